From an optimization exercise on the open Yosys and OpenROAD flow, aimed at small area and a short achievable clock period; shortcuts taken in it are not production practice. RTL that was checked went through simulation tests only; none was proved equivalent to the original. Runs are listed by start time; runs that overlapped did not see each other's results, and the first one shown may already differ from the original design. Some runs may be left out. An edit can pass the tests and still lose a function that they never use. No functional check of the RTL was part of run 2. Power figures rest on the tool's default switching activity, not on a simulated workload.

$ cat run.sh
#!/bin/bash
# synth_recipe.tcl (not shown) runs the flow's synth.tcl, then flattens the netlist and writes it again
# the make line also repeats each setting of config.mk as NAME=value (left out here)
make -C /OpenROAD-flow-scripts/flow DESIGN_CONFIG=/design/flow/config.mk WORK_HOME=/design/flow/orfs CLKGATE_MAP_FILE= SYNTH_SCRIPT=/design/flow/synth_recipe.tcl finish
$ cat config.mk
export PLATFORM = sky130hd
export DESIGN_NAME = int_exec_unit
export DESIGN_NICKNAME = int_exec_unit
export VERILOG_FILES = /design/flow/design.v
export SDC_FILE = /design/flow/constraint.sdc
export NUM_CORES = 4
export LEC_CHECK = 0
export CAP_MARGIN = 20
export CORE_MARGIN = 2
export CORE_UTILIZATION = 40
export SLEW_MARGIN = 20
$ cat constraint.sdc
create_clock -name core_clock -period 9.0 [get_ports {clk_i}]
set_input_delay 1.8000 -clock core_clock [delete_from_list [all_inputs] [get_ports {clk_i}]]
set_output_delay 1.8000 -clock core_clock [all_outputs]
set_load 0.01 [all_outputs]
$ cat design.v
`default_nettype none
package rv_exec_pkg;
  typedef logic [31:0] xlen_t;
  typedef logic [4:0]  reg_addr_t;
  typedef struct packed {
    logic [6:0] funct7;
    reg_addr_t  rs2;
    reg_addr_t  rs1;
    logic [2:0] funct3;
    reg_addr_t  rd;
    logic [6:0] opcode;
  } instr_r_t;
  typedef struct packed {
    logic [11:0] imm;
    reg_addr_t   rs1;
    logic [2:0]  funct3;
    reg_addr_t   rd;
    logic [6:0]  opcode;
  } instr_i_t;
  typedef union packed {
    instr_r_t r;
    instr_i_t i;
  } instr_u;
  localparam logic [6:0] OPC_OP     = 7'b0110011;
  localparam logic [6:0] OPC_OP_IMM = 7'b0010011;
  localparam logic [2:0] F3_ADD  = 3'b000;
  localparam logic [2:0] F3_SLL  = 3'b001;
  localparam logic [2:0] F3_SLT  = 3'b010;
  localparam logic [2:0] F3_SLTU = 3'b011;
  localparam logic [2:0] F3_XOR  = 3'b100;
  localparam logic [2:0] F3_SR   = 3'b101;
  localparam logic [2:0] F3_OR   = 3'b110;
  localparam logic [2:0] F3_AND  = 3'b111;
  typedef enum logic [3:0] {
    ALU_ADD,
    ALU_SUB,
    ALU_SLL,
    ALU_SLT,
    ALU_SLTU,
    ALU_XOR,
    ALU_SRL,
    ALU_SRA,
    ALU_OR,
    ALU_AND
  } alu_op_e;
  typedef struct packed {
    alu_op_e   alu_op;
    reg_addr_t rs1;
    reg_addr_t rs2;
    reg_addr_t rd;
    logic      use_imm;
    xlen_t     imm;
    logic      write_en;
  } exec_op_t;
  typedef struct packed {
    logic      we;
    reg_addr_t rd;
    xlen_t     data;
  } wb_t;
endpackage
`default_nettype wire
`timescale 1ns/10ps
`default_nettype none
module instr_decoder (
  input  rv_exec_pkg::instr_u   instr_i,
  output rv_exec_pkg::exec_op_t op_o,
  output logic                  illegal_o
);
  function automatic rv_exec_pkg::alu_op_e alu_from_funct3(
    input logic [2:0] funct3,
    input logic       alt
  );
    rv_exec_pkg::alu_op_e op;
    case (funct3)
      rv_exec_pkg::F3_ADD:  op = alt ? rv_exec_pkg::ALU_SUB : rv_exec_pkg::ALU_ADD;
      rv_exec_pkg::F3_SLL:  op = rv_exec_pkg::ALU_SLL;
      rv_exec_pkg::F3_SLT:  op = rv_exec_pkg::ALU_SLT;
      rv_exec_pkg::F3_SLTU: op = rv_exec_pkg::ALU_SLTU;
      rv_exec_pkg::F3_XOR:  op = rv_exec_pkg::ALU_XOR;
      rv_exec_pkg::F3_SR:   op = alt ? rv_exec_pkg::ALU_SRA : rv_exec_pkg::ALU_SRL;
      rv_exec_pkg::F3_OR:   op = rv_exec_pkg::ALU_OR;
      default:              op = rv_exec_pkg::ALU_AND;
    endcase
    alu_from_funct3 = op;
  endfunction
  logic       is_op;
  logic       is_op_imm;
  logic [2:0] funct3;
  logic [6:0] funct7;
  logic [6:0] imm_hi;
  logic       alt_ok;
  logic       funct7_ok;
  logic       shift_ok;
  assign is_op     = (instr_i.r.opcode == rv_exec_pkg::OPC_OP);
  assign is_op_imm = (instr_i.r.opcode == rv_exec_pkg::OPC_OP_IMM);
  assign funct3    = instr_i.r.funct3;
  assign funct7    = instr_i.r.funct7;
  assign imm_hi = instr_i.i.imm[11:5];
  assign alt_ok = (funct3 == rv_exec_pkg::F3_ADD) || (funct3 == rv_exec_pkg::F3_SR);
  assign funct7_ok = (funct7 == 7'h00) || ((funct7 == 7'h20) && alt_ok);
  always_comb begin
    case (funct3)
      rv_exec_pkg::F3_SLL: shift_ok = (imm_hi == 7'h00);
      rv_exec_pkg::F3_SR:  shift_ok = (imm_hi == 7'h00) || (imm_hi == 7'h20);
      default:             shift_ok = 1'b1;
    endcase
  end
  always_comb begin
    op_o         = '0;
    op_o.alu_op  = rv_exec_pkg::ALU_ADD;
    op_o.rs1     = instr_i.r.rs1;
    op_o.rd      = instr_i.r.rd;
    op_o.imm     = {{20{instr_i.i.imm[11]}}, instr_i.i.imm};
    illegal_o    = 1'b0;
    if (is_op) begin
      op_o.rs2    = instr_i.r.rs2;
      op_o.alu_op = alu_from_funct3(funct3, funct7[5]);
      illegal_o   = ~funct7_ok;
    end else if (is_op_imm) begin
      op_o.use_imm = 1'b1;
      op_o.alu_op  = alu_from_funct3(funct3, (funct3 == rv_exec_pkg::F3_SR) & imm_hi[5]);
      illegal_o    = ~shift_ok;
    end else begin
      illegal_o = 1'b1;
    end
    op_o.write_en = ~illegal_o;
  end
endmodule
`default_nettype wire
`timescale 1ns/10ps
`default_nettype none
module register_file (
  input  logic                   clk_i,
  input  logic                   write_enable_i,
  input  rv_exec_pkg::reg_addr_t write_addr_i,
  input  rv_exec_pkg::reg_addr_t read_addr1_i,
  input  rv_exec_pkg::reg_addr_t read_addr2_i,
  input  rv_exec_pkg::xlen_t     write_data_i,
  output rv_exec_pkg::xlen_t     read_data1_o,
  output rv_exec_pkg::xlen_t     read_data2_o
);
  rv_exec_pkg::xlen_t rf_mem [32];
  always_ff @(posedge clk_i) begin
    if (write_enable_i) begin
      rf_mem[write_addr_i] <= write_data_i;
    end
  end
  always_comb begin
    if (read_addr1_i == '0) begin
      read_data1_o = '0;
    end else begin
      read_data1_o = rf_mem[read_addr1_i];
    end
  end
  always_comb begin
    if (read_addr2_i == '0) begin
      read_data2_o = '0;
    end else begin
      read_data2_o = rf_mem[read_addr2_i];
    end
  end
endmodule
`default_nettype wire
`timescale 1ns/10ps
`default_nettype none
module int_alu (
  input  rv_exec_pkg::exec_op_t op_i,
  input  rv_exec_pkg::xlen_t    rs1_data_i,
  input  rv_exec_pkg::xlen_t    rs2_data_i,
  output rv_exec_pkg::xlen_t    result_o
);
  rv_exec_pkg::xlen_t operand_a;
  rv_exec_pkg::xlen_t operand_b;
  logic [4:0]         shamt;
  logic               lt_signed;
  logic               lt_unsigned;
  assign operand_a = rs1_data_i;
  assign operand_b = op_i.use_imm ? op_i.imm : rs2_data_i;
  assign shamt = operand_b[4:0];
  assign lt_signed   = $signed(operand_a) < $signed(operand_b);
  assign lt_unsigned = operand_a < operand_b;
  always_comb begin
    case (op_i.alu_op)
      rv_exec_pkg::ALU_ADD:  result_o = operand_a + operand_b;
      rv_exec_pkg::ALU_SUB:  result_o = operand_a - operand_b;
      rv_exec_pkg::ALU_SLL:  result_o = operand_a << shamt;
      rv_exec_pkg::ALU_SLT:  result_o = {31'b0, lt_signed};
      rv_exec_pkg::ALU_SLTU: result_o = {31'b0, lt_unsigned};
      rv_exec_pkg::ALU_XOR:  result_o = operand_a ^ operand_b;
      rv_exec_pkg::ALU_SRL:  result_o = operand_a >> shamt;
      rv_exec_pkg::ALU_SRA:  result_o = $unsigned($signed(operand_a) >>> shamt);
      rv_exec_pkg::ALU_OR:   result_o = operand_a | operand_b;
      rv_exec_pkg::ALU_AND:  result_o = operand_a & operand_b;
      default:               result_o = '0;
    endcase
  end
endmodule
`default_nettype wire
`timescale 1ns/10ps
`default_nettype none
module writeback_stage (
  input  logic                   clk_i,
  input  logic                   rst_n_i,
  input  logic                   instr_valid_i,
  input  logic                   illegal_i,
  input  rv_exec_pkg::reg_addr_t rd_i,
  input  rv_exec_pkg::xlen_t     result_i,
  output rv_exec_pkg::wb_t       wb_o,
  output logic                   result_valid_o,
  output rv_exec_pkg::reg_addr_t result_rd_o,
  output rv_exec_pkg::xlen_t     result_o,
  output logic                   illegal_o
);
  logic take;
  assign take = instr_valid_i & ~illegal_i;
  assign wb_o.we   = take;
  assign wb_o.rd   = rd_i;
  assign wb_o.data = result_i;
  always_ff @(posedge clk_i or negedge rst_n_i) begin
    if (!rst_n_i) begin
      result_valid_o <= 1'b0;
      illegal_o      <= 1'b0;
      result_rd_o    <= '0;
      result_o       <= '0;
    end else begin
      result_valid_o <= take;
      illegal_o      <= instr_valid_i & illegal_i;
      if (take) begin
        result_rd_o <= rd_i;
        result_o    <= result_i;
      end
    end
  end
endmodule
`default_nettype wire
`timescale 1ns/10ps
`default_nettype none
module int_exec_unit (
  input  logic                   clk_i,
  input  logic                   rst_n_i,
  input  logic                   instr_valid_i,
  input  rv_exec_pkg::instr_u    instr_i,
  output logic                   result_valid_o,
  output rv_exec_pkg::reg_addr_t result_rd_o,
  output rv_exec_pkg::xlen_t     result_o,
  output logic                   illegal_o
);
  rv_exec_pkg::exec_op_t dec_op;
  logic                  dec_illegal;
  rv_exec_pkg::xlen_t    rs1_data;
  rv_exec_pkg::xlen_t    rs2_data;
  rv_exec_pkg::xlen_t    alu_result;
  rv_exec_pkg::wb_t      wb;
  instr_decoder u_decoder (
    .instr_i   (instr_i),
    .op_o      (dec_op),
    .illegal_o (dec_illegal)
  );
  register_file u_regfile (
    .clk_i          (clk_i),
    .write_enable_i (wb.we),
    .write_addr_i   (wb.rd),
    .read_addr1_i   (dec_op.rs1),
    .read_addr2_i   (dec_op.rs2),
    .write_data_i   (wb.data),
    .read_data1_o   (rs1_data),
    .read_data2_o   (rs2_data)
  );
  int_alu u_alu (
    .op_i       (dec_op),
    .rs1_data_i (rs1_data),
    .rs2_data_i (rs2_data),
    .result_o   (alu_result)
  );
  writeback_stage u_writeback (
    .clk_i          (clk_i),
    .rst_n_i        (rst_n_i),
    .instr_valid_i  (instr_valid_i),
    .illegal_i      (dec_illegal),
    .rd_i           (dec_op.rd),
    .result_i       (alu_result),
    .wb_o           (wb),
    .result_valid_o (result_valid_o),
    .result_rd_o    (result_rd_o),
    .result_o       (result_o),
    .illegal_o      (illegal_o)
  );
endmodule
`default_nettype wire
==> results of run 1 <==
-- cell usage after synthesis, drive strengths merged, types with 11 or more instances --
master / instances / share of area [%]
mux4: 191 / 7.2
a221o: 102 / 1.7
o21ai: 214 / 1.8
nor2: 240 / 1.5
nor4: 20 / 0.22
ha: 98 / 2.1
nand2: 711 / 4.5
o2111ai: 14 / 0.21
o21bai: 12 / 0.15
o211ai: 71 / 0.90
or2: 11 / 0.12
a32oi: 12 / 0.18
a2111oi: 16 / 0.24
dfrtp: 39 / 1.6
o31ai: 14 / 0.18
and2: 11 / 0.12
nor3: 57 / 0.52
or3: 14 / 0.15
edfxtp: 1024 / 52
a22oi: 145 / 1.8
nand2b: 22 / 0.23
a221oi: 47 / 0.69
o221ai: 23 / 0.35
a21oi: 324 / 2.7
clkbuf: 261 / 1.6
a211oi: 87 / 1.1
a21o: 28 / 0.35
a22o: 22 / 0.32
nor2b: 59 / 0.62
mux2: 41 / 0.78
buf: 164 / 1.5
nand3: 210 / 1.8
a31oi: 69 / 0.73
mux2i: 284 / 4.9
o311ai: 12 / 0.18
nand4: 36 / 0.38
and3: 62 / 0.65
inv: 102 / 0.64
o22ai: 49 / 0.53
-- layout by cell type (no fill, tap or decap), types with 39 or more instances in the layout --
cell type,n
clkbuf_16,114
o21ai_0,206
buf_12,58
mux4_2,191
edfxtp_1,1024
buf_4,341
mux2_2,41
a22oi_1,145
a221oi_1,47
nand2_1,708
nor3_1,51
nor2_1,194
o22ai_1,48
inv_1,99
and3_1,62
a221o_1,102
a211oi_1,86
mux2i_1,278
nor2_4,42
nand3_1,210
a21oi_1,320
a31oi_1,69
o211ai_1,71
ha_1,98
clkdlybuf4s50_1,67
nor2b_1,56
dfrtp_1,39
-- area by class of cell --
| cell class | count | area [um2] | area share [%] |
|---|---|---|---|
| Sequential cell | 1063 | 31700 | 46.3 |
| Multi-Input combinational cell | 3509 | 25900 | 37.8 |
| Timing Repair Buffer | 471 | 4440 | 6.48 |
| Clock buffer | 139 | 2950 | 4.30 |
| Tap cell | 1930 | 2410 | 3.52 |
| Clock inverter | 65 | 728 | 1.06 |
| Inverter | 104 | 393 | 0.573 |
| Antenna cell | 1 | 2.50 | 0.00365 |
-- sequential cells by signal (all words and copies together) (netlist names) --
name,count
u_writeback.result_rd_o,5
u_writeback.result_o,32
u_writeback.illegal_o,1
u_regfile.rf_mem,1024
u_writeback.result_valid_o,1
-- kinds of logic after synthesis --
family | count (synthesis) | share of synthesized area, %
flip-flops | 1063 | 53.4
AO/OA/AOI/OAI | 1376 | 16.0
adder cells (fa/ha/maj) | 100 | 2.13
XOR/XNOR | 8 | 0.118
buffers and inverters | 529 | 3.76
multiplexers | 516 | 12.9
AND/OR/NAND/NOR | 1509 | 11.7
-- final timing paths --
check | to | slack, ns | from | cells after the start
max in group asynchronous | u_writeback.result_o[25]$_DFFE_PN0P_ | 7.08 | rst_n_i | 1
hold / removal | u_writeback.result_rd_o[2]$_DFFE_PN0P_ | 0.48 | u_writeback.result_rd_o[2]$_DFFE_PN0P_ | 2
min in group asynchronous | u_writeback.illegal_o$_DFF_PN0_ | 1.23 | rst_n_i | 1
setup reg to reg | u_regfile.rf_mem[12][0]$_DFFE_PP_ | 2.67 | u_regfile.rf_mem[7][2]$_DFFE_PP_ | 20
setup / recovery | u_regfile.rf_mem[26][31]$_DFFE_PP_ | 0.30 | instr_i[6] | 27
hold reg to reg | u_writeback.result_rd_o[2]$_DFFE_PN0P_ | 0.48 | u_writeback.result_rd_o[2]$_DFFE_PN0P_ | 2
-- stage by stage --
step,hold slack (ns),total power (uW)
3_5_place_dp,0.462,7300
5_1_grt,0.506,12200
6_report,0.478,12000
3_3_place_gp,0.462,7300
4_1_cts,0.477,11900
2_1_floorplan,0.514,6520
-- layer usage --
metal  track usage, %  vias up  share of wire [%]
met5            0.287        -              0.035
met4             19.3       12                6.6
met3             8.34      808                 13
met2             52.2     3952                 43
met1             46.1    25100                 37
li1                 -    20300                  -
-- worst min-delay path: cells and delay by family (launching register included) --
kind,cells,cell delay [ns]
flops,1,0.34
simple gates,2,0.10
-- power groups by stage --
| stage | clock (uW) | combinational (uW) | sequential, uW |
|---|---|---|---|
| global route | 4930 | 1720 | 5590 |
| CTS | 4740 | 1610 | 5600 |
| floorplan | 0 | 807 | 5710 |
| finish | 4710 | 1670 | 5600 |
| detailed placement | 0 | 1600 | 5700 |
| global placement | 0 | 1610 | 5700 |
==> flow_summary_export.csv, run 1 <==
group,metric,value,unit
outcome,outcome,"finished clean",
floorplan,ioPinCount,74,
global_route,grt_util_all_layers,34.7,%
placed_design,placed_area,64900,um2
power_and_ir_drop,powerDensity,175,nW/um2
yosys,ys_ff_latch,1063,
yosys,synth_edf_count,1024,
route,via_per_inst,6.89,
sta,worstMarginPinSlew,1.23,ns
clock_tree,clkLatencyLatePin,0.77,ns
route,wire_per_inst,37.0,um
power_and_ir_drop,swShare,26.4,%
worst_setup_path,crit_type,"in2reg",
worst_setup_path,setup.worst_path.start_class,"input port",
clock_tree,post_cts_buffers,0,
sta,relSlewSlack,17.7,%
power_and_ir_drop,p_switching,3160,uW
sta,setup_viol,0,
finish,fin_util,46.4,%
sta,timing.final.hold_violations,0,
route,via_count,50200,
sta,max_freq,0.115,GHz
clock_tree,cts_buffers,113,
sta,finalCritPeriodShare,96.6,%
finish,design_area,68500,um2
yosys,synth-async-reset-ratio,3.67,%
finish,final_layout_size_suffix_gt1_share,17.1,%
worst_setup_path,critPathCaptureType,"register",
placed_design,place.gp.congestion,1.05,
power_and_ir_drop,power_frac_comb,13.9,%
clock_tree,cts_tree,"built",
worst_setup_path,crit_top_cell,"buf_4",
yosys,synth_seq_area_share,53.4,%
worst_setup_path,required,9.46,ns
placed_design,dpl_worst_slack,-0.559,ns
worst_setup_path,crit_buf_inv,7,
flow_run,cap_viol_max_count,0,
floorplan,die_w,389,um
global_route,grt_pass1_vias,47900,
floorplan,die_area,152000,um2
clock_tree,cts_resized,0,
clock_tree,clock-root-buffer,"clkbuf_16",
placed_design,port_buffers,73,
clock_tree,clockBufferDepth,3,
yosys,yosys_warnings,4,
sta,min_period,8.70,ns
yosys,synthCells,5101,
worst_setup_path,path_max_fanout,48,
worst_setup_path,critical_path.top_delay_family,"compound AO/OA/AOI/OAI gates",
finish,fin_nets,5397,
power_and_ir_drop,power_leakage,0.0237,uW
floorplan,core,148000,um2
clock_tree,cts.clk_slew.worst_paths,0.06,ns
sta,fin_skew,0.0812,ns
route,ant_nets,0,
floorplan,start_util,40.2,%
worst_setup_path,worst-endpoint-arrival,9.16,ns
finish,area_delta_synth_final,15.4,%
sta,grt_setup_unrepaired,"no",
yosys,syn_avg_cell_area,11.6,um2
worst_setup_path,cpPeakStageDelay,0.72,ns
clock_tree,hold_buffers,0,
clock_tree,cts_max_level,3,
yosys,yosysUniqueCellTypes,104,
power_and_ir_drop,seqPwrFrac,46.7,%
yosys,synth_flop_cell,"edfxtp_1",
clock_tree,cts_sinks,1063,
placed_design,dp_hpwl,176000,um
global_route,grt_start_max_net_pins,88,
route,drt_iter0_markers,8499,
power_and_ir_drop,peakVddDrop,172,uV
power_and_ir_drop,clkPwrFrac,39.3,%
floorplan,rows,141,
finish,final_cells,7282,
worst_setup_path,crit_slowest_cell,"or4b_4",
global_route,grt_overflow_total,0,
global_route,antenna_found_initial,9,
yosys,synthesis.area,59400,um2
finish,fillers,13300,
power_and_ir_drop,power.internal,8810,uW
sta,setup_slack,0.305,ns
floorplan,fp.dieH,389,um
sta,timing_max_transition_violations_final,0,
global_route,grt_pass1_wl,372000,um
hold_path,hold_class,"reg2reg",
route,drc_errors,0,
sta,fin_tns_setup,0,ns
route,routed_wl,270000,um
placed_design,placed_cells,7077,
route,dr.pass1.iters,6,
==> run 2, diff against run 1 <==
==> design.v (replaced) <==
`default_nettype none
package rv_exec_pkg;
  typedef logic [31:0] xlen_t;
  typedef logic [4:0]  reg_addr_t;
  typedef struct packed {
    logic [6:0] funct7;
    reg_addr_t  rs2;
    reg_addr_t  rs1;
    logic [2:0] funct3;
    reg_addr_t  rd;
    logic [6:0] opcode;
  } instr_r_t;
  typedef struct packed {
    logic [11:0] imm;
    reg_addr_t   rs1;
    logic [2:0]  funct3;
    reg_addr_t   rd;
    logic [6:0]  opcode;
  } instr_i_t;
  typedef union packed {
    instr_r_t r;
    instr_i_t i;
  } instr_u;
  localparam logic [6:0] OPC_OP     = 7'b0110011;
  localparam logic [6:0] OPC_OP_IMM = 7'b0010011;
  localparam logic [2:0] F3_ADD  = 3'b000;
  localparam logic [2:0] F3_SLL  = 3'b001;
  localparam logic [2:0] F3_SLT  = 3'b010;
  localparam logic [2:0] F3_SLTU = 3'b011;
  localparam logic [2:0] F3_XOR  = 3'b100;
  localparam logic [2:0] F3_SR   = 3'b101;
  localparam logic [2:0] F3_OR   = 3'b110;
  localparam logic [2:0] F3_AND  = 3'b111;
  typedef enum logic [3:0] {
    ALU_ADD,
    ALU_SUB,
    ALU_SLL,
    ALU_SLT,
    ALU_SLTU,
    ALU_XOR,
    ALU_SRL,
    ALU_SRA,
    ALU_OR,
    ALU_AND
  } alu_op_e;
  typedef struct packed {
    alu_op_e   alu_op;
    reg_addr_t rs1;
    reg_addr_t rs2;
    reg_addr_t rd;
    logic      use_imm;
    xlen_t     imm;
    logic      write_en;
  } exec_op_t;
  typedef struct packed {
    logic      we;
    reg_addr_t rd;
    xlen_t     data;
  } wb_t;
endpackage
`default_nettype wire
`timescale 1ns/10ps
`default_nettype none
module int_exec_unit (
  input  logic                   clk_i,
  input  logic                   rst_n_i,
  input  logic                   instr_valid_i,
  input  rv_exec_pkg::instr_u    instr_i,
  output logic                   result_valid_o,
  output rv_exec_pkg::reg_addr_t result_rd_o,
  output rv_exec_pkg::xlen_t     result_o,
  output logic                   illegal_o
);
  logic [6:0] opcode;
  logic [2:0] f3;
  logic [6:0] f7;
  logic [4:0] rs1, rs2, rd;
  logic       is_op, is_imm, legal, take;
  assign opcode = instr_i[6:0];
  assign f3     = instr_i[14:12];
  assign f7     = instr_i[31:25];
  assign rs1    = instr_i[19:15];
  assign rs2    = instr_i[24:20];
  assign rd     = instr_i[11:7];
  assign is_op  = (opcode == 7'b0110011);
  assign is_imm = (opcode == 7'b0010011);
  always_comb begin
    legal = 1'b0;
    if (is_op) begin
      legal = (f7 == 7'h00) || ((f7 == 7'h20) && (f3 == 3'd0 || f3 == 3'd5));
    end else if (is_imm) begin
      case (f3)
        3'd1:    legal = (f7 == 7'h00);
        3'd5:    legal = (f7 == 7'h00) || (f7 == 7'h20);
        default: legal = 1'b1;
      endcase
    end
  end
  assign take = instr_valid_i & legal;
  logic arith, inv;
  assign arith = (f3 == 3'd0) | (f3 == 3'd2) | (f3 == 3'd3);
  assign inv   = ((f3 == 3'd0) & is_op & instr_i[30]) | (f3 == 3'd2) | (f3 == 3'd3);
  logic [31:0] rf [1:31];
  logic [31:1] sel1, sel2;
  logic [31:0] r1, r2;
  always_comb begin
    for (int i = 1; i < 32; i++) begin
      sel1[i] = (rs1 == 5'(i));
      sel2[i] = (rs2 == 5'(i)) & is_op;
    end
  end
  always_comb begin
    r1 = '0;
    r2 = is_imm ? {{20{instr_i[31]}}, instr_i[31:20]} : 32'd0;
    for (int i = 1; i < 32; i++) begin
      r1 = r1 | ({32{sel1[i]}} & rf[i]);
      r2 = r2 | ({32{sel2[i]}} & rf[i]);
    end
  end
  logic        valid_q;      
  logic [4:0]  rd_q;         
  logic        illegal_q;
  logic [31:0] p_q, g_q;     
  logic        cin_q;
  logic        sum_q, slt_q, sltu_q;    
  logic        f1, f2;
  logic [31:0] x1, x2, x2i;
  assign f1  = valid_q & (rd_q == rs1) & (rs1 != 5'd0);
  assign f2  = valid_q & (rd_q == rs2) & (rs2 != 5'd0) & is_op;
  assign x1  = f1 ? result_o : r1;
  assign x2  = f2 ? result_o : r2;
  assign x2i = x2 ^ {32{inv}};
  logic [31:0] ar, sr, sr_rev, passv, p_d, g_d;
  logic        fill;
  always_comb begin
    for (int i = 0; i < 32; i++) ar[i] = (f3 == 3'd1) ? x1[31-i] : x1[i];
  end
  assign fill = (f3 == 3'd5) & instr_i[30] & x1[31];
  logic [31:0] s0, s1, s2, s3;
  assign s0 = x2[0] ? {fill, ar[31:1]}          : ar;
  assign s1 = x2[1] ? {{2{fill}}, s0[31:2]}     : s0;
  assign s2 = x2[2] ? {{4{fill}}, s1[31:4]}     : s1;
  assign s3 = x2[3] ? {{8{fill}}, s2[31:8]}     : s2;
  assign sr = x2[4] ? {{16{fill}}, s3[31:16]}   : s3;
  always_comb begin
    for (int i = 0; i < 32; i++) sr_rev[i] = sr[31-i];
  end
  always_comb begin
    if (!take) begin
      passv = result_o;    
    end else begin
      case (f3)
        3'd1:    passv = sr_rev;
        3'd4:    passv = x1 ^ x2;
        3'd5:    passv = sr;
        3'd6:    passv = x1 | x2;
        default: passv = x1 & x2;
      endcase
    end
  end
  always_comb begin
    if (take && arith) begin
      p_d    = x1 ^ x2i;
      g_d    = x1 & x2i;
      g_d[0] = (x1[0] & x2i[0]) | ((x1[0] ^ x2i[0]) & inv);
    end else begin
      p_d = passv;
      g_d = '0;
    end
  end
  always_ff @(posedge clk_i or negedge rst_n_i) begin
    if (!rst_n_i) begin
      valid_q   <= 1'b0;
      illegal_q <= 1'b0;
      rd_q      <= '0;
      sum_q     <= 1'b0;
      slt_q     <= 1'b0;
      sltu_q    <= 1'b0;
    end else begin
      valid_q   <= take;
      illegal_q <= instr_valid_i & ~legal;
      if (take) rd_q <= rd;
      sum_q     <= ~(take & ((f3 == 3'd2) | (f3 == 3'd3)));
      slt_q     <= take & (f3 == 3'd2);
      sltu_q    <= take & (f3 == 3'd3);
    end
  end
  always_ff @(posedge clk_i) begin
    p_q   <= p_d;
    g_q   <= g_d;
    cin_q <= take & arith & inv;
  end
  logic [31:0] gg [0:5];
  logic [31:0] pp [0:5];
  logic [31:0] sum;
  logic        lt, ltu;
  always_comb begin
    gg[0] = g_q;
    pp[0] = p_q;
    for (int l = 0; l < 5; l++) begin
      for (int i = 0; i < 32; i++) begin
        if (i >= (1 << l)) begin
          gg[l+1][i] = gg[l][i] | (pp[l][i] & gg[l][i - (1 << l)]);
          pp[l+1][i] = pp[l][i] & pp[l][i - (1 << l)];
        end else begin
          gg[l+1][i] = gg[l][i];
          pp[l+1][i] = pp[l][i];
        end
      end
    end
  end
  assign sum = p_q ^ {gg[5][30:0], cin_q};
  assign ltu = ~gg[5][31];
  assign lt  = p_q[31] ? sum[31] : g_q[31];
  assign result_o = ({32{sum_q}} & sum)
                  | {31'd0, (slt_q & lt) | (sltu_q & ltu)};
  always_ff @(posedge clk_i) begin
    for (int i = 1; i < 32; i++) begin
      if (valid_q && rd_q == 5'(i)) rf[i] <= result_o;
    end
  end
  assign result_valid_o = valid_q;
  assign result_rd_o    = rd_q;
  assign illegal_o      = illegal_q;
endmodule
`default_nettype wire
--- a/config.mk
+++ b/config.mk
@@ -10,2 +10,3 @@
 export CORE_UTILIZATION = 40
+export SETUP_SLACK_MARGIN = 4.0
 export SLEW_MARGIN = 20
==> run 2 against run 1 <==
  * Sequential share of layout area down 3.7 points
  * Combinational power rose by 13%
  * Sequential cell count grew 4
  * Clock skew shrank 0.043 ns
  * Utilization increased by 6.5 points
  * Register-to-register slack improved by 1.4 ns
  * Synthesized cell count is 5.1% lower
  * Setup slack improved by 3.5 ns
  * Critical path type is now reg2out
  * Die area decreased by 5.2%
==> flow_summary_export.csv, run 2 <==
group,metric,value,unit
outcome,outcome,"finished clean",
placed_design,place.gp.congestion,1.10,
clock_tree,cts_max_level,3,
finish,area_delta_synth_final,31.3,%
floorplan,core,140000,um2
route,wire_per_inst,49.1,um
worst_setup_path,crit_buf_inv,1,
placed_design,dpl_worst_slack,1.08,ns
finish,final_common_cell,"edfxtp_1",
worst_setup_path,required,7.20,ns
finish,fin_nets,5559,
finish,regMostFlops,"rf",
placed_design,port_buffers,73,
yosys,synth_seq_area_share,55.7,%
floorplan,die_area,144000,um2
sta,fin_tns_setup,0,ns
worst_setup_path,rrSetupSlack,4.08,ns
worst_setup_path,setup.worst_path.start_class,"register",
global_route,groute.layer.met2.usage,64.5,%
power_and_ir_drop,power_leakage,0.0271,uW
worst_setup_path,crit_chain,"nand4_1 -> a311oi_4 -> o31ai_4 -> or2_4 -> buf_2",
clock_tree,cts_tree,"built",
global_route,globalRoute.busiestLayer,"met2",
route,via_count,59600,
power_and_ir_drop,peakVddDrop,154,uV
yosys,yosysUniqueCellTypes,123,
clock_tree,clock-root-buffer,"clkbuf_16",
global_route,grt_pass1_vias,52100,
yosys,synth_edf_count,992,
worst_setup_path,crit_type,"reg2out",
clock_tree,clockBufferDepth,3,
yosys,syn_avg_cell_area,11.6,um2
power_and_ir_drop,clkPwrFrac,39.9,%
power_and_ir_drop,power_frac_comb,15.2,%
power_and_ir_drop,swShare,27.9,%
worst_setup_path,crit_slowest_cell,"a311oi_4",
yosys,synthesis.area,56300,um2
power_and_ir_drop,seqPwrFrac,44.9,%
sta,max_freq,0.191,GHz
sta,timing.final.hold_violations,0,
worst_setup_path,critPathCaptureType,"output pin",
global_route,use_met1,56.7,%
yosys,synth_area_leaders,"edfxtp_1, and3_1, a22oi_1",
finish,reg_top3,"rf (992), g_q (32), p_q (32)",
hold_path,worstHoldPathCells,2,
yosys,yosys_warnings,4,
floorplan,ioPinCount,74,
flow_run,cap_viol_max_count,0,
finish,largest_reg_flops,992,
power_and_ir_drop,power.internal,8930,uW
sta,min_period,5.24,ns
floorplan,fp.dieH,379,um
sta,finalCritPeriodShare,58.3,%
yosys,synthCells,4841,
yosys,synth-async-reset-ratio,0.937,%
clock_tree,cts_buffers,112,
global_route,grt_pass1_wl,463000,um
placed_design,dp_hpwl,218000,um
global_route,antenna_found_initial,41,
yosys,ys_ff_latch,1067,
worst_setup_path,critical_path.top_delay_family,"compound AO/OA/AOI/OAI gates",
worst_setup_path,cpPeakStageDelay,0.83,ns
floorplan,rows,137,
sta,setup_viol,0,
global_route,use_met3,25.5,%
worst_setup_path,path_max_fanout,8,
route,dr.pass1.iters,13,
sta,fin_skew,0.0379,ns
finish,final_cell_mix,"edfxtp_1, buf_4, and3_1",
yosys,synth_flop_cell,"edfxtp_1",
yosys,synth_area_leader_cell,"edfxtp_1",
sta,timing_max_transition_violations_final,0,
hold_path,hold_path_end,"rd_q[0]$_DFFE_PN0P_",
route,drt_iter0_markers,14600,
worst_setup_path,rr_worst_depth,14,
route,drc_errors,0,
power_and_ir_drop,powerDensity,168,nW/um2
sta,grt_setup_unrepaired,"yes",
yosys,synthTopCellsByCount,"edfxtp_1, and3_1, a22oi_1, nand2_1, clkbuf_1",
sta,relSlewSlack,9.15,%
hold_path,hold_start,"rd_q[0]$_DFFE_PN0P_",
floorplan,die_w,379,um
floorplan,start_util,40.3,%
worst_setup_path,r2r_start,"p_q[29]$_DFF_P_",
route,routed_wl,366000,um
yosys,yosysMostFrequentCell,"edfxtp_1",
power_and_ir_drop,p_switching,3460,uW
global_route,grt_start_max_net_pins,48,
clock_tree,cts_sinks,1067,
route,via_per_inst,8.00,
sta,worstMarginPinSlew,1.36,ns
clock_tree,cts.clk_slew.worst_paths,0.08,ns
worst_setup_path,worst-endpoint-arrival,3.44,ns
route,ant_nets,0,
worst_setup_path,r2r_end,"p_q[0]$_DFF_P_",
global_route,grt_overflow_total,0,
global_route,grt_util_all_layers,47.9,%
sta,setup_slack,3.76,ns
finish,final_layout_size_suffix_gt1_share,29.9,%
clock_tree,clkLatencyLatePin,0.79,ns
clock_tree,hold_buffers,0,
hold_path,hold_class,"reg2reg",
yosys,yosys.area.top_type_share,53.0,%
-- run 2: cell types whose count changed after synthesis, sizes merged, moves of 65 or more --
cell and delta:
a21oi -198, and3 +410, a221o -83, nand4 +115, dfxtp +65, a2111oi +100, mux4 -191, mux2i -255
a22oi +219, nand2 -466, a22o +102, a221oi +85
-- run 2: routing by layer --
layer	wire, um	part of all wire [%]
met5	844	0.23
met4	39400	11
met3	68400	19
met2	138000	38
met1	119000	33
-- run 2: final cells by class --
type,count,area [um2]
Clock buffer,129,2890
Antenna cell,52,130
Tap cell,1876,2350
Inverter,94,432
Sequential cell,1067,31400
Clock inverter,82,895
Timing Repair inverter,1,5.00
Fill cell,11900,65700
Multi-Input combinational cell,3289,26400
Timing Repair Buffer,864,9320
-- run 2: worst register-to-register path, stage by stage (launching register included) --
cell and delay [ns]:
dfxtp_1 0.47, a21o_1 0.28, a21o_1 0.18, a21oi_1 0.57, o2111ai_1 0.33, a21oi_4 0.39, or2_4 0.26, buf_4 0.41
nor2_1 0.07, a21oi_1 0.59, a211oi_1 0.18, a311oi_1 0.42, o22ai_1 0.22, nor3_2 0.29, a221o_1 0.19
-- run 2: worst max path at each step --
stage	start	end	slack, ns	depth (start not counted)
floorplan	instr_i[20]	p_q[14]$_DFF_P_	3.86	19
global route	instr_i[22]	p_q[28]$_DFF_P_	3.72	20
global placement	instr_i[19]	p_q[6]$_DFF_P_	0.98	14
CTS	p_q[1]$_DFF_P_	result_o[20]	3.79	9
detailed placement	instr_i[19]	p_q[6]$_DFF_P_	1.08	14
finish	p_q[29]$_DFF_P_	result_o[0]	3.76	5
-- run 2: power groups by stage --
stage / clock network, uW / registers (uW) / logic (uW)
after floorplan: 0 / 5630 / 685
after global placement: 0 / 5670 / 1300
after detailed placement: 0 / 5670 / 1300
after CTS: 4890 / 5560 / 1580
after global routing: 5080 / 5560 / 1880
final: 4940 / 5570 / 1880
-- run 2: repair_timing --
| item | CTS | global route |
|---|---|---|
| pin swaps | 143 | 143 |
| setup buffers | 268 | 170 |
| gates cloned | 22 | 34 |
| resized for setup | 744 | 412 |
| endpoints found under the setup margin | 99 | 55 |
-- run 2: cells by family after synthesis --
logic type | count (synthesis) | synth area share [%]
buf+inv | 499 | 4.03
xor+xnor | 58 | 0.916
mux | 41 | 0.845
simple gates | 1640 | 16.7
fa+ha+maj | 95 | 2.11
flops | 1067 | 55.7
compound gates | 1441 | 19.6
-- run 2: stage by stage --
stage               total power, uW  cells  cell area (um2)  hold slack (ns)  util [%]
finish                        12400   7454            73800            0.695      52.9
global route                  12500   7403            73700            0.729      52.8
CTS                           12000   7197            69800            0.680      50.0
detailed placement             6970   6696            60500            0.673      43.4
global placement               6970   6695            60500            0.655      43.4
floorplan                      6320   4841            56500            0.710         -
==> run 3, diff against run 2 <==
==> design.v (replaced) <==
`default_nettype none
package rv_exec_pkg;
  typedef logic [31:0] xlen_t;
  typedef logic [4:0]  reg_addr_t;
  typedef struct packed {
    logic [6:0] funct7;
    reg_addr_t  rs2;
    reg_addr_t  rs1;
    logic [2:0] funct3;
    reg_addr_t  rd;
    logic [6:0] opcode;
  } instr_r_t;
  typedef struct packed {
    logic [11:0] imm;
    reg_addr_t   rs1;
    logic [2:0]  funct3;
    reg_addr_t   rd;
    logic [6:0]  opcode;
  } instr_i_t;
  typedef union packed {
    instr_r_t r;
    instr_i_t i;
  } instr_u;
  localparam logic [6:0] OPC_OP     = 7'b0110011;
  localparam logic [6:0] OPC_OP_IMM = 7'b0010011;
  localparam logic [2:0] F3_ADD  = 3'b000;
  localparam logic [2:0] F3_SLL  = 3'b001;
  localparam logic [2:0] F3_SLT  = 3'b010;
  localparam logic [2:0] F3_SLTU = 3'b011;
  localparam logic [2:0] F3_XOR  = 3'b100;
  localparam logic [2:0] F3_SR   = 3'b101;
  localparam logic [2:0] F3_OR   = 3'b110;
  localparam logic [2:0] F3_AND  = 3'b111;
  typedef enum logic [3:0] {
    ALU_ADD,
    ALU_SUB,
    ALU_SLL,
    ALU_SLT,
    ALU_SLTU,
    ALU_XOR,
    ALU_SRL,
    ALU_SRA,
    ALU_OR,
    ALU_AND
  } alu_op_e;
  typedef struct packed {
    alu_op_e   alu_op;
    reg_addr_t rs1;
    reg_addr_t rs2;
    reg_addr_t rd;
    logic      use_imm;
    xlen_t     imm;
    logic      write_en;
  } exec_op_t;
  typedef struct packed {
    logic      we;
    reg_addr_t rd;
    xlen_t     data;
  } wb_t;
endpackage
`default_nettype wire
`timescale 1ns/10ps
`default_nettype none
module rf_aoi222 (
  input  logic s0, d0, s1, d1, s2, d2,
  output logic y_n
);
  assign y_n = ~((s0 & d0) | (s1 & d1) | (s2 & d2));
endmodule
module rf_join11 (
  input  logic [10:0] a_n,
  output logic        y_n
);
  assign y_n = ~(~(&a_n[3:0]) | ~(&a_n[7:4]) | ~(&a_n[10:8]));
endmodule
module rf_read_bit (
  input  logic [32:0] s,
  input  logic [32:0] d,
  output logic        y_n
);
  logic [10:0] t_n;
  for (genvar k = 0; k < 11; k++) begin : g_grp
    rf_aoi222 u_aoi (
      .s0(s[3*k]),   .d0(d[3*k]),
      .s1(s[3*k+1]), .d1(d[3*k+1]),
      .s2(s[3*k+2]), .d2(d[3*k+2]),
      .y_n(t_n[k])
    );
  end
  rf_join11 u_join (.a_n(t_n), .y_n(y_n));
endmodule
`default_nettype wire
`timescale 1ns/10ps
`default_nettype none
module exu_ks_cell (
  input  logic g_hi, p_hi, g_lo, p_lo,
  output logic g_o, p_o
);
  assign g_o = g_hi | (p_hi & g_lo);
  assign p_o = p_hi & p_lo;
endmodule
module exu_ks_gcell (
  input  logic g_hi, p_hi, g_lo,
  output logic g_o
);
  assign g_o = g_hi | (p_hi & g_lo);
endmodule
module exu_sh_bit_n (
  input  logic k, l, r,
  input  logic d, d_lo, d_hi,
  output logic y_n
);
  assign y_n = ~((k & d) | (l & d_lo) | (r & d_hi));
endmodule
module exu_result (
  input  logic [31:0] v_i,       
  input  logic [31:0] c_i,       
  input  logic        cout_i,    
  input  logic        g31_i,     
  input  logic        sum_i,     
  input  logic        slt_i,     
  input  logic        sltu_i,    
  output logic [31:0] y_o
);
  logic [31:0] sum;
  logic        lt, ltu;
  assign sum = v_i ^ c_i;
  assign ltu = ~cout_i;
  assign lt  = v_i[31] ? sum[31] : g31_i;
  assign y_o = ({32{sum_i}} & sum) | {31'd0, (slt_i & lt) | (sltu_i & ltu)};
endmodule
`default_nettype wire
`timescale 1ns/10ps
`default_nettype none
module int_exec_unit (
  input  logic                   clk_i,
  input  logic                   rst_n_i,
  input  logic                   instr_valid_i,
  input  rv_exec_pkg::instr_u    instr_i,
  output logic                   result_valid_o,
  output rv_exec_pkg::reg_addr_t result_rd_o,
  output rv_exec_pkg::xlen_t     result_o,
  output logic                   illegal_o
);
  localparam int LA = 2;
  logic [6:0] opcode;
  logic [2:0] f3;
  logic [6:0] f7;
  logic [4:0] rs1, rs2, rd;
  logic       is_op, is_imm, legal, take;
  assign opcode = instr_i[6:0];
  assign f3     = instr_i[14:12];
  assign f7     = instr_i[31:25];
  assign rs1    = instr_i[19:15];
  assign rs2    = instr_i[24:20];
  assign rd     = instr_i[11:7];
  assign is_op  = (opcode == 7'b0110011);
  assign is_imm = (opcode == 7'b0010011);
  always_comb begin
    legal = 1'b0;
    if (is_op) begin
      legal = (f7 == 7'h00) || ((f7 == 7'h20) && (f3 == 3'd0 || f3 == 3'd5));
    end else if (is_imm) begin
      case (f3)
        3'd1:    legal = (f7 == 7'h00);
        3'd5:    legal = (f7 == 7'h00) || (f7 == 7'h20);
        default: legal = 1'b1;
      endcase
    end
  end
  assign take = instr_valid_i & legal;
  logic arith, inv, is_sll, is_sr;
  assign arith  = (f3 == 3'd0) | (f3 == 3'd2) | (f3 == 3'd3);
  assign inv    = ((f3 == 3'd0) & is_op & instr_i[30]) | (f3 == 3'd2) | (f3 == 3'd3);
  assign is_sll = (f3 == 3'd1);
  assign is_sr  = (f3 == 3'd5);
  logic        valid_q;      
  logic [4:0]  rd_q;         
  logic        illegal_q;
  logic [31:0] res;          
  logic [31:0] rf [1:31];
  logic [31:1] stale, sel1, sel2;
  logic        f1, f2;
  always_comb begin
    for (int i = 1; i < 32; i++) begin
      stale[i] = valid_q & (rd_q == 5'(i));
      sel1[i]  = (rs1 == 5'(i)) & ~stale[i];
      sel2[i]  = (rs2 == 5'(i)) & ~stale[i] & is_op;
    end
  end
  assign f1 = valid_q & (rd_q == rs1) & (rs1 != 5'd0);
  assign f2 = valid_q & (rd_q == rs2) & (rs2 != 5'd0) & is_op;
  logic [31:0] imm;
  assign imm = {{20{instr_i[31]}}, instr_i[31:20]};
  logic [31:0] x1, x2, x1_n, x2_n;
  for (genvar b = 0; b < 32; b++) begin : g_rd
    logic [32:0] s1v, d1v, s2v, d2v;
    always_comb begin
      s1v = '0; d1v = '0; s2v = '0; d2v = '0;
      for (int i = 1; i < 32; i++) begin
        s1v[i] = sel1[i];
        d1v[i] = rf[i][b];
        s2v[i] = sel2[i];
        d2v[i] = rf[i][b];
      end
      s1v[0]  = f1;
      d1v[0]  = res[b];
      s2v[0]  = is_imm;
      d2v[0]  = imm[b];
      s2v[32] = f2;
      d2v[32] = res[b];
    end
    rf_read_bit u_r1 (.s(s1v), .d(d1v), .y_n(x1_n[b]));
    rf_read_bit u_r2 (.s(s2v), .d(d2v), .y_n(x2_n[b]));
  end
  assign x1 = ~x1_n;
  assign x2 = ~x2_n;
  logic [31:0] x2i, ar, s0, s1, t, t_rev;
  logic        fill;
  assign x2i = x2 ^ {32{inv}};
  always_comb begin
    for (int i = 0; i < 32; i++) ar[i] = is_sll ? x1[31-i] : x1[i];
  end
  assign fill = is_sr & instr_i[30] & x1[31];
  assign s0 = x2[0] ? {fill, ar[31:1]}      : ar;
  assign s1 = x2[1] ? {{2{fill}}, s0[31:2]} : s0;
  assign t  = x2[2] ? {{4{fill}}, s1[31:4]} : s1;
  always_comb begin
    for (int i = 0; i < 32; i++) t_rev[i] = t[31-i];
  end
  logic d_sum, d_and, d_or;
  assign d_sum = arith | (f3 == 3'd4);      
  assign d_and = (f3 == 3'd7);
  assign d_or  = (f3 == 3'd6);
  logic [31:0] opv, p_d;
  assign opv = ({32{d_sum}}  & (x1 ^ x2i))
             | ({32{d_and}}  & (x1 & x2))
             | ({32{d_or}}   & (x1 | x2))
             | ({32{is_sll}} & t_rev)
             | ({32{is_sr}}  & t);
  assign p_d = take ? opv : res;
  logic [31:0] ga [0:LA];
  logic [31:0] pa [0:LA];
  assign pa[0] = x1 ^ x2i;
  always_comb begin
    ga[0]    = x1 & x2i;
    ga[0][0] = (x1[0] & x2i[0]) | ((x1[0] ^ x2i[0]) & inv);
  end
  for (genvar l = 0; l < LA; l++) begin : g_ksa
    for (genvar i = 0; i < 32; i++) begin : g_bit
      if (i >= (2 << l)) begin : g_cell
        exu_ks_cell u_c (
          .g_hi (ga[l][i]), .p_hi (pa[l][i]),
          .g_lo (ga[l][i - (1 << l)]), .p_lo (pa[l][i - (1 << l)]),
          .g_o (ga[l+1][i]), .p_o (pa[l+1][i])
        );
      end else if (i >= (1 << l)) begin : g_gcell
        exu_ks_gcell u_c (
          .g_hi (ga[l][i]), .p_hi (pa[l][i]), .g_lo (ga[l][i - (1 << l)]),
          .g_o (ga[l+1][i])
        );
        assign pa[l+1][i] = 1'b0;
      end else begin : g_pass
        assign ga[l+1][i] = ga[l][i];
        assign pa[l+1][i] = pa[l][i];
      end
    end
  end
  logic do_add;
  assign do_add = take & arith;
  logic [31:0] p_q;          
  logic [31:0] gl_q, pl_q;   
  logic        cin_q;
  logic        sum_q, slt_q, sltu_q;    
  logic        k3_q, l3_q, r3_q, k4_q, l4_q, r4_q, fill_q, fill_n_q;
  always_ff @(posedge clk_i or negedge rst_n_i) begin
    if (!rst_n_i) begin
      valid_q   <= 1'b0;
      illegal_q <= 1'b0;
      rd_q      <= '0;
      sum_q     <= 1'b0;
      slt_q     <= 1'b0;
      sltu_q    <= 1'b0;
    end else begin
      valid_q   <= take;
      illegal_q <= instr_valid_i & ~legal;
      if (take) rd_q <= rd;
      sum_q     <= ~(take & ((f3 == 3'd2) | (f3 == 3'd3)));
      slt_q     <= take & (f3 == 3'd2);
      sltu_q    <= take & (f3 == 3'd3);
    end
  end
  always_ff @(posedge clk_i) begin
    p_q    <= p_d;
    gl_q   <= ga[LA] & {32{do_add}};
    pl_q   <= pa[LA];
    cin_q  <= do_add & inv;
    k3_q   <= ~(take & (is_sll | is_sr) & x2[3]);
    l3_q   <= take & is_sll & x2[3];
    r3_q   <= take & is_sr & x2[3];
    k4_q   <= ~(take & (is_sll | is_sr) & x2[4]);
    l4_q   <= take & is_sll & x2[4];
    r4_q   <= take & is_sr & x2[4];
    fill_q <= fill;
    fill_n_q <= ~fill;
  end
  logic [31:0] u3_n, u4;
  for (genvar i = 0; i < 32; i++) begin : g_sh
    exu_sh_bit_n u_s3 (
      .k (k3_q), .l (l3_q), .r (r3_q),
      .d (p_q[i]),
      .d_lo ((i >= 8)  ? p_q[(i >= 8) ? i - 8 : 0] : 1'b0),
      .d_hi ((i < 24)  ? p_q[(i < 24) ? i + 8 : 0] : fill_q),
      .y_n (u3_n[i])
    );
  end
  for (genvar i = 0; i < 32; i++) begin : g_sh4
    exu_sh_bit_n u_s4 (
      .k (k4_q), .l (l4_q), .r (r4_q),
      .d (u3_n[i]),
      .d_lo ((i >= 16) ? u3_n[(i >= 16) ? i - 16 : 0] : 1'b1),
      .d_hi ((i < 16)  ? u3_n[(i < 16) ? i + 16 : 0] : fill_n_q),
      .y_n (u4[i])
    );
  end
  logic [31:0] gb [LA:5];
  logic [31:0] pb [LA:5];
  assign gb[LA] = gl_q;
  assign pb[LA] = pl_q;
  for (genvar l = LA; l < 5; l++) begin : g_ksb
    for (genvar i = 0; i < 32; i++) begin : g_bit
      if (i >= (2 << l)) begin : g_cell
        exu_ks_cell u_c (
          .g_hi (gb[l][i]), .p_hi (pb[l][i]),
          .g_lo (gb[l][i - (1 << l)]), .p_lo (pb[l][i - (1 << l)]),
          .g_o (gb[l+1][i]), .p_o (pb[l+1][i])
        );
      end else if (i >= (1 << l)) begin : g_gcell
        exu_ks_gcell u_c (
          .g_hi (gb[l][i]), .p_hi (pb[l][i]), .g_lo (gb[l][i - (1 << l)]),
          .g_o (gb[l+1][i])
        );
        assign pb[l+1][i] = 1'b0;
      end else begin : g_pass
        assign gb[l+1][i] = gb[l][i];
        assign pb[l+1][i] = pb[l][i];
      end
    end
  end
  logic [31:0] carry;
  assign carry = {gb[5][30:0], cin_q};
  exu_result u_res_out (
    .v_i (u4), .c_i (carry), .cout_i (gb[5][31]), .g31_i (gl_q[31]),
    .sum_i (sum_q), .slt_i (slt_q), .sltu_i (sltu_q),
    .y_o (result_o)
  );
  exu_result u_res_int (
    .v_i (u4), .c_i (carry), .cout_i (gb[5][31]), .g31_i (gl_q[31]),
    .sum_i (sum_q), .slt_i (slt_q), .sltu_i (sltu_q),
    .y_o (res)
  );
  always_ff @(posedge clk_i) begin
    for (int i = 1; i < 32; i++) begin
      if (stale[i]) rf[i] <= res;
    end
  end
  assign result_valid_o = valid_q;
  assign result_rd_o    = rd_q;
  assign illegal_o      = illegal_q;
endmodule
`default_nettype wire
--- a/config.mk
+++ b/config.mk
@@ -9,4 +9,6 @@
 export CORE_MARGIN = 2
-export CORE_UTILIZATION = 40
+export CORE_UTILIZATION = 55
 export SETUP_SLACK_MARGIN = 4.0
 export SLEW_MARGIN = 20
+export SYNTH_HIERARCHICAL = 1
+export TNS_END_PERCENT = 5
==> run 3 against run 2 <==
  * Clock skew increased by 0.017 ns
  * Synthesized cell count is 31% lower
  * Non-clock buffer count down 483
  * Clock power shrank 5.9%
  * Via count is 30% lower
  * Power decreased by 1.3%
  * Die area decreased by 35%
  * Still clean on timing, DRC and antenna
  * Sequential cell count increased by 36
  * Critical path type is now in2reg
  * Cell area decreased by 19%
  * First-iteration DRC count is 24% lower
  * Maximum frequency decreased by 3.5%
  * Setup slack got worse by 0.19 ns
==> flow_summary_export.csv, run 3 <==
group,metric,value,unit
worst_setup_path,critPathCaptureType,"register",
sta,timing_max_transition_violations_final,0,
worst_setup_path,cp.depth,14,
sta,fin_skew,0.0552,ns
route,dr.pass1.iters,15,
yosys,synth_area_leader_cell,"edfxtp_1",
clock_tree,cts_sinks,1103,
route,via_per_inst,8.19,
route,via_count,41800,
flow_run,cap_viol_max_count,0,
yosys,synthCells,3330,
floorplan,core,89700,um2
placed_design,dp_hpwl,129000,um
sta,timing.final.hold_violations,0,
hold_path,worstHoldPathCells,2,
sta,min_period,5.43,ns
worst_setup_path,path_max_fanout,12,
placed_design,place.gp.congestion,1.01,
clock_tree,cts_max_level,3,
worst_setup_path,crit_chain,"clkdlybuf4s15_2 -> nand2b_1 -> nor3_4 -> buf_12 -> buf_16 -> buf_12 -> a222oi_1 -> nand4_1 -> nor3_4 -> xnor2_1 -> ha_1 -> and2_1 -> a21o_1 -> and2_1",
power_and_ir_drop,power.internal,8990,uW
yosys,yosysMostFrequentCell,"edfxtp_1",
finish,regMostFlops,"rf",
worst_setup_path,setup.worst_path.start_class,"input port",
floorplan,die_area,92700,um2
yosys,yosys_warnings,84,
floorplan,rows,110,
global_route,grt_start_max_net_pins,76,
sta,setup_viol,0,
clock_tree,cts_buffers,110,
sta,worstMarginPinSlew,1.04,ns
yosys,synthesis.area,49700,um2
finish,final_layout_size_suffix_gt1_share,19.0,%
yosys,synth_flop_cell,"edfxtp_1",
power_and_ir_drop,powerDensity,204,nW/um2
worst_setup_path,rr_worst_depth,15,
power_and_ir_drop,seqPwrFrac,48.4,%
hold_path,hold_start,"rd_q[2]$_DFFE_PN0N_",
hold_path,hold_class,"reg2reg",
clock_tree,clkLatencyLatePin,0.74,ns
route,routed_wl,214000,um
floorplan,start_util,55.3,%
placed_design,placed_area,53700,um2
clock_tree,clock-root-buffer,"clkbuf_16",
finish,final_cell_mix,"edfxtp_1, a222oi_1, buf_4",
placed_design,port_buffers,73,
clock_tree,cts_tree,"built",
worst_setup_path,required,9.58,ns
worst_setup_path,r2r_start,"rd_q[4]$_DFFE_PN0N_",
finish,final_common_cell,"edfxtp_1",
route,drc_errors,0,
floorplan,die_w,304,um
global_route,grt_pass1_vias,39000,
yosys,synth_seq_area_share,64.6,%
power_and_ir_drop,clkPwrFrac,38.1,%
worst_setup_path,crit_buf_inv,4,
power_and_ir_drop,peakVddDrop,257,uV
worst_setup_path,rrSetupSlack,3.65,ns
yosys,synthTopCellsByCount,"edfxtp_1, a222oi_1, and2_1, nand4_1, a21o_1",
power_and_ir_drop,power_leakage,0.0210,uW
yosys,ys_ff_latch,1103,
worst_setup_path,cp-startpoint,"instr_i[21]",
worst_setup_path,critical_path.top_delay_family,"simple AND/OR/NAND/NOR gates",
yosys,syn_avg_cell_area,14.9,um2
global_route,antenna_found_initial,7,
worst_setup_path,cpPeakStageDelay,0.75,ns
sta,fin_tns_setup,0,ns
global_route,grt_pass1_wl,295000,um
clock_tree,cts.clk_slew.worst_paths,0.06,ns
route,wire_per_inst,41.9,um
global_route,grt_overflow_total,0,
power_and_ir_drop,swShare,26.5,%
finish,largest_reg_flops,992,
worst_setup_path,crit_type,"in2reg",
yosys,synth_area_leaders,"edfxtp_1, a222oi_1, dfxtp_1",
sta,finalCritPeriodShare,60.4,%
global_route,grt_util_all_layers,44.9,%
worst_setup_path,crit_slowest_cell,"nand4_1",
finish,fin_nets,3892,
power_and_ir_drop,power_frac_comb,13.5,%
yosys,synth-async-reset-ratio,0.907,%
sta,relSlewSlack,30.6,%
yosys,synth_edf_count,992,
finish,area_delta_synth_final,20.9,%
floorplan,ioPinCount,74,
power_and_ir_drop,p_switching,3230,uW
outcome,outcome,"finished clean",
route,drt_iter0_markers,11100,
finish,fillers,6207,
sta,grt_setup_unrepaired,"yes",
finish,design_area,60000,um2
clock_tree,clockBufferDepth,3,
worst_setup_path,worst-endpoint-arrival,6.01,ns
sta,max_freq,0.184,GHz
finish,reg_top3,"rf (992), gl_q (32), p_q (32)",
route,ant_nets,0,
yosys,yosys.area.top_type_share,60.0,%
clock_tree,hold_buffers,0,
yosys,yosysUniqueCellTypes,61,
floorplan,fp.dieH,304,um
run 3: final cells by class:
class	count	area, um2	share of cell area (%)
Clock inverter	65	654	1.09
Inverter	41	158	0.263
Multi-Input combinational cell	2189	18700	31.1
Clock buffer	141	2990	4.99
Timing Repair Buffer	381	4020	6.69
Tap cell	1176	1470	2.45
Sequential cell	1103	32100	53.4
Antenna cell	5	12.5	0.0208
run 3: worst min-delay path, cell delays in order (launching register included):
cell and delay [ns]:
dfrtp_2 0.50, nand2_1 0.09, nand2_1 0.05
run 3: per-layer routing:
metal | up-vias | GRT usage (%) | part of all wire (%)
met2 | 4410 | 66.1 | 42
met5 | - | 2.17 | 0.14
li1 | 16300 | - | -
met4 | 6 | 23.9 | 7.5
met3 | 845 | 17.1 | 18
met1 | 20300 | 57.6 | 33
run 3: final timing paths:
path	to
max	gl_q[7]$_DFF_P_
min	rd_q[2]$_DFFE_PN0N_
max reg2reg	p_q[28]$_DFF_P_
min reg2reg	rd_q[2]$_DFFE_PN0N_
max in group asynchronous	sum_q$_DFF_PN0_
min in group asynchronous	rd_q[4]$_DFFE_PN0N_
run 3: power groups by stage:
stage	logic (uW)	registers, uW	clock network (uW)
finish	1650	5920	4650
global placement	1450	6020	0
global route	1690	5920	4860
floorplan	762	5990	0
detailed placement	1480	6020	0
CTS	1550	5920	4640
run 3: cell families (layout without fill, tap and decap cells):
kind of cell,count (synthesis),in the layout,share of synthesized area (%)
XOR/XNOR,105,105,1.85
flip-flops,1103,1103,64.6
other,2,93,0.0151
AND/OR/NAND/NOR,769,769,9.06
AO/OA/AOI/OAI,1115,1115,20.4
adder cells (fa/ha/maj),39,39,0.942
buffers and inverters,124,628,1.01
multiplexers,73,73,2.17
run 3: through the flow:
step | setup WS (ns) | total power (uW) | std cells | hold WS (ns) | util [%]
3_5_place_dp | 2.03 | 7500 | 4743 | 0.678 | 59.9
4_1_cts | 3.85 | 12100 | 5067 | 0.711 | 66.4
3_3_place_gp | 1.74 | 7470 | 4743 | 0.652 | 59.8
5_1_grt | 3.56 | 12500 | 5096 | 0.701 | 66.9
6_report | 3.57 | 12200 | 5101 | 0.669 | 66.9
2_1_floorplan | 1.95 | 6750 | 3416 | 0.721 | -
run 3: timing repair:
action                     CTS  global route
pin swaps                   66            42
cloned                      14             2
setup endpoints to repair   99            96
setup buffers              104            27
gates resized for setup    239            58
run 3: Yosys stat by module, one instance, submodules excluded, a selection:
module,cells,times used,flops+latches
exu_ks_gcell,1,31,0
rf_aoi222,1,704,0
int_exec_unit,1939,1,1103
exu_ks_cell,2,98,0
exu_sh_bit_n,1,64,0
rf_join11,4,64,0
exu_result,70,2,0
==> run 4, diff against run 3 <==
--- a/design.v
+++ b/design.v
@@ -171,5 +171,7 @@
   assign take = instr_valid_i & legal;
+  logic use_rs2;
+  assign use_rs2 = instr_i[5];
   logic arith, inv, is_sll, is_sr;
   assign arith  = (f3 == 3'd0) | (f3 == 3'd2) | (f3 == 3'd3);
-  assign inv    = ((f3 == 3'd0) & is_op & instr_i[30]) | (f3 == 3'd2) | (f3 == 3'd3);
+  assign inv    = ((f3 == 3'd0) & use_rs2 & instr_i[30]) | (f3 == 3'd2) | (f3 == 3'd3);
   assign is_sll = (f3 == 3'd1);
@@ -187,3 +189,3 @@
       sel1[i]  = (rs1 == 5'(i)) & ~stale[i];
-      sel2[i]  = (rs2 == 5'(i)) & ~stale[i] & is_op;
+      sel2[i]  = (rs2 == 5'(i)) & ~stale[i] & use_rs2;
     end
@@ -191,3 +193,3 @@
   assign f1 = valid_q & (rd_q == rs1) & (rs1 != 5'd0);
-  assign f2 = valid_q & (rd_q == rs2) & (rs2 != 5'd0) & is_op;
+  assign f2 = valid_q & (rd_q == rs2) & (rs2 != 5'd0) & use_rs2;
   logic [31:0] imm;
@@ -207,3 +209,3 @@
       d1v[0]  = res[b];
-      s2v[0]  = is_imm;
+      s2v[0]  = ~use_rs2;
       d2v[0]  = imm[b];
==> flow/run.sh (new file) <==
#!/bin/bash
# The standard layout (standard.sh, unchanged synthesis and steps),
# with the port buffers made from sky130_fd_sc_hd__buf_4 instead of the
# delay-buffer cell buffer_ports picks by default. Every input and output
# port still gets its own buffer.
set -euo pipefail
bash standard.sh "BUFFER_PORTS_ARGS=-buffer_cell sky130_fd_sc_hd__buf_4" finish > flow_make.log 2>&1
==> standard.sh (new file) <==
#!/bin/bash
# synth_recipe.tcl (not shown) runs the flow's synth.tcl, then flattens the netlist and writes it again
# the make line also repeats each setting of config.mk as NAME=value (left out here)
make -C /OpenROAD-flow-scripts/flow DESIGN_CONFIG=/design/flow/config.mk WORK_HOME=/design/flow/orfs CLKGATE_MAP_FILE= SYNTH_SCRIPT=/design/flow/synth_recipe.tcl "${@:-finish}"
removed: run.sh
==> run 4 against run 3 <==
  * Die area up 0.52%
  * Combinational power up 28%
  * Synthesized cell count down 0.33%
  * Critical endpoint is now p_q[22]$_DFF_P_
  * Hold slack better by 0.073 ns
  * Maximum frequency up 5.9%
  * Cell area down 1.1%
  * Critical path depth down 1
  * Cell count down 1.2%
  * Power up 3.1%
  * Still clean on timing, DRC and antenna
  * Largest cell class unchanged
==> flow_summary_export.csv, run 4 <==
group,metric,value,unit
outcome,outcome,"finished clean",
finish,final_cell_mix,"edfxtp_1, a222oi_1, buf_4",
floorplan,ioPinCount,74,
global_route,grt_pass1_wl,287000,um
global_route,grt_start_max_net_pins,64,
placed_design,dp_hpwl,133000,um
worst_setup_path,path_max_fanout,34,
worst_setup_path,crit_buf_inv,2,
route,drt_iter0_markers,10800,
floorplan,die_w,305,um
route,routed_wl,209000,um
power_and_ir_drop,power_leakage,0.0205,uW
global_route,grt_util_all_layers,43.3,%
sta,relSlewSlack,27.6,%
clock_tree,cts_max_level,3,
worst_setup_path,required,9.54,ns
floorplan,die_area,93200,um2
worst_setup_path,crit_slowest_cell,"nand4_1",
worst_setup_path,worst-endpoint-arrival,5.67,ns
sta,timing.final.hold_violations,0,
floorplan,fp.dieH,305,um
yosys,synthCells,3319,
clock_tree,cts_tree,"built",
global_route,grt_overflow_total,0,
sta,finalCritPeriodShare,57.0,%
worst_setup_path,critical_path.top_delay_family,"simple AND/OR/NAND/NOR gates",
route,wire_per_inst,41.5,um
global_route,antenna_found_initial,6,
sta,worstMarginPinSlew,1.08,ns
worst_setup_path,crit_chain,"or2_4 -> nor2_4 -> buf_6 -> nor3_2 -> buf_4 -> a222oi_1 -> nand4_1 -> nor3_4 -> mux2i_1 -> mux4_2 -> a221o_1 -> a221oi_2 -> a31oi_1",
yosys,yosys_warnings,84,
yosys,synth-async-reset-ratio,0.907,%
route,ant_nets,0,
worst_setup_path,crit_type,"reg2reg",
placed_design,place.gp.congestion,0.963,
route,dr.pass1.iters,14,
power_and_ir_drop,powerDensity,212,nW/um2
yosys,synthesis.area,49900,um2
clock_tree,hold_buffers,0,
clock_tree,clockBufferDepth,3,
finish,final_common_cell,"edfxtp_1",
worst_setup_path,critPathCaptureType,"register",
yosys,synth_area_leaders,"edfxtp_1, a222oi_1, dfxtp_1",
sta,grt_setup_unrepaired,"yes",
finish,reg_top3,"rf (992), gl_q (32), p_q (32)",
finish,regMostFlops,"rf",
power_and_ir_drop,peakVddDrop,209,uV
yosys,ys_ff_latch,1103,
power_and_ir_drop,power.total,12600,uW
worst_setup_path,r2r_start,"rd_q[1]$_DFFE_PN0P_",
clock_tree,clock-root-buffer,"clkbuf_16",
yosys,synth_area_leader_cell,"edfxtp_1",
clock_tree,cts_sinks,1103,
clock_tree,cts_buffers,109,
hold_path,hold_start,"rd_q[3]$_DFFE_PN0P_",
sta,fin_skew,0.0550,ns
yosys,yosys.area.top_type_share,59.7,%
sta,min_period,5.13,ns
placed_design,port_buffers,73,
worst_setup_path,cpPeakStageDelay,0.71,ns
sta,max_freq,0.195,GHz
yosys,synthTopCellsByCount,"edfxtp_1, a222oi_1, and2_1, a21o_1, nand4_1",
sta,fin_tns_setup,0,ns
yosys,yosysUniqueCellTypes,69,
worst_setup_path,cp-startpoint,"rd_q[1]$_DFFE_PN0P_",
route,drc_errors,0,
flow_run,cap_viol_max_count,0,
yosys,synth_flop_cell,"edfxtp_1",
sta,timing_max_transition_violations_final,0,
clock_tree,clkLatencyLatePin,0.74,ns
yosys,syn_avg_cell_area,15.0,um2
yosys,yosysMostFrequentCell,"edfxtp_1",
yosys,synth_edf_count,992,
finish,fin_nets,3834,
floorplan,core,90000,um2
floorplan,start_util,55.5,%
finish,final_layout_size_suffix_gt1_share,21.1,%
route,via_count,41100,
yosys,synth_seq_area_share,64.2,%
clock_tree,cts.clk_slew.worst_paths,0.06,ns
hold_path,hold_class,"reg2reg",
finish,area_delta_synth_final,18.9,%
worst_setup_path,setup.worst_path.start_class,"register",
floorplan,rows,110,
finish,largest_reg_flops,992,
global_route,grt_pass1_vias,38400,
route,via_per_inst,8.16,
sta,setup_viol,0,
-- run 4: kinds of logic after synthesis --
logic type | count (synthesis) | share of synthesized area [%]
multiplexers | 98 | 2.84
AND/OR/NAND/NOR | 734 | 8.75
AO/OA/AOI/OAI | 1106 | 20.1
other | 2 | 0.0150
flip-flops | 1103 | 64.2
buffers and inverters | 120 | 1.06
adder cells (fa/ha/maj) | 52 | 1.20
XOR/XNOR | 104 | 1.82
-- run 4: modules after synthesis, one instance, submodules excluded, excerpt --
module | flops+latches | cells inside
rf_join11 | 0 | 4
int_exec_unit | 1103 | 1928
exu_ks_cell | 0 | 2
exu_ks_gcell | 0 | 1
rf_aoi222 | 0 | 1
exu_result | 0 | 70
exu_sh_bit_n | 0 | 1
-- run 4: final cells by class --
cell class	instances	area (um2)
diodes	4	10.0
clock buffers	139	2920
clock inverters	62	634
fillers	6333	30700
inverters	40	160
multi-input cells	2182	19000
flip-flops and latches	1103	32100
well taps	1176	1470
repair buffers	331	3090
repair inverters	1	7.51
-- run 4: path summary, 6_finish.rpt --
kind	to	slack (ns)	cells after the start
hold / removal	rd_q[3]$_DFFE_PN0P_	0.74	1
min in group asynchronous	slt_q$_DFF_PN0_	1.00	1
max in group asynchronous	rd_q[3]$_DFFE_PN0P_	7.68	1
setup reg to reg	p_q[22]$_DFF_P_	3.87	13
hold reg to reg	rd_q[3]$_DFFE_PN0P_	0.74	1
setup / recovery	p_q[22]$_DFF_P_	3.87	13
-- run 4: report_power, final --
part           total (uW)  switching, uW  internal [uW]
sequential           5890           67.9           5820
combinational        2120           1410            709
clock                4590           2000           2590
total               12600           3480           9120
-- run 4: what timing repair did --
item                                    4_1_cts  5_1_grt
resized for setup                           139      125
setup buffers                                59       36
cloned                                        1        4
pin swaps                                    62       69
endpoints found under the setup margin       97       66
-- run 4: per-stage QoR --
stage / hold slack (ns) / worst slack (ns) / util [%] / instance area, um2 / std cells
3_3_place_gp: 0.729 / 2.02 / 59.7 / 53700 / 4733
6_report: 0.742 / 3.87 / 65.9 / 59300 / 5038
4_1_cts: 0.702 / 3.93 / 64.9 / 58500 / 4994
5_1_grt: 0.781 / 3.89 / 65.9 / 59300 / 5034
2_1_floorplan: 0.709 / 1.79 / - / 50300 / 3405
3_5_place_dp: 0.765 / 1.91 / 59.7 / 53700 / 4733
-- run 4: layer usage --
layer	global-route usage, %	vias to the layer above	wire, um
met3	15.3	795	36500
met4	22.6	2	14900
li1	-	16100	-
met1	56.3	19900	68600
met5	0	-	16
met2	64.4	4224	89300
==> run 5, diff against run 4 <==
--- a/design.v
+++ b/design.v
@@ -75,2 +75,11 @@
 endmodule
+module rf_onehot (
+  input  logic [4:0]  a,
+  input  logic        en,
+  output logic [31:1] y
+);
+  always_comb begin
+    for (int i = 1; i < 32; i++) y[i] = en & (a == 5'(i));
+  end
+endmodule
 module rf_read_bit (
@@ -114,2 +123,15 @@
 endmodule
+module exu_xor2 (
+  input  logic a, b,
+  output logic y
+);
+  assign y = a ^ b;
+endmodule
+module exu_sel6 (
+  input  logic [5:0] s,
+  input  logic [5:0] d,
+  output logic       y
+);
+  assign y = |(s & d);
+endmodule
 module exu_result (
@@ -183,11 +205,10 @@
   logic [31:0] rf [1:31];
-  logic [31:1] stale, sel1, sel2;
+  logic [31:1] stale, stale_rd, dec1, dec2, sel1, sel2;
   logic        f1, f2;
-  always_comb begin
-    for (int i = 1; i < 32; i++) begin
-      stale[i] = valid_q & (rd_q == 5'(i));
-      sel1[i]  = (rs1 == 5'(i)) & ~stale[i];
-      sel2[i]  = (rs2 == 5'(i)) & ~stale[i] & use_rs2;
-    end
-  end
+  rf_onehot u_dec_rs1 (.a (rs1),  .en (1'b1),    .y (dec1));
+  rf_onehot u_dec_rs2 (.a (rs2),  .en (use_rs2), .y (dec2));
+  rf_onehot u_dec_st  (.a (rd_q), .en (valid_q), .y (stale_rd));
+  rf_onehot u_dec_wr  (.a (rd_q), .en (valid_q), .y (stale));
+  assign sel1 = dec1 & ~stale_rd;
+  assign sel2 = dec2 & ~stale_rd;
   assign f1 = valid_q & (rd_q == rs1) & (rs1 != 5'd0);
@@ -236,12 +257,16 @@
   assign d_or  = (f3 == 3'd6);
-  logic [31:0] opv, p_d;
-  assign opv = ({32{d_sum}}  & (x1 ^ x2i))
-             | ({32{d_and}}  & (x1 & x2))
-             | ({32{d_or}}   & (x1 | x2))
-             | ({32{is_sll}} & t_rev)
-             | ({32{is_sr}}  & t);
-  assign p_d = take ? opv : res;
+  logic [31:0] xs, p_d;
+  logic [5:0]  psel;
+  assign psel = {~take, take & is_sr, take & is_sll, take & d_or, take & d_and, take & d_sum};
+  for (genvar i = 0; i < 32; i++) begin : g_p
+    exu_xor2 u_x (.a (x1[i]), .b (x2i[i]), .y (xs[i]));
+    exu_sel6 u_s (
+      .s (psel),
+      .d ({res[i], t[i], t_rev[i], x1[i] | x2[i], x1[i] & x2[i], xs[i]}),
+      .y (p_d[i])
+    );
+  end
   logic [31:0] ga [0:LA];
   logic [31:0] pa [0:LA];
-  assign pa[0] = x1 ^ x2i;
+  assign pa[0] = xs;
   always_comb begin
--- a/config.mk
+++ b/config.mk
@@ -10,3 +10,5 @@
 export CORE_UTILIZATION = 55
-export SETUP_SLACK_MARGIN = 4.0
+export CTS_CLUSTER_DIAMETER = 100
+export CTS_CLUSTER_SIZE = 20
+export SETUP_SLACK_MARGIN = 5.0
 export SLEW_MARGIN = 20
==> run 5 against run 4 <==
  * Power shrank 15%
  * Clock power shrank 31%
  * First-iteration DRC count grew 3.1%
  * Cell count grew 0.36%
  * Cell area shrank 1.3%
  * Still clean on timing, DRC and antenna
  * Sequential cell count is the same
  * Non-clock buffer count grew 44
  * Synthesized area shrank 0.53%
  * Largest power group unchanged
  * Setup slack gained 0.15 ns
  * Sequential power shrank 2%
==> flow_summary_export.csv, run 5 <==
group,metric,value,unit
sta,grt_setup_unrepaired,"yes",
sta,fin_tns_setup,0,ns
global_route,grt_overflow_total,0,
global_route,antenna_found_initial,9,
global_route,grt_pass1_wl,293000,um
yosys,synth_edf_count,992,
clock_tree,cts_sinks,1103,
yosys,synth_seq_area_share,64.6,%
yosys,synthesis.area,49700,um2
hold_path,worstHoldPathCells,1,
sta,holdWs,0.836,ns
yosys,ys_ff_latch,1103,
worst_setup_path,rr_worst_depth,15,
power_and_ir_drop,power_leakage,0.0206,uW
power_and_ir_drop,peakVddDrop,215,uV
finish,reg_top3,"rf (992), gl_q (32), p_q (32)",
worst_setup_path,crit_chain,"buf_6 -> nand4b_1 -> nor2_4 -> nor2b_4 -> buf_4 -> buf_4 -> a222oi_1 -> nand4_1 -> nor3_4 -> xnor2_1 -> xor2_1 -> and2_1 -> a21o_1 -> and3_1",
floorplan,fp.dieH,304,um
finish,multi_input_area,19400,um2
global_route,grt_start_max_net_pins,65,
worst_setup_path,setup.worst_path.start_class,"input port",
finish,final_cell_mix,"edfxtp_1, a222oi_1, buf_4",
finish,fin_nets,3888,
sta,max_freq,0.201,GHz
finish,regArea,32100,um2
yosys,yosysMostFrequentCell,"edfxtp_1",
floorplan,die_w,304,um
global_route,grt_pass1_vias,39000,
route,dr.pass1.iters,15,
yosys,yosysUniqueCellTypes,59,
finish,largest_reg_flops,992,
floorplan,rows,110,
route,via_count,41400,
yosys,synth_area_leader_cell,"edfxtp_1",
worst_setup_path,crit_slowest_cell,"a222oi_1",
yosys,synth_area_leaders,"edfxtp_1, a222oi_1, dfxtp_1",
worst_setup_path,worst-endpoint-arrival,5.59,ns
worst_setup_path,path_max_fanout,12,
worst_setup_path,crit_buf_inv,3,
worst_setup_path,critPathCaptureType,"register",
sta,timing.final.hold_violations,0,
placed_design,place.gp.congestion,1.03,
yosys,synthCells,3346,
yosys,synth-async-reset-ratio,0.907,%
worst_setup_path,cpPeakStageDelay,0.61,ns
global_route,grt_util_all_layers,44.4,%
clock_tree,clockBufferDepth,3,
finish,final_layout_size_suffix_gt1_share,20.0,%
clock_tree,cts_max_level,3,
sta,worstMarginPinSlew,1.11,ns
finish,final_common_cell,"edfxtp_1",
worst_setup_path,critical_path.top_delay_family,"simple AND/OR/NAND/NOR gates",
floorplan,ioPinCount,74,
clock_tree,cts.clk_slew.worst_paths,0.08,ns
sta,setup_viol,0,
yosys,yosys.area.top_type_share,60.0,%
yosys,synth_flop_cell,"edfxtp_1",
worst_setup_path,crit_top_cell,"buf_4",
finish,area_delta_synth_final,17.9,%
route,drt_iter0_markers,11100,
clock_tree,hold_buffers,0,
yosys,syn_avg_cell_area,14.8,um2
route,wire_per_inst,41.8,um
yosys,synthTopCellsByCount,"edfxtp_1, a222oi_1, and2_1, nor2_1, nand4_1",
sta,relSlewSlack,26.0,%
outcome,outcome,"finished clean",
finish,fillers,6484,
sta,finalCritPeriodShare,55.4,%
route,drc_errors,0,
route,via_per_inst,8.19,
floorplan,die_area,92700,um2
worst_setup_path,crit_type,"in2reg",
route,routed_wl,211000,um
hold_path,hold_class,"reg2reg",
route,ant_nets,0,
floorplan,core,89700,um2
yosys,yosys_warnings,85,
clock_tree,cts_buffers,68,
clock_tree,cts_tree,"built",
finish,regMostFlops,"rf",
placed_design,port_buffers,73,
power_and_ir_drop,powerDensity,183,nW/um2
sta,fin_skew,0.0334,ns
sta,timing_max_transition_violations_final,0,
flow_run,cap_viol_max_count,0,
worst_setup_path,cp.depth,14,
clock_tree,clock-root-buffer,"clkbuf_16",
worst_setup_path,required,9.61,ns
placed_design,dp_hpwl,124000,um
clock_tree,clkLatencyLatePin,0.69,ns
sta,min_period,4.98,ns
floorplan,start_util,55.3,%
-- run 5: changes by cell type in the layout (fill, tap and decap cells not counted), sizes merged, moves of 33 or more --
cell	delta
a21oi	-52
a22oi	+86
buf	+44
clkbuf	-56
clkinv	-34
mux2	-33
nor2	+88
nor2b	+78
nor3	-56
o21ai	-41
xor2	+35
-- run 5: stage by stage --
step / instance area, um2 / instances / worst slack, ns / power [uW] / utilization [%]
final: 58600 / 5056 / 4.02 / 10700 / 65.3
after global routing: 58600 / 5054 / 4.01 / 11000 / 65.3
after CTS: 58100 / 5032 / 4.30 / 10600 / 64.8
after detailed placement: 53500 / 4760 / 2.80 / 7390 / 59.6
after global placement: 53500 / 4760 / 2.69 / 7370 / 59.6
after floorplan: 50500 / 3440 / 4.41 / 6740 / -
-- run 5: final timing paths --
| check | slack, ns | startpoint | to |
|---|---|---|---|
| setup / recovery | 4.02 | instr_i[5] | gl_q[23]$_DFF_P_ |
| hold / removal | 0.84 | rd_q[0]$_DFFE_PN0P_ | rd_q[0]$_DFFE_PN0P_ |
| setup reg to reg | 4.05 | p_q[16]$_DFF_P_ | p_q[8]$_DFF_P_ |
| hold reg to reg | 0.84 | rd_q[0]$_DFFE_PN0P_ | rd_q[0]$_DFFE_PN0P_ |
| max in group asynchronous | 7.74 | rst_n_i | rd_q[2]$_DFFE_PN0P_ |
| min in group asynchronous | 0.98 | rst_n_i | illegal_q$_DFF_PN0_ |
-- run 5: timing repair --
action,CTS,global route
pin swaps,99,52
setup buffers,152,19
cloned,25,3
gates resized for setup,207,39
endpoints found under the setup margin,132,137
-- run 5: where the power goes --
group / internal (uW) / leakage (uW) / switching (uW)
registers: 5740 / 0.0101 / 59.4
logic: 610 / 0.00956 / 1160
clock network: 1430 / 0.000937 / 1740
total: 7780 / 0.0206 / 2960
-- run 5: kinds of logic (layout without fill, tap and decap cells) --
| group | count (synthesis) | after routing | share of synthesized area [%] |
|---|---|---|---|
| compound gates | 1071 | 1071 | 20.1 |
| xor+xnor | 137 | 137 | 2.42 |
| buf+inv | 95 | 512 | 0.839 |
| flops | 1103 | 1103 | 64.6 |
| mux | 61 | 61 | 1.62 |
| other cells | 2 | 98 | 0.0151 |
| simple gates | 877 | 898 | 10.4 |
-- run 5: area by class of cell --
cell class                 count  area share (%)
clock buffer                  84            3.04
sequential                  1103            54.8
inverter                      42           0.273
antenna                        2         0.00855
timing repair buffer         375            6.04
tap                         1176            2.51
clock inverter                11           0.261
multi-input combinational   2263            33.1
-- run 5: layer usage --
layer  share of wire (%)  up-vias  global-route usage (%)  wire length, um
met5                0.12        -                    1.55              254
met4                 8.4       10                    27.6            17800
met3                  17      906                    15.6            35700
met2                  42     4278                    65.7            89300
met1                  32    20000                    56.1            68300
li1                    -    16200                       -                -
-- run 5: per-module statistics from Yosys, one instance, submodules excluded, a selection --
module / times used / cell area (um2)
exu_ks_cell: 98 / 13.8
exu_ks_gcell: 31 / 7.51
exu_result: 2 / 515
exu_sel6: 32 / 27.5
exu_sh_bit_n: 64 / 10.0
exu_xor2: 32 / 8.76
int_exec_unit: 1 / 35500
rf_aoi222: 704 / 10.0
rf_join11: 64 / 27.5
rf_onehot: 4 / 230
==> run 6, diff against run 5 <==
--- a/design.v
+++ b/design.v
@@ -84,2 +84,9 @@
 endmodule
+module rf_match (
+  input  logic [4:0] a, b,
+  input  logic       en,
+  output logic       y
+);
+  assign y = en & (a == b);
+endmodule
 module rf_read_bit (
@@ -201,2 +208,3 @@
   logic        valid_q;      
+  logic        wnz_q;        
   logic [4:0]  rd_q;         
@@ -213,4 +221,4 @@
   assign sel2 = dec2 & ~stale_rd;
-  assign f1 = valid_q & (rd_q == rs1) & (rs1 != 5'd0);
-  assign f2 = valid_q & (rd_q == rs2) & (rs2 != 5'd0) & use_rs2;
+  rf_match u_m1 (.a (rs1), .b (rd_q), .en (wnz_q),           .y (f1));
+  rf_match u_m2 (.a (rs2), .b (rd_q), .en (wnz_q & use_rs2), .y (f2));
   logic [31:0] imm;
@@ -305,2 +313,3 @@
       valid_q   <= 1'b0;
+      wnz_q     <= 1'b0;
       illegal_q <= 1'b0;
@@ -312,2 +321,3 @@
       valid_q   <= take;
+      wnz_q     <= take & (rd != 5'd0);
       illegal_q <= instr_valid_i & ~legal;
@@ -333,3 +343,3 @@
   end
-  logic [31:0] u3_n, u4;
+  logic [31:0] u3_n;
   for (genvar i = 0; i < 32; i++) begin : g_sh
@@ -343,2 +353,3 @@
   end
+  logic [31:0] u4, u4i;
   for (genvar i = 0; i < 32; i++) begin : g_sh4
@@ -351,2 +362,9 @@
     );
+    exu_sh_bit_n u_s4i (
+      .k (k4_q), .l (l4_q), .r (r4_q),
+      .d (u3_n[i]),
+      .d_lo ((i >= 16) ? u3_n[(i >= 16) ? i - 16 : 0] : 1'b1),
+      .d_hi ((i < 16)  ? u3_n[(i < 16) ? i + 16 : 0] : fill_n_q),
+      .y_n (u4i[i])
+    );
   end
@@ -384,3 +402,3 @@
   exu_result u_res_int (
-    .v_i (u4), .c_i (carry), .cout_i (gb[5][31]), .g31_i (gl_q[31]),
+    .v_i (u4i), .c_i (carry), .cout_i (gb[5][31]), .g31_i (gl_q[31]),
     .sum_i (sum_q), .slt_i (slt_q), .sltu_i (sltu_q),
==> run 6 against run 5 <==
  * Still clean
  * Sequential cell count increased by 1
  * Combinational power increased by 7%
  * Wire length increased by 4.4%
  * Count of clock-buffer cells in the layout increased by 9
  * Utilization increased by 1.6 points
  * Clock power decreased by 6.9%
  * Die area increased by 0.67%
  * Via count increased by 3.5%
==> flow_summary_export.csv, run 6 <==
group,metric,value,unit
sta,min_period,4.79,ns
yosys,synth_flop_cell,"edfxtp_1",
finish,area_delta_synth_final,20.4,%
sta,worstMarginPinSlew,1.04,ns
placed_design,place.gp.congestion,1.03,
global_route,use_met3,16.1,%
power_and_ir_drop,swShare,27.7,%
sta,holdWs,0.838,ns
sta,setup_viol,0,
outcome,outcome,"finished clean",
route,wire_per_inst,42.4,um
power_and_ir_drop,powerDensity,177,nW/um2
yosys,synthCells,3379,
worst_setup_path,cp.depth,16,
yosys,synth_area_leader_cell,"edfxtp_1",
route,ant_nets,0,
power_and_ir_drop,power.internal,7710,uW
clock_tree,clockBufferDepth,3,
global_route,grt_pass1_vias,39900,
hold_path,hold_class,"reg2reg",
clock_tree,hold_buffers,0,
clock_tree,clkLatencyLatePin,0.73,ns
worst_setup_path,path_max_fanout,8,
finish,regMostFlops,"rf",
clock_tree,cts_buffers,61,
floorplan,rows,110,
worst_setup_path,crit_chain,"buf_12 -> nand4b_1 -> buf_4 -> nor2_4 -> nor2b_4 -> buf_12 -> buf_6 -> a222oi_1 -> nand4_1 -> nor3_4 -> buf_6 -> mux4_2 -> o22a_1 -> o221ai_4 -> a22oi_1 -> nand3_1",
placed_design,port_buffers,73,
worst_setup_path,setup.worst_path.start_class,"input port",
yosys,synth_edf_count,992,
clock_tree,clock-root-buffer,"clkbuf_16",
worst_setup_path,crit_type,"in2reg",
power_and_ir_drop,power.total,10700,uW
finish,largest_reg_flops,992,
power_and_ir_drop,power_frac_comb,17.8,%
yosys,ys_ff_latch,1104,
global_route,globalRoute.busiestLayer,"met2",
route,routed_wl,221000,um
clock_tree,cts_max_level,2,
floorplan,die_area,93300,um2
sta,timing.final.hold_violations,0,
route,dr.pass1.iters,15,
floorplan,start_util,55.5,%
global_route,use_met1,58.1,%
placed_design,dp_hpwl,128000,um
global_route,grt_start_max_net_pins,65,
yosys,yosysMostFrequentCell,"edfxtp_1",
sta,grt_setup_unrepaired,"yes",
yosys,synth-async-reset-ratio,0.996,%
global_route,grt_pass1_wl,303000,um
worst_setup_path,crit_slowest_cell,"nand4_1",
clock_tree,cts.clk_slew.worst_paths,0.09,ns
yosys,yosys_warnings,85,
yosys,synth_seq_area_share,64.2,%
clock_tree,cts_tree,"built",
worst_setup_path,worst-endpoint-arrival,5.36,ns
power_and_ir_drop,power_leakage,0.0213,uW
flow_run,cap_viol_max_count,0,
sta,fin_tns_setup,0,ns
route,drt_iter0_markers,12100,
placed_design,placed_cells,4816,
clock_tree,cts_sinks,1104,
sta,setup_slack,4.21,ns
worst_setup_path,rr_worst_depth,18,
floorplan,die_w,305,um
route,drc_errors,0,
yosys,syn_avg_cell_area,14.8,um2
finish,final_cell_mix,"edfxtp_1, a222oi_1, buf_4",
global_route,antenna_found_initial,11,
global_route,groute.layer.met2.usage,68.3,%
route,via_per_inst,8.23,
yosys,yosys.area.top_type_share,59.6,%
power_and_ir_drop,seqPwrFrac,54.5,%
sta,fin_skew,0.0301,ns
floorplan,core,90000,um2
worst_setup_path,crit_buf_inv,5,
yosys,synthTopCellsByCount,"edfxtp_1, a222oi_1, and2_1, nor2_1, nand4_1",
worst_setup_path,critPathCaptureType,"register",
finish,final_cells,5203,
floorplan,fp.dieH,305,um
placed_design,dpl_worst_slack,2.72,ns
yosys,yosysUniqueCellTypes,55,
power_and_ir_drop,peakVddDrop,181,uV
worst_setup_path,critical_path.top_delay_family,"simple AND/OR/NAND/NOR gates",
finish,fin_nets,4022,
floorplan,ioPinCount,74,
hold_path,worstHoldPathCells,6,
worst_setup_path,cpPeakStageDelay,0.65,ns
sta,max_freq,0.209,GHz
global_route,grt_util_all_layers,46.0,%
yosys,synthesis.area,50000,um2
yosys,synth_area_leaders,"edfxtp_1, a222oi_1, dfxtp_1",
power_and_ir_drop,clkPwrFrac,27.6,%
sta,timing_max_transition_violations_final,0,
worst_setup_path,required,9.57,ns
finish,reg_top3,"rf (992), gl_q (32), p_q (32)",
sta,finalCritPeriodShare,53.3,%
sta,relSlewSlack,30.7,%
finish,final_layout_size_suffix_gt1_share,22.0,%
finish,final_common_cell,"edfxtp_1",
global_route,grt_overflow_total,0,
power_and_ir_drop,p_switching,2950,uW
route,via_count,42800,
## run 6: power groups by stage
| stage | registers (uW) | clock network [uW] | logic (uW) |
|---|---|---|---|
| 3_5_place_dp | 5920 | 0 | 1500 |
| 6_report | 5810 | 2950 | 1900 |
| 3_3_place_gp | 5920 | 0 | 1480 |
| 5_1_grt | 5810 | 3100 | 1960 |
| 4_1_cts | 5800 | 2930 | 1760 |
| 2_1_floorplan | 5890 | 0 | 870 |
## run 6: metrics by stage
step | util (%) | instance area (um2)
floorplan | - | 50800
global placement | 59.9 | 53900
detailed placement | 60.0 | 54000
CTS | 66.1 | 59500
global route | 66.9 | 60200
finish | 66.9 | 60200
## run 6: final cells by class
class                           count  area, um2
Sequential cell                  1104      32100
Fill cell                        6425      29800
Multi-Input combinational cell   2310      20000
Timing Repair Buffer              469       4750
Clock buffer                       93       1660
Tap cell                         1176       1470
Inverter                           41        161
Clock inverter                      5       60.1
Antenna cell                        5       12.5
## run 6: path summary, 6_finish.rpt
path	slack, ns	end	startpoint
worst max-delay path	4.21	p_q[0]$_DFF_P_	instr_i[18]
worst min-delay path	0.84	p_q[12]$_DFF_P_	rf[25][12]$_DFFE_PP_
worst max register to register	4.24	p_q[12]$_DFF_P_	r3_q$_DFF_P_
worst min register to register	0.84	p_q[12]$_DFF_P_	rf[25][12]$_DFFE_PP_
max in group asynchronous	7.78	rd_q[1]$_DFFE_PN0P_	rst_n_i
min in group asynchronous	0.95	sltu_q$_DFF_PN0_	rst_n_i
## run 6: timing repair
item,4_1_cts,5_1_grt
gates cloned,33,3
pin swaps,169,58
resized for setup,323,40
setup endpoints to repair,137,124
setup buffers,198,50
## run 6: per-module statistics from Yosys, one instance, submodules excluded, a selection
module | cells inside | copies in the design | cell area [um2]
exu_result | 70 | 2 | 515
rf_onehot | 46 | 4 | 230
exu_sel6 | 4 | 32 | 27.5
rf_join11 | 4 | 64 | 27.5
exu_xor2 | 1 | 32 | 8.76
exu_ks_gcell | 1 | 31 | 7.51
## run 6: cells by family after synthesis
| family | count (synthesis) | synth area share, % |
|---|---|---|
| buf+inv | 95 | 0.831 |
| mux | 61 | 1.61 |
| compound gates | 1101 | 20.6 |
| other cells | 2 | 0.0150 |
| flops | 1104 | 64.2 |
| simple gates | 877 | 10.3 |
| xor+xnor | 139 | 2.44 |
## run 6: metal layers
layer / vias up / part of all wire, %
met5: - / 0.0059
met4: 2 / 8.5
met3: 939 / 17
met2: 4384 / 42
met1: 20900 / 32
li1: 16600 / -
## run 6: tightest hold or removal path, delay by kind of cell (launching register included)
family,cells,cell delay [ns]
simple gates,4,0.30
flops,1,0.36
compound gates,2,0.14
==> run 7, diff against run 6 <==
--- a/design.v
+++ b/design.v
@@ -148,2 +148,3 @@
   input  logic        g31_i,     
+  input  logic        p31_i,     
   input  logic        sum_i,     
@@ -157,3 +158,3 @@
   assign ltu = ~cout_i;
-  assign lt  = v_i[31] ? sum[31] : g31_i;
+  assign lt  = p31_i ? sum[31] : g31_i;
   assign y_o = ({32{sum_i}} & sum) | {31'd0, (slt_i & lt) | (sltu_i & ltu)};
@@ -397,3 +398,3 @@
   exu_result u_res_out (
-    .v_i (u4), .c_i (carry), .cout_i (gb[5][31]), .g31_i (gl_q[31]),
+    .v_i (u4), .c_i (carry), .cout_i (gb[5][31]), .g31_i (gl_q[31]), .p31_i (p_q[31]),
     .sum_i (sum_q), .slt_i (slt_q), .sltu_i (sltu_q),
@@ -402,3 +403,3 @@
   exu_result u_res_int (
-    .v_i (u4i), .c_i (carry), .cout_i (gb[5][31]), .g31_i (gl_q[31]),
+    .v_i (u4i), .c_i (carry), .cout_i (gb[5][31]), .g31_i (gl_q[31]), .p31_i (p_q[31]),
     .sum_i (sum_q), .slt_i (slt_q), .sltu_i (sltu_q),
==> run 7 against run 6 <==
  * Global-route usage up 1.2 points
  * Largest cell class unchanged
  * Setup slack worse by 0.11 ns
  * Wire length up 2.5%
  * Clock skew up 0.012 ns
  * Via count up 1.2%
  * Combinational power up 3%
  * Still clean on timing, DRC and antenna
  * Register-to-register slack worse by 0.06 ns
  * Cell count up 1.2%
  * Sequential cell count unchanged
==> flow_summary_export.csv, run 7 <==
group,metric,value,unit
sta,relSlewSlack,21.1,%
power_and_ir_drop,power_leakage,0.0219,uW
worst_setup_path,required,9.53,ns
clock_tree,cts_buffers,68,
route,dr.pass1.iters,15,
sta,fin_tns_setup,0,ns
finish,reg_top3,"rf (992), gl_q (32), p_q (32)",
floorplan,die_area,93500,um2
finish,final_cells,5264,
finish,fin_nets,4088,
yosys,yosys.area.top_type_share,59.5,%
sta,grt_setup_unrepaired,"yes",
clock_tree,clockBufferDepth,3,
global_route,antenna_found_initial,7,
global_route,grt_util_all_layers,47.2,%
global_route,grt_pass1_vias,40200,
yosys,syn_avg_cell_area,14.8,um2
power_and_ir_drop,powerDensity,178,nW/um2
worst_setup_path,setup.worst_path.start_class,"input port",
route,via_count,43300,
finish,area_delta_synth_final,22.8,%
route,dr.max_layer_used,"met5",
route,wl_met3,38600,um
clock_tree,clock-root-buffer,"clkbuf_16",
yosys,synth_edf_count,992,
yosys,synthesis.area,50100,um2
finish,largest_reg_flops,992,
sta,setup_viol,0,
yosys,yosysUniqueCellTypes,56,
sta,timing_max_transition_violations_final,0,
clock_tree,cts_max_level,3,
yosys,yosysMostFrequentCell,"edfxtp_1",
yosys,synth_area_leaders,"edfxtp_1, a222oi_1, dfxtp_1",
clock_tree,clkLatencyLatePin,0.70,ns
route,ant_nets,0,
yosys,synth_seq_area_share,64.1,%
placed_design,dp_hpwl,131000,um
worst_setup_path,cp-startpoint,"instr_i[15]",
placed_design,placed_cells,4822,
worst_setup_path,r2r_end,"p_q[23]$_DFF_P_",
worst_setup_path,rrSetupSlack,4.18,ns
yosys,synthTopCellsByCount,"edfxtp_1, a222oi_1, nor2_1, nand4_1",
route,via_per_inst,8.23,
worst_setup_path,worst-endpoint-arrival,5.43,ns
power_and_ir_drop,peakVddDrop,210,uV
sta,fin_skew,0.0425,ns
finish,final_layout_size_suffix_gt1_share,25.0,%
placed_design,dpl_worst_slack,2.75,ns
floorplan,core,90100,um2
route,wl_met1,72600,um
route,wire_per_inst,43.0,um
finish,final_cell_mix,"edfxtp_1, a222oi_1, buf_4",
clock_tree,cts.clk_slew.worst_paths,0.09,ns
global_route,grt_start_max_net_pins,65,
yosys,synth_flop_cell,"edfxtp_1",
finish,final_common_cell,"edfxtp_1",
worst_setup_path,critPathCaptureType,"register",
floorplan,rows,110,
global_route,grt_pass1_wl,310000,um
sta,worstMarginPinSlew,1.18,ns
floorplan,start_util,55.6,%
worst_setup_path,rr_worst_depth,13,
sta,max_freq,0.204,GHz
floorplan,ioPinCount,74,
flow_run,cap_viol_max_count,0,
outcome,outcome,"finished clean",
yosys,synth-async-reset-ratio,0.996,%
floorplan,die_w,306,um
hold_path,worstHoldPathCells,6,
route,drc_errors,0,
yosys,synth_area_leader_cell,"edfxtp_1",
placed_design,port_buffers,73,
clock_tree,cts_sinks,1104,
floorplan,fp.dieH,306,um
yosys,synthCells,3383,
sta,setup_slack,4.10,ns
sta,timing.final.hold_violations,0,
hold_path,hold_class,"reg2reg",
clock_tree,cts_tree,"built",
route,drt_iter0_markers,12300,
yosys,yosys_warnings,85,
worst_setup_path,r2r_start,"rd_q[1]$_DFFE_PN0P_",
worst_setup_path,path_max_fanout,32,
finish,regMostFlops,"rf",
yosys,ys_ff_latch,1104,
clock_tree,hold_buffers,0,
worst_setup_path,endpoint,"p_q[23]$_DFF_P_",
worst_setup_path,crit_type,"in2reg",
route,wl_met2,94100,um
sta,finalCritPeriodShare,54.5,%
route,routed_wl,226000,um
sta,min_period,4.90,ns
placed_design,place.gp.congestion,0.991,
global_route,grt_overflow_total,0,
==> run 7: cell count changes after synthesis, moves of 6 or more <==
| cell | before | now |
|---|---|---|
| and2_1 | 192 | 130 |
| and2_2 | 0 | 62 |
| clkbuf_1 | 33 | 27 |
| clkbuf_2 | 0 | 6 |
==> run 7: per-module statistics from Yosys (local to each module, per instance), a selection <==
module	area [um2]	times used
exu_ks_cell	13.8	98
exu_ks_gcell	7.51	31
exu_result	557	2
exu_sel6	27.5	32
exu_sh_bit_n	10.0	96
exu_xor2	8.76	32
int_exec_unit	35400	1
rf_aoi222	10.0	704
rf_join11	27.5	64
rf_match	56.3	2
rf_onehot	230	4
==> run 7: cell families (layout without fill, tap and decap cells) <==
family | Yosys count | after routing | synth area share, %
other | 2 | 117 | 0.0150
AND/OR/NAND/NOR | 879 | 896 | 10.5
AO/OA/AOI/OAI | 1105 | 1105 | 20.6
multiplexers | 59 | 59 | 1.57
XOR/XNOR | 139 | 139 | 2.43
buffers and inverters | 95 | 668 | 0.845
flip-flops | 1104 | 1104 | 64.1
==> run 7: cell type report <==
cell class,count,area [um2]
fill,6194,28600
clock inverter,13,156
sequential,1104,32100
clock buffer,87,1820
multi-input combinational,2311,20200
timing repair buffer,527,5650
inverter,41,156
antenna,5,12.5
tap,1176,1470
==> run 7: worst min-delay path by stage <==
stage	start	end	slack, ns
global placement	rf[25][0]$_DFFE_PP_	p_q[0]$_DFF_P_	0.82
detailed placement	rf[25][0]$_DFFE_PP_	p_q[0]$_DFF_P_	0.83
CTS	rf[25][0]$_DFFE_PP_	p_q[0]$_DFF_P_	0.85
floorplan	rf[25][7]$_DFFE_PP_	p_q[7]$_DFF_P_	0.72
finish	rf[25][0]$_DFFE_PP_	p_q[0]$_DFF_P_	0.87
global route	rf[25][0]$_DFFE_PP_	p_q[0]$_DFF_P_	0.93
==> run 7: repair_timing <==
| action | CTS | global route |
|---|---|---|
| gates resized for setup | 338 | 43 |
| gates cloned | 37 | 3 |
| setup buffers | 237 | 57 |
| pin swaps | 196 | 92 |
| setup endpoints to repair | 132 | 132 |
==> run 7: metrics by stage <==
stage	instance area (um2)	power (uW)	utilization [%]	hold WS, ns
2_1_floorplan	50900	6770	-	0.721
3_3_place_gp	54000	7440	60.0	0.817
3_5_place_dp	54000	7460	60.0	0.831
5_1_grt	61500	11200	68.2	0.935
6_report	61500	11000	68.2	0.866
4_1_cts	60700	10800	67.3	0.853
==> run 7: metal layers <==
layer,GRT usage [%],vias to the layer above
li1,-,16800
met1,59.2,21100
met2,68.1,4493
met3,17.9,985
met4,32.2,4
met5,0,-
==> run 7: critical path: stages <==
cell	delay (ns)
buf_6	0.11
nand2b_4	0.15
buf_4	0.14
nor2_1	0.06
nor2b_4	0.13
buf_12	0.18
a222oi_1	0.96
nand3_2	0.37
nor3_4	0.43
mux2i_4	0.16
mux2i_4	0.26
a22o_1	0.18
a221oi_2	0.05
a22oi_1	0.23
nand3_1	0.16
==> run 7: power breakdown <==
group          internal, uW  switching (uW)  total (uW)
Clock                  1450            1750        3200
Sequential             5750            62.8        5810
Combinational           709            1250        1950
==> run 8, diff against run 7 <==
--- a/design.v
+++ b/design.v
@@ -84,2 +84,12 @@
 endmodule
+module rf_sel (
+  input  logic [4:0]  a,
+  input  logic        en,
+  input  logic [31:1] mask,
+  output logic [31:1] y
+);
+  always_comb begin
+    for (int i = 1; i < 32; i++) y[i] = en & (a == 5'(i)) & ~mask[i];
+  end
+endmodule
 module rf_match (
@@ -214,10 +224,8 @@
   logic [31:0] rf [1:31];
-  logic [31:1] stale, stale_rd, dec1, dec2, sel1, sel2;
+  logic [31:1] stale, stale_rd, sel1, sel2;
   logic        f1, f2;
-  rf_onehot u_dec_rs1 (.a (rs1),  .en (1'b1),    .y (dec1));
-  rf_onehot u_dec_rs2 (.a (rs2),  .en (use_rs2), .y (dec2));
   rf_onehot u_dec_st  (.a (rd_q), .en (valid_q), .y (stale_rd));
   rf_onehot u_dec_wr  (.a (rd_q), .en (valid_q), .y (stale));
-  assign sel1 = dec1 & ~stale_rd;
-  assign sel2 = dec2 & ~stale_rd;
+  rf_sel u_sel1 (.a (rs1), .en (1'b1),    .mask (stale_rd), .y (sel1));
+  rf_sel u_sel2 (.a (rs2), .en (use_rs2), .mask (stale_rd), .y (sel2));
   rf_match u_m1 (.a (rs1), .b (rd_q), .en (wnz_q),           .y (f1));
==> run 8 against run 7 <==
  * Critical path depth shrank 2
  * Power fell by 1.2%
  * Critical path type unchanged
  * Setup slack improved by 0.094 ns
  * Via count shrank 2.8%
  * Utilization is 1.7 points lower
  * Wire length decreased by 5.6%
  * Register-to-register slack improved by 0.02 ns
  * First-iteration DRC count down 1.7%
  * Synthesized cell count shrank 1.6%
==> flow_summary_export.csv, run 8 <==
group,metric,value,unit
finish,final_layout_size_suffix_gt1_share,22.2,%
power_and_ir_drop,peakVddDrop,220,uV
yosys,synthesis.area,50000,um2
yosys,synthCells,3329,
global_route,grt_pass1_wl,295000,um
finish,regMostFlops,"rf",
clock_tree,clock-root-buffer,"clkbuf_16",
finish,fin_nets,3915,
power_and_ir_drop,power_leakage,0.0209,uW
yosys,synthTopCellsByCount,"edfxtp_1, a222oi_1, a21o_1, nand4_1, and2_1",
finish,area_delta_synth_final,19.8,%
yosys,yosysUniqueCellTypes,67,
power_and_ir_drop,clkPwrFrac,28.6,%
sta,fin_tns_setup,0,ns
yosys,yosys.area_share.adder,0,%
route,via_per_inst,8.29,
placed_design,dp_hpwl,131000,um
yosys,ys_ff_latch,1104,
global_route,grt_start_max_net_pins,85,
floorplan,fp.dieH,306,um
yosys,synth_compound_area_share,20.7,%
floorplan,die_area,93400,um2
route,routed_wl,213000,um
power_and_ir_drop,powerDensity,181,nW/um2
yosys,yosysMostFrequentCell,"edfxtp_1",
sta,timing.final.hold_violations,0,
floorplan,rows,110,
placed_design,port_buffers,73,
sta,relSlewSlack,19.4,%
global_route,grt_pass1_vias,39200,
clock_tree,cts_tree,"built",
sta,min_period,4.81,ns
yosys,synth_comb_area_leader,"compound AO/OA/AOI/OAI gates",
power_and_ir_drop,seqPwrFrac,53.6,%
sta,setup_viol,0,
route,drt_iter0_markers,12100,
power_and_ir_drop,power_frac_comb,17.8,%
global_route,antenna_found_initial,10,
finish,multi_input_area,19700,um2
global_route,grt_overflow_total,0,
finish,fillers,6240,
placed_design,place.gp.congestion,0.971,
power_and_ir_drop,swShare,27.7,%
worst_setup_path,worst-endpoint-arrival,5.33,ns
sta,timing_max_transition_violations_final,0,
clock_tree,clkLatencyLatePin,0.68,ns
clock_tree,hold_buffers,0,
finish,largest_reg_flops,992,
power_and_ir_drop,power.internal,7830,uW
worst_setup_path,setup.worst_path.start_class,"input port",
power_and_ir_drop,p_switching,3000,uW
worst_setup_path,path_max_fanout,8,
route,wire_per_inst,42.0,um
finish,final_cell_mix,"edfxtp_1, a222oi_1, buf_4",
yosys,synthMuxAreaShare,1.94,%
sta,finalCritPeriodShare,53.4,%
floorplan,die_w,306,um
worst_setup_path,rrSetupSlack,4.20,ns
yosys,yosys.area.top_type_share,59.5,%
yosys,synth-simple-area-share,9.80,%
route,via_count,42100,
finish,regArea,32100,um2
worst_setup_path,crit_type,"in2reg",
yosys,yosys_warnings,86,
yosys,synth_area_leaders,"edfxtp_1, a222oi_1, dfxtp_1",
power_and_ir_drop,power.total,10800,uW
yosys,synth_seq_area_share,64.1,%
sta,grt_setup_unrepaired,"yes",
floorplan,core,90100,um2
yosys,synth-async-reset-ratio,0.996,%
worst_setup_path,required,9.52,ns
global_route,grt_util_all_layers,44.6,%
route,ant_nets,0,
yosys,syn_avg_cell_area,15.0,um2
yosys,synth_flop_cell,"edfxtp_1",
finish,reg_top3,"rf (992), gl_q (32), p_q (32)",
yosys,synth_area_leader_cell,"edfxtp_1",
floorplan,ioPinCount,74,
hold_path,hold_class,"reg2reg",
clock_tree,cts_sinks,1104,
route,dr.pass1.iters,15,
yosys,synth_edf_count,992,
clock_tree,cts.clk_slew.worst_paths,0.08,ns
clock_tree,cts_buffers,66,
outcome,outcome,"finished clean",
sta,worstMarginPinSlew,1.21,ns
finish,final_common_cell,"edfxtp_1",
clock_tree,cts_max_level,3,
floorplan,start_util,55.5,%
worst_setup_path,critPathCaptureType,"register",
route,drc_errors,0,
clock_tree,clockBufferDepth,3,
sta,fin_skew,0.0345,ns
yosys,synth-xor-area-share,2.42,%
sta,max_freq,0.208,GHz
flow_run,cap_viol_max_count,0,
-- run 8: critical path: stages --
cell	delay [ns]
buf_6	0.13
xor2_1	0.20
nor4_2	0.08
and3_4	0.24
bufbuf_16	0.30
a222oi_1	0.38
nand4_1	0.62
nor3_4	0.43
mux4_2	0.35
o22a_1	0.20
o21ai_0	0.17
a22oi_1	0.24
nand3_1	0.16
-- run 8: layer usage --
metal	GRT usage (%)	wire, um	share of wire [%]
met1	56.0	67500	32
met2	65.9	91000	43
met3	15.9	36900	17
met4	28.0	17900	8.4
met5	0.207	44	0.021
-- run 8: layout make-up --
cell class                      instances  share of cell area [%]
Antenna cell                            2                 0.00835
Clock buffer                           84                    2.87
Clock inverter                         11                   0.232
Inverter                               74                   0.499
Multi-Input combinational cell       2209                    32.8
Sequential cell                      1104                    53.5
Tap cell                             1176                    2.45
Timing Repair Buffer                  425                    7.60
-- run 8: metrics by stage --
stage	std cells	worst slack (ns)	utilization (%)	area [um2]	hold slack [ns]
floorplan	3439	3.96	-	51200	0.715
global placement	4786	2.51	60.3	54400	0.818
detailed placement	4788	2.58	60.3	54400	0.834
CTS	5040	4.42	65.7	59300	0.800
global route	5083	4.18	66.5	60000	0.839
finish	5085	4.19	66.5	60000	0.837
-- run 8: power by group through the flow --
stage / Combinational [uW] / Clock (uW) / Sequential [uW]
final: 1930 / 3090 / 5810
after CTS: 1770 / 3090 / 5810
after floorplan: 910 / 0 / 5890
after global routing: 1980 / 3270 / 5810
after detailed placement: 1560 / 0 / 5920
after global placement: 1540 / 0 / 5920
-- run 8: cell families (layout without fill, tap and decap cells) --
family,Yosys count,count (layout)
DFF,1104,1104
muxes,51,51
other,2,114
and+or+nand+nor,807,807
xor gates and xnor gates,138,138
buffers and inverters,126,594
AOI/OAI and AO/OA,1101,1101
-- run 8: repair_timing --
action                                  4_1_cts  5_1_grt
resized for setup                           270       61
pin swaps                                   148      103
endpoints found under the setup margin      141      131
cloned                                       18        1
setup buffers                               139       41
-- run 8: Yosys stat by module, one instance, submodules excluded, a selection --
module	copies in the design	cells	flip-flops and latches	area (um2)
exu_sel6	32	4	0	27.5
rf_join11	64	4	0	27.5
rf_aoi222	704	1	0	10.0
exu_ks_gcell	31	1	0	7.51
rf_onehot	2	46	0	230
rf_match	2	7	0	56.3
exu_ks_cell	98	2	0	13.8
exu_result	2	72	0	557
rf_sel	2	46	0	280
exu_sh_bit_n	96	1	0	10.0
exu_xor2	32	1	0	8.76
int_exec_unit	1	1544	1104	35300
-- run 8: path summary, 6_finish.rpt --
path                                  endpoint                 from  cells after the start
max                             p_q[3]$_DFF_P_          instr_i[15]                     13
max reg2reg                     p_q[3]$_DFF_P_         k3_q$_DFF_P_                     14
max in group asynchronous  rd_q[4]$_DFFE_PN0P_              rst_n_i                      1
min reg2reg                rd_q[0]$_DFFE_PN0P_  rd_q[0]$_DFFE_PN0P_                      1
min in group asynchronous  illegal_q$_DFF_PN0_              rst_n_i                      1
min                        rd_q[0]$_DFFE_PN0P_  rd_q[0]$_DFFE_PN0P_                      1
==> run 9, diff against run 8 <==
--- a/design.v
+++ b/design.v
@@ -223,2 +223,3 @@
   logic [31:0] res;          
+  logic [31:0] res_wr;       
   logic [31:0] rf [1:31];
@@ -362,3 +363,3 @@
   end
-  logic [31:0] u4, u4i;
+  logic [31:0] u4, u4i, u4w;
   for (genvar i = 0; i < 32; i++) begin : g_sh4
@@ -378,2 +379,9 @@
     );
+    exu_sh_bit_n u_s4w (
+      .k (k4_q), .l (l4_q), .r (r4_q),
+      .d (u3_n[i]),
+      .d_lo ((i >= 16) ? u3_n[(i >= 16) ? i - 16 : 0] : 1'b1),
+      .d_hi ((i < 16)  ? u3_n[(i < 16) ? i + 16 : 0] : fill_n_q),
+      .y_n (u4w[i])
+    );
   end
@@ -415,5 +423,10 @@
   );
+  exu_result u_res_wr (
+    .v_i (u4w), .c_i (carry), .cout_i (gb[5][31]), .g31_i (gl_q[31]), .p31_i (p_q[31]),
+    .sum_i (sum_q), .slt_i (slt_q), .sltu_i (sltu_q),
+    .y_o (res_wr)
+  );
   always_ff @(posedge clk_i) begin
     for (int i = 1; i < 32; i++) begin
-      if (stale[i]) rf[i] <= res;
+      if (stale[i]) rf[i] <= res_wr;
     end
==> run 9 against run 8 <==
  * Critical endpoint is now gl_q[6]$_DFF_P_
  * Critical path depth grew 1
  * Clock power grew 3%
  * Synthesized cell count increased by 3.1%
  * Highest routed layer unchanged
  * Die area grew 1.7%
  * Largest power group unchanged
  * Setup slack improved by 0.036 ns
  * Cell count rose by 4.3%
  * Cell area increased by 3.7%
  * Count of clock-buffer cells in the layout is 1 higher
  * Wire length grew 2.0%
  * Non-clock buffer count up 92
  * Sequential cell count is the same
==> flow_summary_export.csv, run 9 <==
group,metric,value,unit
worst_setup_path,path_max_fanout,12,
sta,finalCritPeriodShare,53.0,%
global_route,grt_pass1_wl,296000,um
sta,grt_setup_unrepaired,"yes",
placed_design,placed_area,55100,um2
yosys,yosysMostFrequentCell,"edfxtp_1",
sta,setup_slack,4.23,ns
yosys,synth_area_leader_cell,"edfxtp_1",
yosys,synthCells,3433,
power_and_ir_drop,power.total,11000,uW
outcome,outcome,"finished clean",
route,via_count,43800,
power_and_ir_drop,p_switching,3060,uW
clock_tree,clock-root-buffer,"clkbuf_16",
placed_design,port_buffers,73,
sta,relSlewSlack,26.8,%
worst_setup_path,rrSetupSlack,4.23,ns
clock_tree,clockBufferDepth,3,
sta,max_freq,0.209,GHz
yosys,yosysUniqueCellTypes,67,
flow_run,cap_viol_max_count,0,
route,dr.pass1.iters,15,
yosys,synth-async-reset-ratio,0.996,%
worst_setup_path,worst-endpoint-arrival,5.36,ns
route,wire_per_inst,41.0,um
yosys,synthesis.area,50900,um2
clock_tree,cts_tree,"built",
clock_tree,cts.clk_slew.worst_paths,0.09,ns
route,ant_nets,0,
global_route,grt_pass1_vias,41000,
sta,timing.final.hold_violations,0,
sta,setup_viol,0,
finish,final_cells,5305,
finish,fillers,6340,
global_route,antenna_found_initial,2,
yosys,synth_area_leaders,"edfxtp_1, a222oi_1, dfxtp_1",
clock_tree,cts_sinks,1104,
worst_setup_path,critPathCaptureType,"register",
sta,timing_max_transition_violations_final,0,
finish,area_delta_synth_final,22.1,%
worst_setup_path,setup.worst_path.start_class,"register",
floorplan,core,91700,um2
route,drt_iter0_markers,12100,
sta,fin_skew,0.0238,ns
finish,largest_reg_flops,992,
clock_tree,cts_buffers,67,
global_route,grt_overflow_total,0,
finish,design_area,62100,um2
yosys,synth_flop_cell,"edfxtp_1",
power_and_ir_drop,power.internal,7950,uW
global_route,grt_start_max_net_pins,92,
floorplan,die_area,95000,um2
power_and_ir_drop,power_leakage,0.0220,uW
power_and_ir_drop,seqPwrFrac,52.7,%
yosys,synth_edf_count,992,
sta,fin_tns_setup,0,ns
route,routed_wl,218000,um
clock_tree,hold_buffers,0,
clock_tree,cts_max_level,3,
placed_design,dpl_worst_slack,2.66,ns
finish,final_common_cell,"edfxtp_1",
floorplan,die_w,308,um
finish,fin_nets,4125,
placed_design,placed_cells,4893,
route,drc_errors,0,
floorplan,ioPinCount,74,
clock_tree,clkLatencyLatePin,0.69,ns
finish,final_cell_mix,"edfxtp_1, a222oi_1, buf_4",
yosys,syn_avg_cell_area,14.8,um2
worst_setup_path,crit_type,"reg2reg",
placed_design,place.gp.congestion,1.02,
finish,reg_top3,"rf (992), gl_q (32), p_q (32)",
global_route,grt_util_all_layers,43.9,%
worst_setup_path,required,9.58,ns
yosys,yosys_warnings,86,
hold_path,hold_class,"reg2reg",
sta,min_period,4.77,ns
yosys,synthTopCellsByCount,"edfxtp_1, a222oi_1, xor2_1, a21o_1, nand4_1",
yosys,yosys.area.top_type_share,58.5,%
route,via_per_inst,8.25,
floorplan,fp.dieH,308,um
yosys,synth_seq_area_share,63.0,%
placed_design,dp_hpwl,133000,um
sta,worstMarginPinSlew,1.10,ns
power_and_ir_drop,peakVddDrop,209,uV
power_and_ir_drop,swShare,27.8,%
floorplan,rows,111,
power_and_ir_drop,clkPwrFrac,28.8,%
yosys,ys_ff_latch,1104,
finish,final_layout_size_suffix_gt1_share,24.6,%
power_and_ir_drop,powerDensity,177,nW/um2
power_and_ir_drop,power_frac_comb,18.4,%
floorplan,start_util,55.5,%
finish,regMostFlops,"rf",
[run 9: final cells by class]
| class | count | area (um2) | area share (%) |
|---|---|---|---|
| flip-flops and latches | 1104 | 32100 | 51.7 |
| multi-input cells | 2325 | 20600 | 33.2 |
| repair buffers | 517 | 5650 | 9.08 |
| inverters | 75 | 305 | 0.491 |
| clock buffers | 85 | 1770 | 2.84 |
| clock inverters | 12 | 185 | 0.298 |
| diodes | 1 | 2.50 | 0.00403 |
| well taps | 1186 | 1480 | 2.39 |
[run 9: final timing paths]
| kind | end | startpoint | cells past startpoint |
|---|---|---|---|
| worst max-delay path | gl_q[6]$_DFF_P_ | rd_q[1]$_DFFE_PN0P_ | 14 |
| worst min-delay path | p_q[5]$_DFF_P_ | rf[4][5]$_DFFE_PP_ | 6 |
| worst max register to register | gl_q[6]$_DFF_P_ | rd_q[1]$_DFFE_PN0P_ | 14 |
| worst min register to register | p_q[5]$_DFF_P_ | rf[4][5]$_DFFE_PP_ | 6 |
| max in group asynchronous | rd_q[4]$_DFFE_PN0P_ | rst_n_i | 1 |
| min in group asynchronous | sum_q$_DFF_PN0_ | rst_n_i | 1 |
[run 9: cell families after synthesis]
| group | Yosys count | synth area share (%) |
|---|---|---|
| AOI/OAI and AO/OA | 1136 | 21.0 |
| xor gates and xnor gates | 170 | 2.92 |
| buffers and inverters | 130 | 1.06 |
| DFF | 1104 | 63.0 |
| muxes | 51 | 1.91 |
| other | 2 | 0.0148 |
| and+or+nand+nor | 840 | 10.1 |
[run 9: power groups by stage]
stage                     Sequential (uW)  Combinational, uW  Clock [uW]
final                                5810               2030        3180
after global routing                 5810               2090        3340
after CTS                            5800               1860        3160
after detailed placement             5920               1580           0
after global placement               5920               1550           0
after floorplan                      5890                965           0
[run 9: timing repair]
item	in CTS	in global routing
setup endpoints to repair	132	123
setup buffers	225	57
gates resized for setup	280	92
gates cloned	17	12
pin swaps	175	103
[run 9: routing by layer]
layer	track usage, %	part of all wire (%)
met5	0.672	0.046
met4	22.7	7.3
met3	14.9	17
met2	65.3	43
met1	57.3	33
[run 9: worst max-delay path, cell delays in order, from the launching register on]
cell and delay [ns]:
dfrtp_1 0.63, nand2b_1 0.40, nor2_1 0.47, nor3_4 0.19
buf_12 0.20, buf_12 0.13, a222oi_1 0.40, nand4_1 0.61
nor3_2 0.55, xnor2_1 0.20, xor2_1 0.32, and2_1 0.21
a21o_1 0.11, inv_1 0.03, nor3_1 0.23
[run 9: stage by stage]
stage / hold WS (ns) / util [%]
after global placement: 0.783 / 60.2
after CTS: 0.847 / 66.5
after global routing: 0.889 / 67.8
final: 0.856 / 67.8
after floorplan: 0.715 / -
after detailed placement: 0.818 / 60.2
[run 9: Yosys stat by module (local to each module, per instance), excerpt]
module / flops+latches / times used / cells inside
int_exec_unit: 1104 / 1 / 1544
exu_sel6: 0 / 32 / 4
exu_ks_gcell: 0 / 31 / 1
rf_join11: 0 / 64 / 4
exu_result: 0 / 3 / 72
rf_sel: 0 / 2 / 46
exu_xor2: 0 / 32 / 1
rf_aoi222: 0 / 704 / 1
exu_sh_bit_n: 0 / 128 / 1
rf_onehot: 0 / 2 / 46
==> run 10, diff against run 9 <==
--- a/config.mk
+++ b/config.mk
@@ -12,3 +12,3 @@
 export CTS_CLUSTER_SIZE = 20
-export SETUP_SLACK_MARGIN = 5.0
+export SETUP_SLACK_MARGIN = 4.6
 export SLEW_MARGIN = 20
==> run 10 against run 9 <==
  * Clock power rose by 1%
  * Global-route usage rose by 1.8 points
  * Still clean on timing, DRC and antenna
  * Clock skew rose by 0.024 ns
  * Critical endpoint is now gl_q[14]$_DFF_P_
==> flow_summary_export.csv, run 10 <==
group,metric,value,unit
outcome,outcome,"finished clean",
worst_setup_path,crit_buf_inv,5,
floorplan,die_area,95000,um2
hold_path,hold_start,"rf[25][23]$_DFFE_PP_",
worst_setup_path,r2r_end,"p_q[2]$_DFF_P_",
yosys,synth_seq_area_share,63.0,%
power_and_ir_drop,peakVddDrop,209,uV
sta,worstMarginPinSlew,1.03,ns
clock_tree,clockBufferDepth,3,
worst_setup_path,cpPeakStageDelay,0.61,ns
clock_tree,hold_buffers,0,
power_and_ir_drop,power.internal,7900,uW
yosys,yosys_warnings,86,
floorplan,ioPinCount,74,
clock_tree,cts_tree,"built",
sta,timing_max_transition_violations_final,0,
finish,reg_top3,"rf (992), gl_q (32), p_q (32)",
global_route,grt_overflow_total,0,
route,drt_iter0_markers,12500,
route,ant_nets,0,
sta,fin_tns_setup,0,ns
clock_tree,cts_buffers,67,
yosys,synth_edf_count,992,
clock_tree,cts_max_level,3,
worst_setup_path,r2r_start,"r3_q$_DFF_P_",
yosys,synthCells,3433,
global_route,grt_start_max_net_pins,81,
finish,largest_reg_flops,992,
route,routed_wl,223000,um
clock_tree,clock-root-buffer,"clkbuf_16",
yosys,ys_ff_latch,1104,
finish,final_common_cell,"edfxtp_1",
power_and_ir_drop,power_frac_comb,17.4,%
sta,grt_setup_unrepaired,"yes",
worst_setup_path,cp.depth,15,
placed_design,dp_hpwl,133000,um
yosys,synthTopCellsByCount,"edfxtp_1, a222oi_1, xor2_1, a21o_1, nand4_1",
power_and_ir_drop,power_leakage,0.0212,uW
yosys,synthesis.area,50900,um2
finish,final_layout_size_suffix_gt1_share,21.3,%
sta,timing.final.hold_violations,0,
worst_setup_path,required,9.59,ns
yosys,synth_flop_cell,"edfxtp_1",
global_route,grt_pass1_vias,41400,
power_and_ir_drop,swShare,27.6,%
yosys,synth-async-reset-ratio,0.996,%
finish,area_delta_synth_final,18.8,%
global_route,antenna_found_initial,13,
sta,relSlewSlack,31.5,%
finish,fin_util,66.0,%
route,via_per_inst,8.44,
worst_setup_path,crit_slowest_cell,"nand4_1",
floorplan,rows,111,
route,drc_errors,0,
global_route,grt_util_all_layers,45.7,%
sta,min_period,4.80,ns
worst_setup_path,crit_chain,"buf_12 -> nand4b_1 -> buf_4 -> nor3_4 -> buf_12 -> buf_12 -> a222oi_1 -> nand4_1 -> nor3_4 -> xnor2_1 -> xor2_1 -> a21o_1 -> a21o_1 -> inv_1 -> nor3_1",
hold_path,hold_class,"reg2reg",
sta,fin_skew,0.0478,ns
worst_setup_path,critPathCaptureType,"register",
worst_setup_path,crit_type,"in2reg",
worst_setup_path,setup.worst_path.start_class,"input port",
worst_setup_path,critical_path.top_delay_family,"simple AND/OR/NAND/NOR gates",
finish,regMostFlops,"rf",
clock_tree,clkLatencyLatePin,0.70,ns
yosys,synth_area_leaders,"edfxtp_1, a222oi_1, dfxtp_1",
floorplan,fp.dieH,308,um
clock_tree,cts_sinks,1104,
placed_design,port_buffers,73,
worst_setup_path,cp-startpoint,"instr_i[23]",
placed_design,place.gp.congestion,1.02,
worst_setup_path,path_max_fanout,12,
sta,setup_viol,0,
clock_tree,cts.clk_slew.worst_paths,0.09,ns
sta,max_freq,0.208,GHz
global_route,grt_pass1_wl,304000,um
sta,finalCritPeriodShare,53.3,%
finish,final_cell_mix,"edfxtp_1, a222oi_1, buf_4",
power_and_ir_drop,powerDensity,181,nW/um2
hold_path,worstHoldPathCells,6,
yosys,syn_avg_cell_area,14.8,um2
yosys,yosys.area.top_type_share,58.5,%
yosys,yosysUniqueCellTypes,67,
power_and_ir_drop,p_switching,3020,uW
floorplan,start_util,55.5,%
worst_setup_path,rr_worst_depth,18,
yosys,yosysMostFrequentCell,"edfxtp_1",
worst_setup_path,worst-endpoint-arrival,5.38,ns
hold_path,hold_path_end,"p_q[23]$_DFF_P_",
finish,fin_nets,3995,
floorplan,die_w,308,um
floorplan,core,91700,um2
route,via_count,43700,
flow_run,cap_viol_max_count,0,
power_and_ir_drop,clkPwrFrac,29.4,%
worst_setup_path,rrSetupSlack,4.25,ns
route,dr.pass1.iters,15,
route,wire_per_inst,43.0,um
worst_setup_path,crit_top_cell,"buf_12",
yosys,synth_area_leader_cell,"edfxtp_1",
power_and_ir_drop,seqPwrFrac,53.2,%
==> run 10: cell count changes in the layout (fill, tap and decap cells not counted), sizes merged <==
cell,delta
diode,+1
inv,-3
bufbuf,-1
clkinv,+1
buf,-122
bufinv,+1
clkbuf,-3
==> run 10: worst max path at each step <==
stage | end | slack (ns)
3_3_place_gp | p_q[7]$_DFF_P_ | 2.56
6_report | gl_q[14]$_DFF_P_ | 4.20
2_1_floorplan | p_q[4]$_DFF_P_ | 3.96
3_5_place_dp | p_q[7]$_DFF_P_ | 2.53
5_1_grt | p_q[12]$_DFF_P_ | 4.17
4_1_cts | p_q[19]$_DFF_P_ | 4.42
==> run 10: power by group through the flow <==
stage                     sequential, uW  clock, uW  combinational, uW
after floorplan                     5890          0                964
after global placement              5920          0               1580
after detailed placement            5920          0               1590
after CTS                           5800       3190               1750
after global routing                5810       3350               1950
final                               5810       3220               1900
==> run 10: metrics by stage <==
| stage | cells | hold slack [ns] | total power [uW] | setup slack, ns | instance area (um2) |
|---|---|---|---|---|---|
| finish | 5179 | 0.867 | 10900 | 4.20 | 60500 |
| global route | 5177 | 0.905 | 11100 | 4.17 | 60500 |
| CTS | 5140 | 0.825 | 10700 | 4.42 | 59700 |
| detailed placement | 4906 | 0.810 | 7520 | 2.53 | 55200 |
| global placement | 4906 | 0.801 | 7500 | 2.56 | 55200 |
| floorplan | 3559 | 0.715 | 6850 | 3.96 | 52100 |
==> run 10: timing repair <==
item / 4_1_cts / 5_1_grt
pin swaps: 104 / 62
endpoints found under the setup margin: 125 / 116
gates resized for setup: 230 / 70
setup buffers: 120 / 32
cloned: 14 / 5
==> run 10: modules after synthesis, one instance, submodules excluded, a selection <==
module / cells / flops+latches / times used / cell area, um2
rf_aoi222: 1 / 0 / 704 / 10.0
exu_ks_cell: 2 / 0 / 98 / 13.8
exu_sel6: 4 / 0 / 32 / 27.5
exu_sh_bit_n: 1 / 0 / 128 / 10.0
exu_xor2: 1 / 0 / 32 / 8.76
exu_ks_gcell: 1 / 0 / 31 / 7.51
rf_match: 7 / 0 / 2 / 56.3
rf_onehot: 46 / 0 / 2 / 230
exu_result: 72 / 0 / 3 / 557
rf_sel: 46 / 0 / 2 / 280
rf_join11: 4 / 0 / 64 / 27.5
int_exec_unit: 1544 / 1104 / 1 / 35300
==> run 10: layer usage <==
metal / track usage (%) / routed length, um
met1: 57.7 / 72100
met2: 66.8 / 94200
met3: 19.1 / 40900
met4: 24.7 / 15300
met5: 0 / 214
==> run 10: cell families (layout without fill, tap and decap cells) <==
group           Yosys count  after routing  share of synthesized area (%)
simple gates            840            840                           10.1
xor+xnor                170            170                           2.92
compound gates         1136           1136                           21.0
flops                  1104           1104                           63.0
other cells               2            130                         0.0148
buf+inv                 130            562                           1.06
mux                      51             51                           1.91
==> run 10: cell type report <==
cell class	count	area [um2]
Sequential cell	1104	32100
Fill cell	6513	31200
Multi-Input combinational cell	2325	20400
Timing Repair Buffer	387	4180
Clock buffer	89	1830
Tap cell	1186	1480
Inverter	75	307
Clock inverter	11	153
Antenna cell	2	5.00
==> run 10: worst min-delay path: stages, from the launching register on <==
cell and delay, ns:
edfxtp_1 0.35, a222oi_1 0.06, nand3_1 0.14, nor3_4 0.10, nand2_1 0.07, a22oi_1 0.07
nand3_1 0.06

separate check: timing with driven ports:
Ports are ideal in the flow. The routed layouts listed here were re-timed in OpenROAD. Step 1 (the two cells are an assumption about what drives the block):
set clk [get_ports {clk_i}]
set_driving_cell -lib_cell sky130_fd_sc_hd__clkbuf_16 $clk
set_driving_cell -lib_cell sky130_fd_sc_hd__buf_2 [delete_from_list [all_inputs] $clk]
Step 2 moves the port delays by t, midway between the first and last clock arrival at a register: inputs arrive t later, outputs are due t later. That takes back most of the time a late clock gives input paths. Three values: no drivers, after step 1, after step 2; two values: the first two.
run	t, ns	setup slack, ns	latest minus earliest clock arrival (ns)
run 1	0.799	0.305 / 0.348 / -0.451	0.081 / 0.081
run 2	0.847	3.756 / 3.640 / 2.793	0.043 / 0.043
run 3	0.778	3.568 / 3.600 / 2.821	0.055 / 0.055
run 4	0.780	3.869 / 3.869 / 3.107	0.055 / 0.055
run 5	0.736	4.016 / 4.033 / 3.297	0.033 / 0.033
run 6	0.788	4.207 / 4.148 / 3.360	0.031 / 0.031
run 7	0.753	4.096 / 4.039 / 3.286	0.042 / 0.042
run 8	0.733	4.190 / 4.171 / 3.438	0.038 / 0.038
run 9	0.751	4.226 / 4.226 / 3.515	0.023 / 0.024
run 10	0.750	4.202 / 4.187 / 3.437	0.050 / 0.051
Met with ideal ports but missed after step 2: setup timing in run 1. For run 2, which loses most, drivers alone change the setup slack by -0.116 ns; drivers and shift together by -0.963 ns.
